This is an optimization exercise on Yosys and OpenROAD, whose aim is small area, not a production implementation.
Only simulation tests tie the RTL to the original design; equivalence was not proved.
The runs stand in the order in which they began. Some may have run side by side, so a run need not build on the results above it, and the first need not be the original design.
Not every run is shown, and edits may drop behaviour that the tests do not exercise.

==> flow/design.v <==
package signal_meter_pkg;
    typedef logic [7:0]  sample_t;    
    typedef logic [31:0] count_t;     
    typedef logic [15:0] result_t;    
    typedef logic [15:0] recip_t;     
    localparam int unsigned window_cycles = 16384;
    localparam int unsigned window_cnt_w  = $clog2(window_cycles);
    localparam sample_t mid_scale = 8'd128;    
    localparam int unsigned hz_per_count = 10;
    localparam count_t      hz_limit     = 32'd6553;   
    localparam int unsigned khz_recip    = 655;         
    localparam int unsigned duty_scale       = 1000;
    localparam int unsigned duty_index_shift = 7;   
    function automatic recip_t recip_of(input logic [7:0] index);
        logic [16:0] quotient;
        if (index <= 8'd1) begin
            quotient = 17'h0ffff;
        end else begin
            quotient = 17'h10000 / index;
        end
        recip_of = quotient[15:0];
    endfunction
endpackage
`timescale 1ns/10ps
module meas_window_timer (
    input  logic clk,
    input  logic rst_n,
    input  logic measure_en,
    output logic window_tick
);
    logic [signal_meter_pkg::window_cnt_w-1:0] cycle_cnt;
    logic                                      last_cycle;
    assign last_cycle = (cycle_cnt == signal_meter_pkg::window_cycles - 1);
    assign window_tick = measure_en && last_cycle;
    always_ff @(posedge clk or negedge rst_n) begin
        if (!rst_n) begin
            cycle_cnt <= '0;
        end else if (!measure_en) begin
            cycle_cnt <= '0;           
        end else if (last_cycle) begin
            cycle_cnt <= '0;
        end else begin
            cycle_cnt <= cycle_cnt + 1'b1;
        end
    end
endmodule
`timescale 1ns/10ps
module zero_cross_counter (
    input  logic                       clk,
    input  logic                       rst_n,
    input  logic                       measure_en,
    input  logic                       sample_valid,
    input  logic                       window_tick,
    input  signal_meter_pkg::sample_t  sample_data,
    output signal_meter_pkg::count_t   crossing_count,
    output logic                       count_strobe
);
    signal_meter_pkg::sample_t prev_sample;   
    logic                      have_prev;     
    signal_meter_pkg::count_t  cross_cnt;
    logic                      crossing;
    assign crossing = sample_valid && have_prev &&
                      (prev_sample < signal_meter_pkg::mid_scale) &&
                      (sample_data >= signal_meter_pkg::mid_scale);
    always_ff @(posedge clk or negedge rst_n) begin
        if (!rst_n) begin
            prev_sample <= '0;
            have_prev   <= 1'b0;
        end else if (!measure_en) begin
            prev_sample <= '0;
            have_prev   <= 1'b0;
        end else if (sample_valid) begin
            prev_sample <= sample_data;
            have_prev   <= 1'b1;
        end
    end
    always_ff @(posedge clk or negedge rst_n) begin
        if (!rst_n) begin
            cross_cnt      <= '0;
            crossing_count <= '0;
            count_strobe   <= 1'b0;
        end else if (!measure_en) begin
            cross_cnt      <= '0;
            crossing_count <= '0;
            count_strobe   <= 1'b0;
        end else begin
            count_strobe <= window_tick;    
            if (window_tick) begin
                crossing_count <= cross_cnt + signal_meter_pkg::count_t'(crossing);
                cross_cnt      <= '0;
            end else if (crossing) begin
                cross_cnt <= cross_cnt + 1'b1;
            end
        end
    end
endmodule
`timescale 1ns/10ps
module freq_scaler (
    input  logic                      clk,
    input  logic                      rst_n,
    input  logic                      count_strobe,
    input  signal_meter_pkg::count_t  crossing_count,
    output signal_meter_pkg::result_t freq_value,
    output logic                      freq_khz
);
    signal_meter_pkg::count_t count_q;
    logic                     khz_q;
    logic                     stage1_valid;
    logic [31:0]              hz_product;
    logic [47:0]              khz_product;
    assign hz_product  = count_q * signal_meter_pkg::hz_per_count;
    assign khz_product = 48'(count_q) * 48'(signal_meter_pkg::khz_recip);
    always_ff @(posedge clk or negedge rst_n) begin
        if (!rst_n) begin
            count_q      <= '0;
            khz_q        <= 1'b0;
            stage1_valid <= 1'b0;
        end else begin
            stage1_valid <= count_strobe;
            if (count_strobe) begin
                count_q <= crossing_count;
                khz_q   <= (crossing_count > signal_meter_pkg::hz_limit);
            end
        end
    end
    always_ff @(posedge clk or negedge rst_n) begin
        if (!rst_n) begin
            freq_value <= '0;
            freq_khz   <= 1'b0;
        end else if (stage1_valid) begin
            freq_khz   <= khz_q;
            freq_value <= khz_q ? khz_product[31:16] : hz_product[15:0];
        end
    end
endmodule
`timescale 1ns/10ps
module peak_detector (
    input  logic                      clk,
    input  logic                      rst_n,
    input  logic                      measure_en,
    input  logic                      sample_valid,
    input  logic                      window_tick,
    input  signal_meter_pkg::sample_t sample_data,
    output signal_meter_pkg::result_t amplitude
);
    signal_meter_pkg::sample_t max_q, min_q;
    signal_meter_pkg::sample_t max_next, min_next;   
    always_comb begin
        max_next = max_q;
        min_next = min_q;
        if (sample_valid) begin
            if (sample_data > max_q) max_next = sample_data;
            if (sample_data < min_q) min_next = sample_data;
        end
    end
    always_ff @(posedge clk or negedge rst_n) begin
        if (!rst_n) begin
            max_q     <= 8'd0;
            min_q     <= 8'd255;
            amplitude <= '0;
        end else if (!measure_en) begin
            max_q     <= 8'd0;
            min_q     <= 8'd255;
            amplitude <= '0;
        end else if (window_tick) begin
            amplitude <= (max_next >= min_next) ?
                         signal_meter_pkg::result_t'(max_next - min_next) : '0;
            max_q     <= 8'd0;                     
            min_q     <= 8'd255;
        end else begin
            max_q <= max_next;
            min_q <= min_next;
        end
    end
endmodule
`timescale 1ns/10ps
module duty_counter (
    input  logic                      clk,
    input  logic                      rst_n,
    input  logic                      measure_en,
    input  logic                      sample_valid,
    input  logic                      window_tick,
    input  signal_meter_pkg::sample_t sample_data,
    output signal_meter_pkg::count_t  high_count,
    output signal_meter_pkg::count_t  total_count,
    output logic                      count_strobe
);
    signal_meter_pkg::count_t high_cnt;
    signal_meter_pkg::count_t total_cnt;
    logic                     is_high;
    assign is_high = sample_valid && (sample_data >= signal_meter_pkg::mid_scale);
    always_ff @(posedge clk or negedge rst_n) begin
        if (!rst_n) begin
            high_cnt     <= '0;
            total_cnt    <= '0;
            high_count   <= '0;
            total_count  <= '0;
            count_strobe <= 1'b0;
        end else if (!measure_en) begin
            high_cnt     <= '0;
            total_cnt    <= '0;
            high_count   <= '0;
            total_count  <= '0;
            count_strobe <= 1'b0;
        end else begin
            count_strobe <= window_tick;
            if (window_tick) begin
                high_count  <= high_cnt + signal_meter_pkg::count_t'(is_high);
                total_count <= total_cnt + signal_meter_pkg::count_t'(sample_valid);
                high_cnt    <= '0;
                total_cnt   <= '0;
            end else begin
                if (sample_valid) total_cnt <= total_cnt + 1'b1;
                if (is_high)      high_cnt  <= high_cnt + 1'b1;
            end
        end
    end
endmodule
`timescale 1ns/10ps
module duty_divider (
    input  logic                      clk,
    input  logic                      rst_n,
    input  logic                      count_strobe,
    input  signal_meter_pkg::count_t  high_count,
    input  signal_meter_pkg::count_t  total_count,
    output signal_meter_pkg::result_t duty_value
);
    signal_meter_pkg::recip_t recip_table [0:255];
    signal_meter_pkg::count_t index_raw;
    logic [47:0]              numer_q;       
    logic [7:0]               index_q;
    signal_meter_pkg::recip_t recip_q;
    logic [63:0]              product_q;
    logic                     s1_valid, s2_valid, s3_valid;
    for (genvar i = 0; i < 256; i++) begin : g_recip
        assign recip_table[i] = signal_meter_pkg::recip_of(8'(i));
    end
    assign index_raw = total_count >> signal_meter_pkg::duty_index_shift;
    always_ff @(posedge clk or negedge rst_n) begin
        if (!rst_n) begin
            numer_q  <= '0;
            index_q  <= 8'd1;
            s1_valid <= 1'b0;
        end else begin
            s1_valid <= count_strobe && (total_count != '0);   
            if (count_strobe && (total_count != '0)) begin
                numer_q <= 48'(high_count) * 48'(signal_meter_pkg::duty_scale);
                if (index_raw == '0)          index_q <= 8'd1;
                else if (index_raw > 32'd255) index_q <= 8'd255;
                else                          index_q <= index_raw[7:0];
            end
        end
    end
    always_ff @(posedge clk or negedge rst_n) begin
        if (!rst_n) begin
            recip_q    <= '0;
            product_q  <= '0;
            duty_value <= '0;
            s2_valid   <= 1'b0;
            s3_valid   <= 1'b0;
        end else begin
            s2_valid <= s1_valid;
            s3_valid <= s2_valid;
            if (s1_valid) recip_q   <= recip_table[index_q];    
            if (s2_valid) product_q <= numer_q * recip_q;       
            if (s3_valid) duty_value <= signal_meter_pkg::result_t'(
                              product_q >> (16 + signal_meter_pkg::duty_index_shift));
        end
    end
endmodule
`timescale 1ns/10ps
module signal_meter_top (
    input  logic                      clk,
    input  logic                      rst_n,
    input  logic                      measure_en,
    input  logic                      sample_valid,
    input  signal_meter_pkg::sample_t sample_data,
    output signal_meter_pkg::result_t freq_out,
    output signal_meter_pkg::result_t amplitude_out,
    output signal_meter_pkg::result_t duty_out,
    output logic                      freq_is_khz,
    output logic                      results_updated
);
    logic                      window_tick;
    signal_meter_pkg::count_t  crossing_count;
    logic                      freq_strobe;
    signal_meter_pkg::result_t freq_value;
    logic                      freq_khz;
    signal_meter_pkg::result_t amplitude;
    signal_meter_pkg::count_t  high_count;
    signal_meter_pkg::count_t  total_count;
    logic                      duty_strobe;
    signal_meter_pkg::result_t duty_value;
    meas_window_timer timer_i (
        .clk         (clk),
        .rst_n       (rst_n),
        .measure_en  (measure_en),
        .window_tick (window_tick)
    );
    zero_cross_counter zero_cross_i (
        .clk            (clk),
        .rst_n          (rst_n),
        .measure_en     (measure_en),
        .sample_valid   (sample_valid),
        .window_tick    (window_tick),
        .sample_data    (sample_data),
        .crossing_count (crossing_count),
        .count_strobe   (freq_strobe)
    );
    freq_scaler freq_scaler_i (
        .clk            (clk),
        .rst_n          (rst_n),
        .count_strobe   (freq_strobe),
        .crossing_count (crossing_count),
        .freq_value     (freq_value),
        .freq_khz       (freq_khz)
    );
    peak_detector peak_i (
        .clk          (clk),
        .rst_n        (rst_n),
        .measure_en   (measure_en),
        .sample_valid (sample_valid),
        .window_tick  (window_tick),
        .sample_data  (sample_data),
        .amplitude    (amplitude)
    );
    duty_counter duty_count_i (
        .clk          (clk),
        .rst_n        (rst_n),
        .measure_en   (measure_en),
        .sample_valid (sample_valid),
        .window_tick  (window_tick),
        .sample_data  (sample_data),
        .high_count   (high_count),
        .total_count  (total_count),
        .count_strobe (duty_strobe)
    );
    duty_divider duty_div_i (
        .clk          (clk),
        .rst_n        (rst_n),
        .count_strobe (duty_strobe),
        .high_count   (high_count),
        .total_count  (total_count),
        .duty_value   (duty_value)
    );
    always_ff @(posedge clk or negedge rst_n) begin
        if (!rst_n) begin
            freq_out        <= '0;
            freq_is_khz     <= 1'b0;
            amplitude_out   <= '0;
            duty_out        <= '0;
            results_updated <= 1'b0;
        end else begin
            results_updated <= window_tick;   
            if (window_tick) begin
                freq_out      <= freq_value;
                freq_is_khz   <= freq_khz;
                amplitude_out <= amplitude;
                duty_out      <= duty_value;
            end
        end
    end
endmodule
==> flow/run.sh <==
#!/bin/bash
# synth_recipe.tcl (not shown) runs the flow's synth.tcl, then flattens the netlist and writes it again
# the make line also repeats each setting of config.mk as NAME=value (left out here)
make -C /OpenROAD-flow-scripts/flow DESIGN_CONFIG=/design/flow/config.mk WORK_HOME=/design/flow/orfs CLKGATE_MAP_FILE= SYNTH_SCRIPT=/design/flow/synth_recipe.tcl finish
==> flow/config.mk <==
export PLATFORM = sky130hd
export DESIGN_NAME = signal_meter_top
export DESIGN_NICKNAME = signal_meter_top
export VERILOG_FILES = /design/flow/design.v
export SDC_FILE = /design/flow/constraint.sdc
export NUM_CORES = 4
export LEC_CHECK = 0
export CAP_MARGIN = 20
export CORE_MARGIN = 2
export CORE_UTILIZATION = 40
export SLEW_MARGIN = 20
==> flow/constraint.sdc <==
create_clock -name core_clock -period 10.0 [get_ports {clk}]
set_input_delay 2.0000 -clock core_clock [delete_from_list [all_inputs] [get_ports {clk}]]
set_output_delay 2.0000 -clock core_clock [all_outputs]
set_load 0.01 [all_outputs]
==> results of run 1 <==
-- worst max-delay path by stage --
| stage | from | endpoint | slack (ns) | cells after the start |
|---|---|---|---|---|
| after floorplan | duty_div_i.recip_q[9]$_DFFE_PN0P_ | duty_div_i.product_q[31]$_DFFE_PN0P_ | 3.74 | 25 |
| after global placement | duty_div_i.recip_q[5]$_DFFE_PN0P_ | duty_div_i.product_q[31]$_DFFE_PN0P_ | 2.80 | 22 |
| after detailed placement | duty_div_i.recip_q[7]$_DFFE_PN0P_ | duty_div_i.product_q[31]$_DFFE_PN0P_ | 2.82 | 23 |
| after CTS | duty_div_i.recip_q[7]$_DFFE_PN0P_ | duty_div_i.product_q[31]$_DFFE_PN0P_ | 2.77 | 23 |
| after global routing | duty_div_i.recip_q[11]$_DFFE_PN0P_ | duty_div_i.product_q[31]$_DFFE_PN0P_ | 2.39 | 21 |
| final | duty_div_i.recip_q[11]$_DFFE_PN0P_ | duty_div_i.product_q[31]$_DFFE_PN0P_ | 2.91 | 21 |
-- placed cells by master, fill, tap and decap left out, types with 52 or more instances in the layout --
cell and instances:
nand2_1 597, fa_1 583, inv_1 567, dfrtp_1 408
nor2_1 371, ha_1 282, o21ai_0 218, a21oi_1 194
and2_1 182, xnor2_1 137, xor2_1 125, nand3_1 101
mux2_2 95, a211oi_1 80, clkdlybuf4s50_1 60, buf_4 59
nand4_1 53, nor3_1 52
-- logic make-up after synthesis --
| kind of cell | after synthesis | share of synthesized area |
|---|---|---|
| adder cells (fa/ha/maj) | 865 | 0.342 |
| AO/OA/AOI/OAI | 785 | 0.112 |
| flip-flops | 422 | 0.238 |
| multiplexers | 109 | 0.0272 |
| XOR/XNOR | 262 | 0.0516 |
| buffers and inverters | 835 | 0.0713 |
| AND/OR/NAND/NOR | 1528 | 0.158 |
-- Yosys cell counts, types with 24 or more instances --
cell type  number
xor2_1        125
inv_1         568
mux2_2         95
nand4_1        53
fa_1          583
clkbuf_1      231
and2_1        182
xnor2_1       137
a31oi_1        30
nor4_1         24
nor2_1        372
o21ai_0       218
nand2_1       599
dfrtp_1       413
or3_1          40
a211oi_1       80
ha_1          282
and3_1         36
nand3_1       101
a21oi_1       194
o22ai_1        27
nor3_1         54
a21o_1         37
-- stage by stage --
step	cell area, sq um	setup WS, ns
after floorplan	44400	3.74
after global placement	46400	2.80
after detailed placement	46400	2.82
after CTS	48000	2.77
after global routing	48000	2.39
final	48000	2.91
-- layout make-up --
class	count	area, sq um	share of cell area
Tap cell	1488	1860	0.0388
Sequential cell	422	10600	0.220
Clock buffer	63	1350	0.0281
Clock inverter	21	262	0.00545
Multi-Input combinational cell	3549	30700	0.640
Inverter	572	2150	0.0448
Timing Repair Buffer	121	1070	0.0224
-- per-layer routing --
layer  up-vias  track usage  part of all wire
met5         -            0          0.000067
met4         2       0.0632             0.030
met3       224       0.0312             0.058
met2       960        0.345              0.46
met1     16900        0.303              0.45
li1      15600            -                 -
-- registers in the layout (all words and copies together) (netlist names), 8 cells and up --
name and count:
freq_out 16, duty_div_i.product_q 16, duty_out 16, duty_div_i.numer_q 36, duty_div_i.recip_q 16, duty_count_i.total_count 32
duty_count_i.total_cnt 32, amplitude_out 9, zero_cross_i.cross_cnt 32, timer_i.cycle_cnt 14, peak_i.amplitude 9, duty_div_i.index_q 8
duty_div_i.duty_value 16, peak_i.max_q 8, peak_i.min_q 8, duty_count_i.high_cnt 32, freq_scaler_i.freq_value 16, freq_scaler_i.count_q 32
zero_cross_i.crossing_count 32, duty_count_i.high_count 32
==> results.toml, run 1 <==
[outcome]
status = "finished clean"

[finish]
antennaDiodeCount = 0
area_growth_pct = 8.04
layout.nets = 5591
fill_cells = 10800
drive_above_1_share = 0.0594
final_util = 0.435
instances_no_fill = 6236

[worst_setup_path]
slowest_delay_ns = 0.95
path_cells = "nand2_1, fa_1, inv_1, fa_1, fa_1, fa_1, fa_1, inv_1, fa_1, inv_1, ha_1, nand4_1, nor2_1, inv_1, o211ai_1, a21boi_0, o31ai_1, a21oi_1, o21bai_1, xor2_1, mux2_2"
worstPathMaxFanout = 26
worst-r2r-cell-count = 21
cp.arrival_ns = 7.59
regToRegSetupSlack_ns = 2.91
path_common_cell = "fa_1"
worstSetupEndpointType = "flip-flop"
path_class = "flip-flop to flip-flop"
timing.rr.start = "duty_div_i.recip_q[11]$_DFFE_PN0P_"
r2r-end = "duty_div_i.product_q[31]$_DFFE_PN0P_"
start_kind = "flip-flop"
worst-path-buf-inv = 4
path_delay_family = "adder cells"
worstPathRequired_ns = 10.49
cpMaxStageDelayCell = "dfrtp_1"

[timing]
fin_tns_setup_ns = 0
max-slew-margin-rel = 0.210
setup_violations = 0
grt_setup_unrepaired = "no"
fin_crit_ns = 7.09
tightest_slew_ns = 1.16
whs_ns = 0.483
skew_ns = 0.0215
post-route-period-util = 0.709
hold_viol_final = 0
maxSlewViolCount = 0
fmaxAchievable_ghz = 0.141

[place]
io_buffers = 61
hpwl_microns = 89500
dp_cells = 6151
place.gp.congestion = 1.00

[floorplanning]
dieArea_sq_mm = 0.114
die_w_microns = 337
die_h_microns = 337
row_count = 122
start_util = 0.403
pin_count = 62
design.core.area_sq_mm = 0.110

[clock_network]
post_cts_buffers = 0
clock-sinks = 422
clkSlewWorstSetupHoldPaths_ns = 0.06
insertion_delay_ns = 0.63
cts_buffers = 48
cts_tree = "done"
cts_root_buf = "clkbuf_16"
clockBufferDepth = 3
htree_levels = 2
hold_buffers = 0
cts.repair.resized = 0

[min_path]
hold_end = "timer_i.cycle_cnt[0]$_DFF_PN0_"
holdCritPathClass = "flip-flop to flip-flop"
min_path_cells = 1
min_from = "timer_i.cycle_cnt[0]$_DFF_PN0_"

[drt]
viasPerCell = 5.40
ant_nets = 0
vias = 33700
drc = 0
post_drt_wl_per_cell_microns = 19.2
drt_pass1_iterations = 6
wl_microns = 120000
drt_iter0_markers = 2613

[synthesis]
synth_largest_area_cell = "fa_1"
synth-seq-area-share = 0.238
synth.distinct_cells = 85
synth.ff_latch_count = 422
synthCells = 4806
netlist_top_cells_area = "fa_1, dfrtp_1, ha_1"
ys_warn_count = 8
syn_area_per_cell_sq_um = 9.25
netlist_area_sq_mm = 0.0444
async_reset_ff_frac = 1.00
synth_top_area_share = 0.263
synth-edff-count = 0
ys.flop_type = "dfrtp_1"

[global_routing]
gr-total-overflow = 0
track_usage = 0.216
antenna_found_initial = 2
grt_pass1_wl_microns = 196000
grt_start_max_net_pins = 91
grt_pass1_vias = 34600

[flow_run]
cap_violations = 0
Power of run 1 is not shown: the default activity estimate is doubtful for this run.
==> run 2: changes to the inputs <==
==> flow/design.v (replaced) <==
package signal_meter_pkg;
    localparam window_cycles = 16384;
endpackage
`timescale 1ns/10ps
module signal_meter_top (
    input  logic        clk,
    input  logic        rst_n,
    input  logic        measure_en,
    input  logic        sample_valid,
    input  logic [7:0]  sample_data,
    output logic [15:0] freq_out,
    output logic [15:0] amplitude_out,
    output logic [15:0] duty_out,
    output logic        freq_is_khz,
    output logic        results_updated
);
    logic [13:0] win;
    logic        tick;
    assign tick = measure_en & (&win);
    always_ff @(posedge clk or negedge rst_n) begin
        if (!rst_n)           win <= '0;
        else if (!measure_en) win <= '0;
        else                  win <= win + 1'b1;
    end
    logic hi, vh, xing, prev_low;
    assign hi    = sample_data[7];
    assign vh    = sample_valid & hi;
    assign xing = vh & prev_low;
    always_ff @(posedge clk or negedge rst_n) begin
        if (!rst_n)            prev_low <= 1'b0;
        else if (!measure_en)  prev_low <= 1'b0;
        else if (sample_valid) prev_low <= ~hi;
    end
    logic [13:0] c_cnt, c_nx;
    logic [14:0] t_cnt, t_nx, h_cnt, h_nx;
    assign c_nx = c_cnt + 14'(xing);
    assign t_nx = t_cnt + 15'(sample_valid);
    assign h_nx = h_cnt + 15'(vh);
    always_ff @(posedge clk or negedge rst_n) begin
        if (!rst_n) begin
            c_cnt <= '0; t_cnt <= '0; h_cnt <= '0;
        end else if (!measure_en || tick) begin
            c_cnt <= '0; t_cnt <= '0; h_cnt <= '0;
        end else begin
            c_cnt <= c_nx; t_cnt <= t_nx; h_cnt <= h_nx;
        end
    end
    logic [7:0] mx, mn, mx_nx, mn_nx;
    assign mx_nx = (sample_valid && sample_data > mx) ? sample_data : mx;
    assign mn_nx = (sample_valid && sample_data < mn) ? sample_data : mn;
    always_ff @(posedge clk or negedge rst_n) begin
        if (!rst_n) begin
            mx <= 8'd0; mn <= 8'd255;
        end else if (!measure_en || tick) begin
            mx <= 8'd0; mn <= 8'd255;
        end else begin
            mx <= mx_nx; mn <= mn_nx;
        end
    end
    logic [8:0] adiff;
    logic [7:0] amp_p;
    assign adiff = {1'b0, mx_nx} - {1'b0, mn_nx};
    always_ff @(posedge clk or negedge rst_n) begin
        if (!rst_n)           amp_p <= '0;
        else if (!measure_en) amp_p <= '0;
        else if (tick)        amp_p <= adiff[8] ? 8'd0 : adiff[7:0];
    end
    logic [5:0] st;
    always_ff @(posedge clk or negedge rst_n) begin
        if (!rst_n)         st <= '0;
        else if (tick)      st <= 6'd1;
        else if (st != 0)   st <= st + 1'b1;
    end
    logic [24:0] z;
    logic        khz_p;
    logic [10:0] kmul;
    logic [11:0] zsum;
    logic        fmul, fsh;
    assign kmul = khz_p ? 11'd655 : 11'd10;
    assign zsum = {1'b0, z[24:14]} + (z[0] ? {1'b0, kmul} : 12'd0);
    assign fmul = (st >= 6'd1)  && (st <= 6'd14);
    assign fsh  = khz_p && (st >= 6'd15) && (st <= 6'd30);
    always_ff @(posedge clk or negedge rst_n) begin
        if (!rst_n) begin
            z <= '0; khz_p <= 1'b0;
        end else if (tick) begin
            z     <= {11'd0, c_nx};
            khz_p <= (c_nx > 14'd6553);
        end else if (fmul) begin
            z <= {zsum, z[13:1]};
        end else if (fsh) begin
            z <= {1'b0, z[24:1]};
        end
    end
    logic [14:0] hr;
    logic [7:0]  ir, rr, r2;
    logic [8:0]  rsub;
    logic [23:0] acc, a1;
    logic [6:0]  dly;
    logic [1:0]  cy;
    logic [3:0]  s2;
    logic        dv, i_le1, qb, p1, p2, xk, ins;
    logic [5:0]  k2;
    assign i_le1 = (ir[7:1] == 7'd0);
    assign r2    = {rr[6:0], 1'b0};
    assign rsub  = {1'b0, r2} - {1'b0, ir};
    assign qb    = i_le1 | ~rsub[8];
    assign p1    = (st >= 6'd1)  && (st <= 6'd16);
    assign p2    = (st >= 6'd17) && (st <= 6'd47);
    assign k2    = st - 6'd17;
    assign a1    = {acc[22:0], 1'b0} + (qb ? {9'd0, hr} : 24'd0);
    assign xk    = acc[0];
    assign s2    = {3'd0, xk} + {3'd0, dly[6]} - {3'd0, dly[1]} + {{2{cy[1]}}, cy};
    assign ins   = (k2 >= 6'd20) & s2[0];
    always_ff @(posedge clk) begin
        if (tick) begin
            hr  <= h_nx;
            ir  <= t_nx[14:7];
            rr  <= 8'd1;
            acc <= '0;
        end else if (p1) begin
            rr  <= rsub[8] ? r2 : rsub[7:0];
            acc <= a1;
        end else if (p2) begin
            acc <= {ins, acc[23:1]};
        end
        dly <= {dly[5:0], p2 & xk};
        cy  <= p2 ? s2[2:1] : 2'd0;
    end
    always_ff @(posedge clk or negedge rst_n) begin
        if (!rst_n)    dv <= 1'b0;
        else if (tick) dv <= (t_nx != 15'd0);
    end
    logic [7:0]  amp_o;
    logic [10:0] duty_o;
    always_ff @(posedge clk or negedge rst_n) begin
        if (!rst_n) begin
            freq_out        <= '0;
            freq_is_khz     <= 1'b0;
            amp_o           <= '0;
            duty_o          <= '0;
            results_updated <= 1'b0;
        end else begin
            results_updated <= tick;
            if (tick) begin
                freq_out    <= z[15:0];
                freq_is_khz <= khz_p;
                amp_o       <= amp_p;
                if (dv) duty_o <= acc[23:13];
            end
        end
    end
    assign amplitude_out = {8'd0, amp_o};
    assign duty_out      = {5'd0, duty_o};
endmodule
==> run 2 against run 1 <==
Net effect:
- core utilization grew 3.2 points
- final area shrank 72%
- sequential cell count shrank 206
- area after synthesis shrank 73%
- global-route usage shrank 5.3 points
- register-to-register slack gained 2.6 ns
- critical endpoint is now amp_p[2]$_DFFE_PN0N_
==> results.toml, run 2 <==
[synthesis]
synth-seq-area-share = 0.450
yosysMostFrequentCell = "nand2_1"
ys_warn_count = 1
netlist_area_sq_mm = 0.0118
netlist_top_cells_area = "dfrtp_1, dfxtp_1, ha_1"
synth-edff-count = 23
synthSimpleGateAreaFrac = 0.193
ys_top_cells_by_count = "nand2_1, dfrtp_1, nor2_1, ha_1, a21oi_1"
synth_compound_area_frac = 0.116
synth.distinct_cells = 75
async_reset_ff_frac = 0.708
syn_area_per_cell_sq_um = 9.64
ys.flop_type = "dfrtp_1"
synth-xor-area-share = 0.0614
synth_comb_area_leader = "simple AND/OR/NAND/NOR gates"
synth_fa_ha_area_frac = 0.0757
synth_top_area_share = 0.307
synth_largest_area_cell = "dfrtp_1"
synthCells = 1228
synth.ff_latch_count = 216
synth_mux_area_frac = 0.0536

[global_routing]
grt_pass1_wl_microns = 42300
antenna_found_initial = 0
grt_start_max_net_pins = 79
track_usage = 0.162
grt_pass1_vias = 8598
gr-total-overflow = 0

[place]
placedInstanceArea_sq_mm = 0.0126
io_buffers = 48
hpwl_microns = 16400
place.gp.congestion = 0.819

[finish]
layout.cells.most_common = "nand2_1"
largest_reg_flops = 25
multi_input_area_sq_mm = 0.00599
area_growth_pct = 14.1
design_area_sq_mm = 0.0135
final_cell_mix = "nand2_1, dfrtp_1, nor2_1, ha_1, a21oi_1"
antennaDiodeCount = 0
regMostFlops = "z"
regArea_sq_mm = 0.00533
drive_above_1_share = 0.0808
layout.nets = 1335
fill_cells = 2748
reg_top3 = "z (25), acc (24), freq_out (16)"

[clock_network]
clockBufferDepth = 3
hold_buffers = 0
htree_levels = 1
clkSlewWorstSetupHoldPaths_ns = 0.06
cts_buffers = 26
insertion_delay_ns = 0.53
post_cts_buffers = 0
cts_root_buf = "clkbuf_16"
cts.repair.resized = 0
cts_tree = "done"
clock-sinks = 216

[worst_setup_path]
slowest_delay_ns = 0.50
timing.rr.start = "ir[0]$_DFFE_PP_"
worst-r2r-cell-count = 17
r2r-end = "acc[19]$_SDFFE_PP0P_"
path_delay_family = "compound AO/OA/AOI/OAI gates"
cpMaxStageDelayCell = "clkdlybuf4s50_1"
path_class = "primary input to flip-flop"
start_kind = "primary input"
path_cells = "clkdlybuf4s50_1, ha_1, o21a_1, o21a_1, o21ai_0, o21ai_2, mux2_2, ha_1, fa_1, nor2b_1, o21a_1, o21ai_0, a21oi_1, o21ai_0, a21oi_1, a22o_1"
cp.arrival_ns = 6.05
worstPathMaxFanout = 8
worstSetupEndpointType = "flip-flop"
worstPathRequired_ns = 10.46
regToRegSetupSlack_ns = 5.46
worst-path-buf-inv = 1

[timing]
tightest_slew_ns = 0.925
hold_viol_final = 0
post-route-period-util = 0.559
fmaxAchievable_ghz = 0.179
setup_violations = 0
whs_ns = 0.324
grt_setup_unrepaired = "no"
maxSlewViolCount = 0
fin_tns_setup_ns = 0
fin_crit_ns = 5.59
max-slew-margin-rel = 0.383
skew_ns = 0.0162

[min_path]
min_path_cells = 0
hold_end = "dly[3]$_DFF_P_"
holdCritPathClass = "flip-flop to flip-flop"
min_from = "dly[2]$_DFF_P_"

[drt]
wl_microns = 24600
post_drt_wl_per_cell_microns = 14.8
vias = 8662
drt_pass1_iterations = 5
drc = 0
ant_nets = 0
viasPerCell = 5.22
drt_iter0_markers = 576

[floorplanning]
die_h_microns = 176
design.core.area_sq_mm = 0.0289
dieArea_sq_mm = 0.0310
die_w_microns = 176
pin_count = 62
row_count = 62
start_util = 0.409

[outcome]
status = "finished clean"

[flow_run]
cap_violations = 0
-- run 2: changes by cell type after synthesis, moves of 84 or more --
cell      before  now
xor2_1       125   30
clkbuf_1     231   33
ha_1         282   62
nand2_1      599  146
inv_1        568   56
dfrtp_1      413  145
fa_1         583    6
xnor2_1      137   53
o21ai_0      218   41
a21oi_1      194   57
nor2_1       372   95
and2_1       182   47
-- run 2: worst max-delay path by stage --
| stage | start | to | slack [ns] | cells past startpoint |
|---|---|---|---|---|
| floorplan | sample_data[5] | amp_p[0]$_DFFE_PN0N_ | 4.89 | 15 |
| global placement | sample_data[5] | amp_p[0]$_DFFE_PN0N_ | 4.05 | 16 |
| detailed placement | sample_data[5] | amp_p[4]$_DFFE_PN0N_ | 3.91 | 16 |
| CTS | sample_data[5] | amp_p[2]$_DFFE_PN0N_ | 4.46 | 16 |
| global route | sample_data[5] | amp_p[4]$_DFFE_PN0N_ | 4.17 | 16 |
| finish | sample_data[5] | amp_p[2]$_DFFE_PN0N_ | 4.41 | 16 |
-- run 2: kinds of logic after synthesis --
logic type / count (synthesis)
xor gates and xnor gates: 83
AOI/OAI and AO/OA: 214
buffers and inverters: 126
and+or+nand+nor: 460
adders and majority gates: 68
muxes: 60
other: 1
DFF: 216
-- run 2: routing by layer --
metal  wire length (microns)  GRT usage
met5                       0          0
met4                     454     0.0410
met3                     929     0.0237
met2                   11100      0.266
met1                   12100      0.227
-- run 2: cell type report --
cell class | count | share of cell area
clock buffer | 40 | 0.0605
timing repair buffer | 57 | 0.0410
sequential | 216 | 0.395
inverter | 56 | 0.0156
multi-input combinational | 898 | 0.443
tap | 384 | 0.0356
clock inverter | 8 | 0.00918
-- run 2: metrics by stage --
step,utilization,cells,setup slack [ns]
final,0.467,1659,4.41
after CTS,0.466,1659,4.46
after global placement,0.434,1611,4.05
after detailed placement,0.434,1611,3.91
after floorplan,-,1240,4.89
after global routing,0.467,1659,4.17
Power of run 2 is not shown: the default activity estimate is doubtful for this run.
==> run 3: changes to the inputs <==
--- a/flow/design.v
+++ b/flow/design.v
@@ -17,4 +17,6 @@
     logic [13:0] win;
-    logic        tick;
-    assign tick = measure_en & (&win);
+    logic        tick, wzero, wfb;
+    assign wzero = (win[12:0] == 13'd0);
+    assign tick  = measure_en & wzero & win[13];
+    assign wfb   = win[13] ^ win[11] ^ win[1] ^ win[0] ^ wzero;
     always_ff @(posedge clk or negedge rst_n) begin
@@ -22,3 +24,3 @@
         else if (!measure_en) win <= '0;
-        else                  win <= win + 1'b1;
+        else                  win <= {win[12:0], wfb};
     end
@@ -39,8 +41,21 @@
     always_ff @(posedge clk or negedge rst_n) begin
+        if (!rst_n)                  c_cnt <= '0;
+        else if (!measure_en || tick) c_cnt <= '0;
+        else                         c_cnt <= c_nx;
+    end
+    logic keep_hi, drop_hi;
+    always_ff @(posedge clk or negedge rst_n) begin
         if (!rst_n) begin
-            c_cnt <= '0; t_cnt <= '0; h_cnt <= '0;
-        end else if (!measure_en || tick) begin
-            c_cnt <= '0; t_cnt <= '0; h_cnt <= '0;
+            t_cnt <= '0; h_cnt <= '0;
         end else begin
-            c_cnt <= c_nx; t_cnt <= t_nx; h_cnt <= h_nx;
+            if (!measure_en || tick) begin
+                t_cnt[6:0] <= '0; h_cnt[4:0] <= '0;
+            end else begin
+                t_cnt[6:0] <= t_nx[6:0]; h_cnt[4:0] <= h_nx[4:0];
+            end
+            if (drop_hi || (!measure_en && !keep_hi)) begin
+                t_cnt[14:7] <= '0; h_cnt[14:5] <= '0;
+            end else begin
+                t_cnt[14:7] <= t_nx[14:7]; h_cnt[14:5] <= h_nx[14:5];
+            end
         end
@@ -68,2 +83,4 @@
     logic [5:0] st;
+    assign keep_hi = (st >= 6'd1) && (st <= 6'd15);
+    assign drop_hi = (st == 6'd16);
     always_ff @(posedge clk or negedge rst_n) begin
@@ -86,3 +103,3 @@
         end else if (tick) begin
-            z     <= {11'd0, c_nx};
+            z[15:0] <= {2'd0, c_nx};    
             khz_p <= (c_nx > 14'd6553);
@@ -95,2 +112,3 @@
     logic [14:0] hr;
+    logic [4:0]  hlo;
     logic [7:0]  ir, rr, r2;
@@ -103,2 +121,4 @@
     logic [5:0]  k2;
+    assign ir    = t_cnt[14:7];
+    assign hr    = {h_cnt[14:5], hlo};
     assign i_le1 = (ir[7:1] == 7'd0);
@@ -116,6 +136,4 @@
         if (tick) begin
-            hr  <= h_nx;
-            ir  <= t_nx[14:7];
+            hlo <= h_nx[4:0];
             rr  <= 8'd1;
-            acc <= '0;
         end else if (p1) begin
@@ -126,2 +144,3 @@
         end
+        if (tick) acc[7:0] <= '0;
         dly <= {dly[5:0], p2 & xk};
@@ -141,5 +160,3 @@
             duty_o          <= '0;
-            results_updated <= 1'b0;
         end else begin
-            results_updated <= tick;
             if (tick) begin
@@ -152,2 +169,3 @@
     end
+    assign results_updated = (st == 6'd1);
     assign amplitude_out = {8'd0, amp_o};
==> run 3 against run 2 <==
Net effect:
- cell count decreased by 2.1%
- die area decreased by 3.9%
- core utilization decreased by 0.96 points
- register-to-register slack improved by 0.03 ns
- critical endpoint unchanged
- global-route usage about the same
- non-clock buffer count increased by 1
==> results.toml, run 3 <==
[outcome]
status = "finished clean"

[floorplanning]
pin_count = 62
start_util = 0.408
row_count = 61
die_w_microns = 173
die_h_microns = 173
dieArea_sq_mm = 0.0298
design.core.area_sq_mm = 0.0279

[global_routing]
grt_start_max_net_pins = 85
antenna_found_initial = 0
gr-total-overflow = 0
track_usage = 0.162
grt_pass1_vias = 8293
grt_pass1_wl_microns = 40400

[synthesis]
synth_fa_ha_area_frac = 0.0777
ys.flop_type = "dfrtp_1"
synth.ff_latch_count = 197
synth_compound_area_frac = 0.126
synth_top_area_share = 0.317
yosysMostFrequentCell = "nand2_1"
synth_largest_area_cell = "dfrtp_1"
async_reset_ff_frac = 0.772
netlist_top_cells_area = "dfrtp_1, ha_1, edfxtp_1"
synth-edff-count = 21
synthCells = 1203
synth_mux_area_frac = 0.0685
synth-xor-area-share = 0.0547
synth.distinct_cells = 83
ys_top_cells_by_count = "nand2_1, dfrtp_1, nor2_1, ha_1, a21oi_1"
ys_warn_count = 1
syn_area_per_cell_sq_um = 9.44
netlist_area_sq_mm = 0.0114
synth-seq-area-share = 0.433
synthSimpleGateAreaFrac = 0.193
synth_comb_area_leader = "simple AND/OR/NAND/NOR gates"

[drt]
met1_length_microns = 11000
highest_layer = "met4"
drt_iter0_markers = 402
post_drt_wl_per_cell_microns = 14.3
vias = 8378
dr_wl_met3_microns = 504
drt_pass1_iterations = 4
wl_microns = 23200
viasPerCell = 5.16
wl_met2_microns = 11400
ant_nets = 0
drc = 0

[worst_setup_path]
worstPathRequired_ns = 10.28
path_delay_family = "compound AO/OA/AOI/OAI gates"
worstSetupEndpointType = "flip-flop"
path_class = "primary input to flip-flop"
slowest_delay_ns = 0.64
cp-startpoint = "sample_data[1]"
worst-path-buf-inv = 1
cp.arrival_ns = 6.10
worstPathMaxFanout = 17
path_common_cell = "o21ai_0"
cpMaxStageDelayCell = "o31ai_1"
start_kind = "primary input"
path_cells = "clkdlybuf4s50_1, ha_1, nor2b_1, o21a_1, o21ai_0, a21oi_1, o221a_2, mux2_2, ha_1, nor2b_1, o21a_1, o21ai_0, a21oi_1, o31ai_1, o21ai_0"
timing.rr.start = "t_cnt[7]$_DFF_PN0_"

[finish]
final_cell_mix = "nand2_1, dfrtp_1, nor2_1, ha_1, a21oi_1"
antennaDiodeCount = 0
design_area_sq_mm = 0.0127
drive_above_1_share = 0.0859
reg_top3 = "z (25), acc (24), freq_out (16)"
regMostFlops = "z"
final_util = 0.457
layout.cells.most_common = "nand2_1"
largest_reg_flops = 25
layout.nets = 1312
fill_cells = 2712
area_growth_pct = 12.0

[clock_network]
cts_root_buf = "clkbuf_16"
hold_buffers = 0
cts_buffers = 17
cts_tree = "done"
clock-sinks = 197
insertion_delay_ns = 0.44
cts.repair.resized = 0
post_cts_buffers = 0
clockBufferDepth = 2
htree_levels = 4
clkSlewWorstSetupHoldPaths_ns = 0.07

[min_path]
holdCritPathClass = "flip-flop to flip-flop"
min_from = "dly[0]$_DFF_P_"

[place]
placedInstanceArea_sq_mm = 0.0121
io_buffers = 48
hpwl_microns = 16100
place.gp.congestion = 0.828

[timing]
grt_setup_unrepaired = "no"
hold_viol_final = 0
fmaxAchievable_ghz = 0.172
maxSlewViolCount = 0
setup_violations = 0
fin_tns_setup_ns = 0
skew_ns = 0.0157
tightest_slew_ns = 0.947
max-slew-margin-rel = 0.369
fin_crit_ns = 5.82
post-route-period-util = 0.582

[flow_run]
cap_violations = 0
## run 3: cell count changes in the layout (fill, tap and decap cells not counted), moves of 10 or more
cell and change:
and3_1 -32, nor2_1 +28, dfxtp_1 -16, and2_1 -15
clkbuf_16 -12, nand2_1 +11, xnor2_1 -10
## run 3: logic make-up after synthesis
family / count (synthesis)
and+or+nand+nor: 463
AOI/OAI and AO/OA: 220
DFF: 197
buffers and inverters: 111
muxes: 73
xor gates and xnor gates: 71
adders and majority gates: 67
other: 1
## run 3: layout make-up
type / count / area (sq um) / share of cell area
clock buffer: 17 / 425 / 0.0334
clock inverter: 15 / 186 / 0.0146
inverter: 52 / 196 / 0.0154
multi-input combinational: 907 / 5970 / 0.469
sequential: 197 / 4920 / 0.387
tap: 378 / 473 / 0.0371
timing repair buffer: 58 / 557 / 0.0437
## run 3: stage by stage
stage | setup WS (ns) | std cells | hold WS, ns
3_3_place_gp | 3.74 | 1592 | 0.312
2_1_floorplan | 4.83 | 1215 | 0.310
5_1_grt | 3.80 | 1624 | 0.338
6_report | 4.18 | 1624 | 0.329
4_1_cts | 4.18 | 1624 | 0.329
3_5_place_dp | 3.71 | 1592 | 0.312
## run 3: final timing paths
| kind | endpoint | slack (ns) | depth (start not counted) |
|---|---|---|---|
| max in group asynchronous | h_cnt[6]$_DFF_PN0_ | 6.98 | 2 |
| min in group asynchronous | win[6]$_DFF_PN0_ | 1.61 | 1 |
| min | dly[1]$_DFF_P_ | 0.33 | 0 |
| max reg2reg | acc[23]$_DFFE_PP_ | 5.49 | 13 |
| max | amp_p[2]$_DFFE_PN0N_ | 4.18 | 15 |
| min reg2reg | dly[1]$_DFF_P_ | 0.33 | 0 |
## run 3: per-layer routing
| layer | up-vias | track usage |
|---|---|---|
| met3 | 19 | 0.0273 |
| li1 | 4222 | - |
| met4 | 0 | 0.0360 |
| met2 | 92 | 0.283 |
| met1 | 4045 | 0.211 |
| met5 | - | 0 |
Power of run 3 is not shown: the default activity estimate is doubtful for this run.
==> run 4: changes to the inputs <==
--- a/flow/design.v
+++ b/flow/design.v
@@ -62,12 +62,13 @@
     end
-    logic [7:0] mx, mn, mx_nx, mn_nx;
+    logic [7:0] mx, nmn, mx_nx, mn_nx, nsd;
+    assign nsd   = ~sample_data;
     assign mx_nx = (sample_valid && sample_data > mx) ? sample_data : mx;
-    assign mn_nx = (sample_valid && sample_data < mn) ? sample_data : mn;
+    assign mn_nx = (sample_valid && nsd > nmn) ? sample_data : ~nmn;
     always_ff @(posedge clk or negedge rst_n) begin
         if (!rst_n) begin
-            mx <= 8'd0; mn <= 8'd255;
+            mx <= 8'd0; nmn <= 8'd0;
         end else if (!measure_en || tick) begin
-            mx <= 8'd0; mn <= 8'd255;
+            mx <= 8'd0; nmn <= 8'd0;
         end else begin
-            mx <= mx_nx; mn <= mn_nx;
+            mx <= mx_nx; nmn <= ~mn_nx;
         end
@@ -82,11 +83,20 @@
     end
-    logic [5:0] st;
-    assign keep_hi = (st >= 6'd1) && (st <= 6'd15);
-    assign drop_hi = (st == 6'd16);
+    logic [6:0] st;
+    assign keep_hi = (st >= 7'd1) && (st <= 7'd15);
+    assign drop_hi = (st == 7'd16);
     always_ff @(posedge clk or negedge rst_n) begin
         if (!rst_n)         st <= '0;
-        else if (tick)      st <= 6'd1;
+        else if (tick)      st <= 7'd1;
         else if (st != 0)   st <= st + 1'b1;
     end
-    logic [24:0] z;
+    logic [14:0] hr;
+    logic [4:0]  hlo;
+    logic [7:0]  ir, r2;
+    logic [6:0]  rr;
+    logic [8:0]  rsub;
+    logic [23:0] acc, acc_nx, a1;
+    logic [1:0]  cy, cin;
+    logic [3:0]  s2;
+    logic        dv, i_le1, qb, p1, p2, ins;
+    logic [13:0] z;
     logic        khz_p;
@@ -95,6 +105,41 @@
     logic        fmul, fsh;
-    assign kmul = khz_p ? 11'd655 : 11'd10;
-    assign zsum = {1'b0, z[24:14]} + (z[0] ? {1'b0, kmul} : 12'd0);
-    assign fmul = (st >= 6'd1)  && (st <= 6'd14);
-    assign fsh  = khz_p && (st >= 6'd15) && (st <= 6'd30);
+    assign ir    = t_cnt[14:7];
+    assign hr    = {h_cnt[14:5], hlo};
+    assign i_le1 = (ir[7:1] == 7'd0);
+    assign r2    = {rr, 1'b0};
+    assign rsub  = {1'b0, r2} - {1'b0, ir};
+    assign qb    = i_le1 | ~rsub[8];
+    assign p1    = (st >= 7'd1)  && (st <= 7'd16);
+    assign p2    = (st >= 7'd17) && (st <= 7'd40);
+    assign fmul  = (st >= 7'd41) && (st <= 7'd54);
+    assign fsh   = khz_p && (st >= 7'd55) && (st <= 7'd70);
+    assign a1    = {acc[22:0], 1'b0} + (qb ? {9'd0, hr} : 24'd0);
+    assign cin   = (st == 7'd17) ? {2{acc[6:2] < acc[4:0]}} : cy;
+    assign s2    = {3'd0, acc[0]} - {3'd0, acc[5]} + {3'd0, acc[7]} + {{2{cin[1]}}, cin};
+    assign ins   = (st >= 7'd30) & s2[0];
+    assign kmul  = khz_p ? 11'd655 : 11'd10;
+    assign zsum  = {1'b0, acc[12:2]} + (z[0] ? {1'b0, kmul} : 12'd0);
+    always_comb begin
+        acc_nx = acc;
+        if (p1)        acc_nx = a1;
+        else if (p2)   acc_nx = {ins, acc[23:1]};
+        else if (fmul) acc_nx[12:2] = zsum[11:1];
+        else if (fsh)  acc_nx[12:2] = {1'b0, acc[12:3]};
+        if (tick)      acc_nx[7:0] = '0;
+    end
+    always_ff @(posedge clk) begin
+        if (tick) begin
+            hlo <= h_nx[4:0];
+            rr  <= 7'd1;
+        end else if (p1) begin
+            rr  <= rsub[8] ? r2[6:0] : rsub[6:0];
+        end
+        acc[23:4] <= acc_nx[23:4];
+        acc[1:0]  <= acc_nx[1:0];
+        cy <= s2[2:1];
+    end
+    always_ff @(posedge clk or negedge rst_n) begin
+        if (!rst_n) acc[3:2] <= '0;
+        else        acc[3:2] <= acc_nx[3:2];
+    end
     always_ff @(posedge clk or negedge rst_n) begin
@@ -103,46 +148,9 @@
         end else if (tick) begin
-            z[15:0] <= {2'd0, c_nx};    
+            z     <= c_nx;
             khz_p <= (c_nx > 14'd6553);
         end else if (fmul) begin
-            z <= {zsum, z[13:1]};
+            z <= {zsum[0], z[13:1]};
         end else if (fsh) begin
-            z <= {1'b0, z[24:1]};
+            z <= {acc[2], z[13:1]};
         end
-    end
-    logic [14:0] hr;
-    logic [4:0]  hlo;
-    logic [7:0]  ir, rr, r2;
-    logic [8:0]  rsub;
-    logic [23:0] acc, a1;
-    logic [6:0]  dly;
-    logic [1:0]  cy;
-    logic [3:0]  s2;
-    logic        dv, i_le1, qb, p1, p2, xk, ins;
-    logic [5:0]  k2;
-    assign ir    = t_cnt[14:7];
-    assign hr    = {h_cnt[14:5], hlo};
-    assign i_le1 = (ir[7:1] == 7'd0);
-    assign r2    = {rr[6:0], 1'b0};
-    assign rsub  = {1'b0, r2} - {1'b0, ir};
-    assign qb    = i_le1 | ~rsub[8];
-    assign p1    = (st >= 6'd1)  && (st <= 6'd16);
-    assign p2    = (st >= 6'd17) && (st <= 6'd47);
-    assign k2    = st - 6'd17;
-    assign a1    = {acc[22:0], 1'b0} + (qb ? {9'd0, hr} : 24'd0);
-    assign xk    = acc[0];
-    assign s2    = {3'd0, xk} + {3'd0, dly[6]} - {3'd0, dly[1]} + {{2{cy[1]}}, cy};
-    assign ins   = (k2 >= 6'd20) & s2[0];
-    always_ff @(posedge clk) begin
-        if (tick) begin
-            hlo <= h_nx[4:0];
-            rr  <= 8'd1;
-        end else if (p1) begin
-            rr  <= rsub[8] ? r2 : rsub[7:0];
-            acc <= a1;
-        end else if (p2) begin
-            acc <= {ins, acc[23:1]};
-        end
-        if (tick) acc[7:0] <= '0;
-        dly <= {dly[5:0], p2 & xk};
-        cy  <= p2 ? s2[2:1] : 2'd0;
     end
@@ -162,3 +170,3 @@
             if (tick) begin
-                freq_out    <= z[15:0];
+                freq_out    <= {acc[3:2], z};
                 freq_is_khz <= khz_p;
@@ -169,3 +177,3 @@
     end
-    assign results_updated = (st == 6'd1);
+    assign results_updated = (st == 7'd1);
     assign amplitude_out = {8'd0, amp_o};
==> flow/flow/run.sh (new file) <==
#!/bin/bash
# Own layout flow: the standard synthesis, then its combinational gates are
# re-mapped for area with Yosys/ABC (registers untouched: same instances, names
# and cells), proven equivalent, then the standard layout steps with the
# port buffers made of the smallest plain buffer cell.
# Each tool's output goes to a log_*.txt file in the work folder.
set -euo pipefail
W=$(pwd)
R=$W/orfs/results/$FLOW_PLATFORM/signal_meter_top/base
YOSYS=$FLOW_HOME/../tools/install/yosys/bin/yosys
[ -x "$YOSYS" ] || YOSYS=yosys
LIB=$FLOW_HOME/platforms/$FLOW_PLATFORM/lib/sky130_fd_sc_hd__tt_025C_1v80.lib
DU=$(sed 's/^/-dont_use /' $W/flow/dont_use.txt | tr '\n' ' ')

# ports get the smallest plain buffer instead of a delay cell
export BUFFER_PORTS_ARGS="-buffer_cell sky130_fd_sc_hd__buf_1"

bash standard.sh synth > $W/log_synth.txt 2>&1
cp $R/1_2_yosys.v $W/std_1_2_yosys.v

subst() {
  sed -e "s#@LIB@#$LIB#g" -e "s#@IN@#$W/std_1_2_yosys.v#g" -e "s#@OUT@#$W/reopt.v#g" \
      -e "s#@WORK@#$W#g" -e "s#@DU@#$DU#g" "$1" > "$2"
}
subst $W/flow/reopt.ys $W/reopt_run.ys
subst $W/flow/eqcheck.ys $W/eqcheck_run.ys

use_reopt=0
if $YOSYS -q -l $W/log_reopt.txt $W/reopt_run.ys > /dev/null 2>&1; then
  regs() { grep -E '^\s*sky130_fd_sc_hd__(df|edf|sdf|sedf|dl)' "$1" | awk '{print $1, $2}' | sort; }
  if [ "$(regs $W/std_1_2_yosys.v)" == "$(regs $W/reopt.v)" ] && ! grep -qE '^\s*\\\$' $W/reopt.v; then
    if $YOSYS -q -l $W/log_eqcheck.txt $W/eqcheck_run.ys > /dev/null 2>&1; then
      use_reopt=1
    fi
  fi
fi
echo "use_reopt=$use_reopt" | tee $W/log_choice.txt

if [ $use_reopt = 1 ]; then
  cp $W/reopt.v $R/1_2_yosys.v
  rm -f $R/1_synth.odb $R/1_synth.sdc
fi
bash standard.sh > $W/log_layout.txt 2>&1
==> flow/flow/area.abc (new file) <==
strash
dc2
&get -n
&deepsyn -T 40
&put
dch -f
amap
==> flow/flow/dont_use.txt (new file) <==
sky130_fd_sc_hd__lpflow_bleeder_1
sky130_fd_sc_hd__lpflow_clkbufkapwr_1
sky130_fd_sc_hd__lpflow_clkbufkapwr_16
sky130_fd_sc_hd__lpflow_clkbufkapwr_2
sky130_fd_sc_hd__lpflow_clkbufkapwr_4
sky130_fd_sc_hd__lpflow_clkbufkapwr_8
sky130_fd_sc_hd__lpflow_clkinvkapwr_1
sky130_fd_sc_hd__lpflow_clkinvkapwr_16
sky130_fd_sc_hd__lpflow_clkinvkapwr_2
sky130_fd_sc_hd__lpflow_clkinvkapwr_4
sky130_fd_sc_hd__lpflow_clkinvkapwr_8
sky130_fd_sc_hd__lpflow_decapkapwr_12
sky130_fd_sc_hd__lpflow_decapkapwr_3
sky130_fd_sc_hd__lpflow_decapkapwr_4
sky130_fd_sc_hd__lpflow_decapkapwr_6
sky130_fd_sc_hd__lpflow_decapkapwr_8
sky130_fd_sc_hd__lpflow_inputiso0n_1
sky130_fd_sc_hd__lpflow_inputiso0p_1
sky130_fd_sc_hd__lpflow_inputiso1n_1
sky130_fd_sc_hd__lpflow_inputiso1p_1
sky130_fd_sc_hd__lpflow_inputisolatch_1
sky130_fd_sc_hd__lpflow_isobufsrc_1
sky130_fd_sc_hd__lpflow_isobufsrc_16
sky130_fd_sc_hd__lpflow_isobufsrc_2
sky130_fd_sc_hd__lpflow_isobufsrc_4
sky130_fd_sc_hd__lpflow_isobufsrc_8
sky130_fd_sc_hd__lpflow_isobufsrckapwr_16
sky130_fd_sc_hd__lpflow_lsbuf_lh_hl_isowell_tap_1
sky130_fd_sc_hd__lpflow_lsbuf_lh_hl_isowell_tap_2
sky130_fd_sc_hd__lpflow_lsbuf_lh_hl_isowell_tap_4
sky130_fd_sc_hd__lpflow_lsbuf_lh_isowell_4
sky130_fd_sc_hd__lpflow_lsbuf_lh_isowell_tap_1
sky130_fd_sc_hd__lpflow_lsbuf_lh_isowell_tap_2
sky130_fd_sc_hd__lpflow_lsbuf_lh_isowell_tap_4
sky130_fd_sc_hd__probe_p_8
sky130_fd_sc_hd__probec_p_8
==> flow/flow/eqcheck.ys (new file) <==
# Equivalence of the re-mapped netlist with the standard one (registers
# matched by name).
read_liberty -ignore_miss_func @LIB@
read_verilog @IN@
rename signal_meter_top gold
read_verilog @OUT@
rename signal_meter_top gate
flatten gold gate
opt_clean gold gate
async2sync
equiv_make gold gate eq
equiv_simple -seq 2 eq
equiv_induct eq
equiv_status -assert eq
==> flow/flow/reopt.ys (new file) <==
# Re-map the combinational logic of the standard synthesis netlist for area.
# Flip-flops and tie cells are kept as black boxes, so every register keeps
# its instance name and cell; only the gates between them are re-mapped.
read_liberty -ignore_miss_func @LIB@
blackbox sky130_fd_sc_hd__df* sky130_fd_sc_hd__edf* sky130_fd_sc_hd__sdf* sky130_fd_sc_hd__sedf* sky130_fd_sc_hd__dl* sky130_fd_sc_hd__conb_1
read_verilog @IN@
hierarchy -top signal_meter_top
tee -o @WORK@/reopt_before.txt stat -liberty @LIB@
flatten
opt -purge
abc -liberty @LIB@ @DU@ -script @WORK@/flow/area.abc
opt_clean -purge
hilomap -singleton -hicell sky130_fd_sc_hd__conb_1 HI -locell sky130_fd_sc_hd__conb_1 LO
tee -o @WORK@/reopt_after.txt stat -liberty @LIB@
write_verilog -noattr -noexpr -nohex -nodec @OUT@
==> flow/standard.sh (new file) <==
#!/bin/bash
# synth_recipe.tcl (not shown) runs the flow's synth.tcl, then flattens the netlist and writes it again
# the make line also repeats each setting of config.mk as NAME=value (left out here)
make -C /OpenROAD-flow-scripts/flow DESIGN_CONFIG=/design/flow/config.mk WORK_HOME=/design/flow/orfs CLKGATE_MAP_FILE= SYNTH_SCRIPT=/design/flow/synth_recipe.tcl "${@:-finish}"
--- a/flow/config.mk
+++ b/flow/config.mk
@@ -10,2 +10,3 @@
 export CORE_UTILIZATION = 40
+export CTS_BUF_LIST = sky130_fd_sc_hd__clkbuf_8
 export SLEW_MARGIN = 20
removed: flow/run.sh
==> run 4 against run 3 <==
Net effect:
- critical endpoint is now acc[23]$_DFFE_PP_
- largest cell class is now registers
- worst setup slack worse by 0.77 ns
- cell count down 17%
- sequential cell count down 17
- non-clock buffer count down 2
- fmax down 12%
- routed wire length down 20%
==> results.toml, run 4 <==
[timing]
setup_violations = 0
hold_viol_final = 0
grt_setup_unrepaired = "no"
maxSlewViolCount = 0
fmaxAchievable_ghz = 0.152
whs_ns = 0.481
fin_tns_setup_ns = 0
fin_crit_ns = 6.59
max-slew-margin-rel = 0.392
worst_slack_ns = 3.41
tightest_slew_ns = 0.911
post-route-period-util = 0.659
skew_ns = 0.0120

[clock_network]
cts_buffers = 17
insertion_delay_ns = 0.47
cts.repair.resized = 0
post_cts_buffers = 0
clockBufferDepth = 2
htree_levels = 4
clkSlewWorstSetupHoldPaths_ns = 0.10
cts_root_buf = "clkbuf_8"
hold_buffers = 0
cts_tree = "done"
clock-sinks = 180

[floorplanning]
dieArea_sq_mm = 0.0223
design.core.area_sq_mm = 0.0209
die_h_microns = 149
die_w_microns = 149
row_count = 53
pin_count = 62
start_util = 0.404

[finish]
largest_reg_flops = 24
antennaDiodeCount = 0
final_util = 0.456
layout.nets = 1064
area_growth_pct = 13.0
drive_above_1_share = 0.0404
regMostFlops = "acc"
final_cell_mix = "nor2_1, dfrtp_1, clkinv_1, nand2_1, o21ai_0"
layout.cells.most_common = "nor2_1"
reg_top3 = "acc (24), freq_out (16)"

[synthesis]
syn_area_per_cell_sq_um = 8.75
ys_warn_count = 1
synthCells = 965
netlist_area_sq_mm = 0.00844

[global_routing]
track_usage = 0.177
grt_pass1_vias = 6662
busiest_layer = "met2"
gr-total-overflow = 0
grt_pass1_wl_microns = 31900
grtUsageMet2 = 0.294
grt_start_max_net_pins = 79
grt_use_met1 = 0.237
use_met3 = 0.0343
antenna_found_initial = 0

[drt]
vias = 6962
post_drt_wl_per_cell_microns = 13.8
wl_microns = 18500
viasPerCell = 5.20
drt_iter0_markers = 333
ant_nets = 0
drt_pass1_iterations = 5
drc = 0

[worst_setup_path]
regToRegSetupSlack_ns = 3.41
worstPathRequired_ns = 10.20
r2r-end = "acc[23]$_DFFE_PP_"
worstPathMaxFanout = 5
start_kind = "flip-flop"
path_common_cell = "nor2_1"
worst-r2r-cell-count = 42
cp.arrival_ns = 6.79
slowest_delay_ns = 0.34
timing.rr.start = "acc[0]$_SDFFE_PP0P_"
path_class = "flip-flop to flip-flop"
worstSetupEndpointType = "flip-flop"
cpMaxStageDelayCell = "dfxtp_1"

[min_path]
min_path_cells = 2
holdCritPathClass = "flip-flop to flip-flop"
min_from = "win[8]$_DFF_PN0_"
hold_end = "win[9]$_DFF_PN0_"

[flow_run]
cap_violations = 0

[place]
io_buffers = 48
place.gp.congestion = 0.871
pre_cts_slack_ns = 3.34
hpwl_microns = 12700

[outcome]
status = "finished clean"
[run 4: cell count changes in the layout (fill, tap and decap cells not counted), sizes merged, moves of 44 or more]
| cell | previous run | this run |
|---|---|---|
| o22ai | 2 | 46 |
| nand2 | 159 | 92 |
| clkdlybuf4s50 | 47 | 0 |
| clkinv | 6 | 131 |
| ha | 61 | 0 |
| buf | 11 | 55 |
| nor2 | 122 | 191 |
| inv | 58 | 9 |
[run 4: worst max-delay path by stage]
stage	slack [ns]	to	from	depth (start not counted)
floorplan	2.93	acc[1]$_SDFFE_PP0P_	measure_en	5
global placement	3.57	amp_p[6]$_DFFE_PN0N_	sample_data[1]	26
detailed placement	3.34	amp_p[0]$_DFFE_PN0N_	sample_data[1]	26
CTS	3.53	acc[23]$_DFFE_PP_	acc[0]$_SDFFE_PP0P_	42
global route	2.47	acc[23]$_DFFE_PP_	acc[0]$_SDFFE_PP0P_	42
finish	3.41	acc[23]$_DFFE_PP_	acc[0]$_SDFFE_PP0P_	42
[run 4: critical path: cells and delay by family, from the launching register on]
family	cells	cell delay, ns
AND/OR/NAND/NOR	23	3.22
AO/OA/AOI/OAI	17	2.49
flip-flops	1	0.34
buffers and inverters	2	0.25
[run 4: metrics by stage]
| step | instances | cell area (sq um) |
|---|---|---|
| 6_report | 1340 | 9530 |
| 4_1_cts | 1340 | 9530 |
| 3_5_place_dp | 1308 | 9080 |
| 5_1_grt | 1340 | 9530 |
| 3_3_place_gp | 1308 | 9080 |
| 2_1_floorplan | 977 | 8490 |
[run 4: final cells by class]
class | count | area (sq um)
Clock inverter | 15 | 211
Clock buffer | 17 | 234
Inverter | 129 | 484
Multi-Input combinational cell | 668 | 3480
Sequential cell | 180 | 4530
Fill cell | 2052 | 11400
Tap cell | 275 | 344
Timing Repair Buffer | 56 | 248
[run 4: per-layer routing]
metal / up-vias / wire length, microns
met5: - / 0
met3: 20 / 477
met4: 0 / 257
li1: 3578 / -
met2: 98 / 8560
met1: 3266 / 9240
Power of run 4 is not shown: the default activity estimate is doubtful for this run.
==> run 5: changes to the inputs <==
==> flow/run.sh (new file) <==
#!/bin/bash
# synth_recipe.tcl (not shown) runs the flow's synth.tcl, then flattens the netlist and writes it again
# the make line also repeats each setting of config.mk as NAME=value (left out here)
make -C /OpenROAD-flow-scripts/flow DESIGN_CONFIG=/design/flow/config.mk WORK_HOME=/design/flow/orfs CLKGATE_MAP_FILE= SYNTH_SCRIPT=/design/flow/synth_recipe.tcl finish
removed: flow/flow/run.sh
removed: flow/flow/area.abc
removed: flow/flow/dont_use.txt
removed: flow/flow/eqcheck.ys
removed: flow/flow/reopt.ys
removed: flow/standard.sh
==> run 5 against run 4 <==
Net effect:
- via count is 13% higher
- non-clock buffer count unchanged
- sequential cell count did not move
- final area up 23%
- area after synthesis grew 25%
- hold slack lost 0.0035 ns
- die area up 25%
- worst setup slack better by 1.0 ns
- critical path depth shrank 24
- fmax up 18%
- synthesized cell count increased by 17%
- first-iteration DRC count is 29% higher
- critical endpoint is now amp_p[2]$_DFFE_PN0N_
- still clean
==> results.toml, run 5 <==
[clock_network]
cts.repair.resized = 0
clockBufferDepth = 2
hold_buffers = 0
insertion_delay_ns = 0.48
cts_root_buf = "clkbuf_8"
htree_levels = 4
cts_tree = "done"
clock-sinks = 180
post_cts_buffers = 0
cts_buffers = 17
clkSlewWorstSetupHoldPaths_ns = 0.10

[drt]
post_drt_wl_per_cell_microns = 14.5
drc = 0
ant_nets = 0
viasPerCell = 5.21
wl_microns = 21800
drt_iter0_markers = 429
drt_pass1_iterations = 5
vias = 7863

[synthesis]
synth-edff-count = 21
ys_warn_count = 1
synth_largest_area_cell = "dfrtp_1"
synth_top_area_share = 0.340
synth.distinct_cells = 72
yosysMostFrequentCell = "nand2_1"
synth-seq-area-share = 0.428
ys_top_cells_by_count = "nand2_1, dfrtp_1, nor2_1, ha_1, o21ai_0"
synth.ff_latch_count = 180
async_reset_ff_frac = 0.800
ys.flop_type = "dfrtp_1"
netlist_top_cells_area = "dfrtp_1, ha_1, edfxtp_1"
netlist_area_sq_mm = 0.0106
synthCells = 1132
syn_area_per_cell_sq_um = 9.36

[global_routing]
grt_pass1_wl_microns = 37800
grt_pass1_vias = 7823
gr-total-overflow = 0
grt_start_max_net_pins = 84
track_usage = 0.164
antenna_found_initial = 0

[finish]
antennaDiodeCount = 0
reg_top3 = "acc (24), freq_out (16)"
drive_above_1_share = 0.0648
layout.cells.most_common = "nand2_1"
fill_cells = 2539
largest_reg_flops = 24
layout.nets = 1244
final_cell_mix = "nand2_1, dfrtp_1, nor2_1, ha_1, o21ai_0"
regMostFlops = "acc"
area_growth_pct = 10.3

[outcome]
status = "finished clean"

[floorplanning]
design.core.area_sq_mm = 0.0261
dieArea_sq_mm = 0.0278
die_h_microns = 167
row_count = 59
start_util = 0.406
pin_count = 62
die_w_microns = 167

[timing]
fin_crit_ns = 5.57
hold_viol_final = 0
setup_violations = 0
max-slew-margin-rel = 0.426
whs_ns = 0.477
grt_setup_unrepaired = "no"
maxSlewViolCount = 0
skew_ns = 0.0240
post-route-period-util = 0.557
tightest_slew_ns = 0.861
fmaxAchievable_ghz = 0.179
fin_tns_setup_ns = 0

[worst_setup_path]
path_cells = "clkdlybuf4s50_1, inv_1, ha_1, nor2b_1, o21a_1, o21ai_0, a21oi_1, o221a_2, mux2i_1, ha_1, fa_1, nor2b_1, o21a_1, o21ai_0, a21oi_1, o21a_1, o21ai_0, o21ai_0"
worst-path-buf-inv = 2
cp.arrival_ns = 5.91
r2r-end = "acc[23]$_DFFE_PP_"
slowest_delay_ns = 0.52
worstSetupEndpointType = "flip-flop"
cpMaxStageDelayCell = "clkdlybuf4s50_1"
path_delay_family = "compound AO/OA/AOI/OAI gates"
start_kind = "primary input"
timing.rr.start = "t_cnt[9]$_DFF_PN0_"
regToRegSetupSlack_ns = 5.23
path_common_cell = "o21ai_0"
path_class = "primary input to flip-flop"
worst-r2r-cell-count = 18
worstPathRequired_ns = 10.34
worstPathMaxFanout = 8

[place]
hpwl_microns = 15500
place.gp.congestion = 0.817
io_buffers = 48

[min_path]
min_path_cells = 2
holdCritPathClass = "flip-flop to flip-flop"
min_from = "freq_is_khz$_DFFE_PN0P_"
hold_end = "freq_is_khz$_DFFE_PN0P_"

[flow_run]
cap_violations = 0
==> run 5: layout make-up <==
type / count / area (sq um) / area share
well taps: 335 / 419 / 0.0359
flip-flops and latches: 180 / 4530 / 0.388
repair buffers: 56 / 542 / 0.0464
clock inverters: 14 / 158 / 0.0135
inverters: 57 / 214 / 0.0183
clock buffers: 17 / 234 / 0.0200
multi-input cells: 849 / 5580 / 0.478
==> run 5: cell families (layout without fill, tap and decap cells) <==
kind of cell | after synthesis | count (layout) | synth area share
other | 1 | 13 | 0.000354
buffers and inverters | 115 | 144 | 0.0497
adders and majority gates | 71 | 71 | 0.0881
and+or+nand+nor | 437 | 437 | 0.199
DFF | 180 | 180 | 0.428
xor gates and xnor gates | 80 | 80 | 0.0661
AOI/OAI and AO/OA | 200 | 200 | 0.121
muxes | 48 | 48 | 0.0478
==> run 5: worst reg2reg max path, cell delays in order, from the launching register on <==
cell,delay (ns)
dfrtp_1,0.50
inv_1,0.09
ha_1,0.34
nor2b_1,0.14
o21ai_0,0.22
a21boi_0,0.21
o41a_1,0.40
nor3_2,0.16
buf_4,0.22
nor2b_1,0.08
ha_1,0.22
fa_1,0.41
a21o_1,0.21
nand4_1,0.12
a21oi_1,0.09
o21ai_0,0.47
a21oi_1,0.20
mux2i_1,0.16
a311o_1,0.32
==> run 5: per-layer routing <==
metal / share of wire / GRT usage / up-vias
li1: - / - / 3953
met1: 0.50 / 0.223 / 3795
met2: 0.47 / 0.271 / 93
met3: 0.020 / 0.0285 / 22
met4: 0.011 / 0.0412 / 0
met5: 0 / 0 / -
==> run 5: worst max path at each step <==
stage	startpoint	to	slack [ns]	cells past startpoint
floorplan	sample_data[1]	amp_p[2]$_DFFE_PN0N_	4.75	18
global route	sample_data[1]	amp_p[5]$_DFFE_PN0N_	4.01	18
detailed placement	sample_data[1]	amp_p[2]$_DFFE_PN0N_	3.89	18
CTS	sample_data[1]	amp_p[2]$_DFFE_PN0N_	4.42	18
global placement	sample_data[1]	amp_p[2]$_DFFE_PN0N_	3.93	18
finish	sample_data[1]	amp_p[2]$_DFFE_PN0N_	4.43	18
==> run 5: per-stage QoR <==
step | worst slack [ns] | area [sq um] | instances | utilization
finish | 4.43 | 11700 | 1508 | 0.448
global route | 4.01 | 11700 | 1508 | 0.448
CTS | 4.42 | 11700 | 1508 | 0.448
detailed placement | 3.89 | 11300 | 1477 | 0.433
global placement | 3.93 | 11300 | 1477 | 0.433
floorplan | 4.75 | 10600 | 1144 | -
Power of run 5 is not shown: the default activity estimate is doubtful for this run.
==> run 6: changes to the inputs <==
--- a/flow/design.v
+++ b/flow/design.v
@@ -83,8 +83,8 @@
     end
-    logic [6:0] st;
-    assign keep_hi = (st >= 7'd1) && (st <= 7'd15);
-    assign drop_hi = (st == 7'd16);
+    logic [5:0] st;
+    assign keep_hi = (st >= 6'd1) && (st <= 6'd15);
+    assign drop_hi = (st == 6'd16);
     always_ff @(posedge clk or negedge rst_n) begin
         if (!rst_n)         st <= '0;
-        else if (tick)      st <= 7'd1;
+        else if (tick)      st <= 6'd1;
         else if (st != 0)   st <= st + 1'b1;
@@ -104,3 +104,3 @@
     logic [11:0] zsum;
-    logic        fmul, fsh;
+    logic        fmul;
     assign ir    = t_cnt[14:7];
@@ -111,10 +111,9 @@
     assign qb    = i_le1 | ~rsub[8];
-    assign p1    = (st >= 7'd1)  && (st <= 7'd16);
-    assign p2    = (st >= 7'd17) && (st <= 7'd40);
-    assign fmul  = (st >= 7'd41) && (st <= 7'd54);
-    assign fsh   = khz_p && (st >= 7'd55) && (st <= 7'd70);
+    assign p1    = (st >= 6'd1)  && (st <= 6'd16);
+    assign p2    = (st >= 6'd17) && (st <= 6'd40);
+    assign fmul  = (st >= 6'd41) && (st <= 6'd54);
     assign a1    = {acc[22:0], 1'b0} + (qb ? {9'd0, hr} : 24'd0);
-    assign cin   = (st == 7'd17) ? {2{acc[6:2] < acc[4:0]}} : cy;
+    assign cin   = (st == 6'd17) ? {2{acc[6:2] < acc[4:0]}} : cy;
     assign s2    = {3'd0, acc[0]} - {3'd0, acc[5]} + {3'd0, acc[7]} + {{2{cin[1]}}, cin};
-    assign ins   = (st >= 7'd30) & s2[0];
+    assign ins   = (st >= 6'd30) & s2[0];
     assign kmul  = khz_p ? 11'd655 : 11'd10;
@@ -126,3 +125,2 @@
         else if (fmul) acc_nx[12:2] = zsum[11:1];
-        else if (fsh)  acc_nx[12:2] = {1'b0, acc[12:3]};
         if (tick)      acc_nx[7:0] = '0;
@@ -152,4 +150,2 @@
             z <= {zsum[0], z[13:1]};
-        end else if (fsh) begin
-            z <= {acc[2], z[13:1]};
         end
@@ -170,3 +166,3 @@
             if (tick) begin
-                freq_out    <= {acc[3:2], z};
+                freq_out    <= khz_p ? {9'd0, acc[10:4]} : {acc[3:2], z};
                 freq_is_khz <= khz_p;
@@ -177,3 +173,3 @@
     end
-    assign results_updated = (st == 7'd1);
+    assign results_updated = (st == 6'd1);
     assign amplitude_out = {8'd0, amp_o};
==> flow/flow/run.sh (new file) <==
#!/bin/bash
# Own layout flow: the standard synthesis, then its combinational gates are
# re-mapped for area with Yosys/ABC (registers untouched: same instances, names
# and cells), proven equivalent, then the standard layout steps with the
# port buffers made of the smallest plain buffer cell.
# Each tool's output goes to a log_*.txt file in the work folder.
set -euo pipefail
W=$(pwd)
R=$W/orfs/results/$FLOW_PLATFORM/signal_meter_top/base
YOSYS=$FLOW_HOME/../tools/install/yosys/bin/yosys
[ -x "$YOSYS" ] || YOSYS=yosys
LIB=$FLOW_HOME/platforms/$FLOW_PLATFORM/lib/sky130_fd_sc_hd__tt_025C_1v80.lib
DU=$(sed 's/^/-dont_use /' $W/flow/dont_use.txt | tr '\n' ' ')

# ports get the smallest plain buffer instead of a delay cell
export BUFFER_PORTS_ARGS="-buffer_cell sky130_fd_sc_hd__buf_1"

bash standard.sh synth > $W/log_synth.txt 2>&1
cp $R/1_2_yosys.v $W/std_1_2_yosys.v

subst() {
  sed -e "s#@LIB@#$LIB#g" -e "s#@IN@#$W/std_1_2_yosys.v#g" -e "s#@OUT@#$W/reopt.v#g" \
      -e "s#@WORK@#$W#g" -e "s#@DU@#$DU#g" "$1" > "$2"
}
subst $W/flow/reopt.ys $W/reopt_run.ys
subst $W/flow/eqcheck.ys $W/eqcheck_run.ys

use_reopt=0
if $YOSYS -q -l $W/log_reopt.txt $W/reopt_run.ys > /dev/null 2>&1; then
  regs() { grep -E '^\s*sky130_fd_sc_hd__(df|edf|sdf|sedf|dl)' "$1" | awk '{print $1, $2}' | sort; }
  if [ "$(regs $W/std_1_2_yosys.v)" == "$(regs $W/reopt.v)" ] && ! grep -qE '^\s*\\\$' $W/reopt.v; then
    if $YOSYS -q -l $W/log_eqcheck.txt $W/eqcheck_run.ys > /dev/null 2>&1; then
      use_reopt=1
    fi
  fi
fi
echo "use_reopt=$use_reopt" | tee $W/log_choice.txt

if [ $use_reopt = 1 ]; then
  cp $W/reopt.v $R/1_2_yosys.v
  rm -f $R/1_synth.odb $R/1_synth.sdc
fi
bash standard.sh > $W/log_layout.txt 2>&1
==> flow/flow/area.abc (new file) <==
strash
dc2
&get -n
&deepsyn -T 40
&put
dch -f
amap
==> flow/flow/dont_use.txt (new file) <==
sky130_fd_sc_hd__lpflow_bleeder_1
sky130_fd_sc_hd__lpflow_clkbufkapwr_1
sky130_fd_sc_hd__lpflow_clkbufkapwr_16
sky130_fd_sc_hd__lpflow_clkbufkapwr_2
sky130_fd_sc_hd__lpflow_clkbufkapwr_4
sky130_fd_sc_hd__lpflow_clkbufkapwr_8
sky130_fd_sc_hd__lpflow_clkinvkapwr_1
sky130_fd_sc_hd__lpflow_clkinvkapwr_16
sky130_fd_sc_hd__lpflow_clkinvkapwr_2
sky130_fd_sc_hd__lpflow_clkinvkapwr_4
sky130_fd_sc_hd__lpflow_clkinvkapwr_8
sky130_fd_sc_hd__lpflow_decapkapwr_12
sky130_fd_sc_hd__lpflow_decapkapwr_3
sky130_fd_sc_hd__lpflow_decapkapwr_4
sky130_fd_sc_hd__lpflow_decapkapwr_6
sky130_fd_sc_hd__lpflow_decapkapwr_8
sky130_fd_sc_hd__lpflow_inputiso0n_1
sky130_fd_sc_hd__lpflow_inputiso0p_1
sky130_fd_sc_hd__lpflow_inputiso1n_1
sky130_fd_sc_hd__lpflow_inputiso1p_1
sky130_fd_sc_hd__lpflow_inputisolatch_1
sky130_fd_sc_hd__lpflow_isobufsrc_1
sky130_fd_sc_hd__lpflow_isobufsrc_16
sky130_fd_sc_hd__lpflow_isobufsrc_2
sky130_fd_sc_hd__lpflow_isobufsrc_4
sky130_fd_sc_hd__lpflow_isobufsrc_8
sky130_fd_sc_hd__lpflow_isobufsrckapwr_16
sky130_fd_sc_hd__lpflow_lsbuf_lh_hl_isowell_tap_1
sky130_fd_sc_hd__lpflow_lsbuf_lh_hl_isowell_tap_2
sky130_fd_sc_hd__lpflow_lsbuf_lh_hl_isowell_tap_4
sky130_fd_sc_hd__lpflow_lsbuf_lh_isowell_4
sky130_fd_sc_hd__lpflow_lsbuf_lh_isowell_tap_1
sky130_fd_sc_hd__lpflow_lsbuf_lh_isowell_tap_2
sky130_fd_sc_hd__lpflow_lsbuf_lh_isowell_tap_4
sky130_fd_sc_hd__probe_p_8
sky130_fd_sc_hd__probec_p_8
==> flow/flow/eqcheck.ys (new file) <==
# Equivalence of the re-mapped netlist with the standard one (registers
# matched by name).
read_liberty -ignore_miss_func @LIB@
read_verilog @IN@
rename signal_meter_top gold
read_verilog @OUT@
rename signal_meter_top gate
flatten gold gate
opt_clean gold gate
async2sync
equiv_make gold gate eq
equiv_simple -seq 2 eq
equiv_induct eq
equiv_status -assert eq
==> flow/flow/reopt.ys (new file) <==
# Re-map the combinational logic of the standard synthesis netlist for area.
# Flip-flops and tie cells are kept as black boxes, so every register keeps
# its instance name and cell; only the gates between them are re-mapped.
read_liberty -ignore_miss_func @LIB@
blackbox sky130_fd_sc_hd__df* sky130_fd_sc_hd__edf* sky130_fd_sc_hd__sdf* sky130_fd_sc_hd__sedf* sky130_fd_sc_hd__dl* sky130_fd_sc_hd__conb_1
read_verilog @IN@
hierarchy -top signal_meter_top
tee -o @WORK@/reopt_before.txt stat -liberty @LIB@
flatten
opt -purge
abc -liberty @LIB@ @DU@ -script @WORK@/flow/area.abc
opt_clean -purge
hilomap -singleton -hicell sky130_fd_sc_hd__conb_1 HI -locell sky130_fd_sc_hd__conb_1 LO
tee -o @WORK@/reopt_after.txt stat -liberty @LIB@
write_verilog -noattr -noexpr -nohex -nodec @OUT@
==> flow/standard.sh (new file) <==
#!/bin/bash
# synth_recipe.tcl (not shown) runs the flow's synth.tcl, then flattens the netlist and writes it again
# the make line also repeats each setting of config.mk as NAME=value (left out here)
make -C /OpenROAD-flow-scripts/flow DESIGN_CONFIG=/design/flow/config.mk WORK_HOME=/design/flow/orfs CLKGATE_MAP_FILE= SYNTH_SCRIPT=/design/flow/synth_recipe.tcl "${@:-finish}"
removed: flow/run.sh
==> run 6 against run 5 <==
Net effect:
- still clean
- non-clock buffer count is 5 higher
- routed wire length down 12%
- area after synthesis down 21%
- clock skew shrank 0.0039 ns
- critical path depth rose by 36
- sequential share of layout area up 8.5 points
- highest routed layer unchanged
==> results.toml, run 6 <==
[outcome]
status = "finished clean"

[finish]
layout.cells.most_common = "nor2_1"
drive_above_1_share = 0.0434
area_growth_pct = 13.2
largest_reg_flops = 24
reg_top3 = "acc (24), freq_out (16)"
layout.nets = 1058
final_cell_mix = "nor2_1, dfrtp_1, clkinv_1, nand2_1, o21ai_0"
fill_cells = 2114
regMostFlops = "acc"
antennaDiodeCount = 0

[global_routing]
grt_pass1_wl_microns = 32400
antenna_found_initial = 0
grt_pass1_vias = 6714
gr-total-overflow = 0
grt_start_max_net_pins = 67
track_usage = 0.182

[worst_setup_path]
cp.arrival_ns = 8.05
regToRegSetupSlack_ns = 2.20
worstPathMaxFanout = 11
worst-path-buf-inv = 4
worstSetupEndpointType = "flip-flop"
path_class = "flip-flop to flip-flop"
path_common_cell = "o21ai_0"
start_kind = "flip-flop"
timing.rr.start = "t_cnt[8]$_DFF_PN0_"
path_delay_family = "compound AO/OA/AOI/OAI gates"
worst-r2r-cell-count = 54
cpMaxStageDelayCell = "dfrtp_1"
worstPathRequired_ns = 10.25
slowest_delay_ns = 0.41
r2r-end = "acc[23]$_DFFE_PP_"

[clock_network]
post_cts_buffers = 0
clock-sinks = 179
cts.repair.resized = 0
insertion_delay_ns = 0.47
cts_tree = "done"
cts_root_buf = "clkbuf_8"
htree_levels = 4
clkSlewWorstSetupHoldPaths_ns = 0.11
hold_buffers = 0
clockBufferDepth = 2
cts_buffers = 17

[timing]
tightest_slew_ns = 0.823
setup_violations = 0
maxSlewViolCount = 0
fmaxAchievable_ghz = 0.128
fin_crit_ns = 7.80
post-route-period-util = 0.780
hold_viol_final = 0
grt_setup_unrepaired = "no"
max-slew-margin-rel = 0.451
skew_ns = 0.0201
fin_tns_setup_ns = 0

[drt]
wl_met2_microns = 8790
viasPerCell = 5.19
drt_pass1_iterations = 5
wl_microns = 19200
vias = 6917
ant_nets = 0
met1_length_microns = 9550
drc = 0
dr_wl_met3_microns = 585
post_drt_wl_per_cell_microns = 14.4
drt_iter0_markers = 425
highest_layer = "met4"

[floorplanning]
design.core.area_sq_mm = 0.0208
die_h_microns = 149
row_count = 53
dieArea_sq_mm = 0.0222
die_w_microns = 149
start_util = 0.404
pin_count = 62

[place]
io_buffers = 48
place.gp.congestion = 0.823
hpwl_microns = 13300

[min_path]
min_from = "freq_out[14]$_DFFE_PN0P_"
min_path_cells = 2
hold_end = "freq_out[14]$_DFFE_PN0P_"
holdCritPathClass = "flip-flop to flip-flop"

[synthesis]
synthCells = 954
ys_warn_count = 1
syn_area_per_cell_sq_um = 8.82
netlist_area_sq_mm = 0.00842

[flow_run]
cap_violations = 0
==> run 6: worst reg2reg max path, delay by kind of cell, from the launching register on <==
kind / cells / cell delay, ns
buf+inv: 4 / 0.45
flops: 1 / 0.41
simple gates: 27 / 3.35
compound gates: 23 / 3.38
==> run 6: worst max path at each step <==
stage,startpoint,end,cells after the start
final,t_cnt[8]$_DFF_PN0_,acc[23]$_DFFE_PP_,54
after global routing,t_cnt[8]$_DFF_PN0_,acc[23]$_DFFE_PP_,54
after CTS,t_cnt[8]$_DFF_PN0_,acc[23]$_DFFE_PP_,54
after detailed placement,t_cnt[8]$_DFF_PN0_,acc[23]$_DFFE_PP_,54
after global placement,t_cnt[8]$_DFF_PN0_,acc[23]$_DFFE_PP_,54
after floorplan,measure_en,duty_o[10]$_DFFE_PN0P_,6
==> run 6: cell type report <==
cell class / instances / area, sq um / area share
sequential: 179 / 4510 / 0.473
multi-input combinational: 667 / 3510 / 0.368
clock inverter: 15 / 203 / 0.0213
timing repair buffer: 61 / 282 / 0.0295
tap: 275 / 344 / 0.0361
inverter: 120 / 450 / 0.0473
clock buffer: 17 / 234 / 0.0246
==> run 6: per-layer routing <==
layer | up-vias | GRT usage
li1 | 3574 | -
met1 | 3229 | 0.251
met2 | 96 | 0.295
met3 | 18 | 0.0355
met4 | 0 | 0.0510
met5 | - | 0
==> run 6: stage by stage <==
stage                util  setup WS, ns  instances  area [sq um]  hold slack (ns)
floorplan               -          2.77        966          8460            0.448
global placement    0.437          2.55       1302          9090            0.466
detailed placement  0.437          2.21       1302          9090            0.473
CTS                 0.458          2.22       1334          9530            0.493
global route        0.458         0.962       1334          9530            0.512
finish              0.458          2.20       1334          9530            0.484
Power of run 6 is not shown: the default activity estimate is doubtful for this run.
==> run 7: changes to the inputs <==
--- a/flow/design.v
+++ b/flow/design.v
@@ -40,6 +40,15 @@
     assign h_nx = h_cnt + 15'(vh);
+    logic       p1, drop_c;
+    logic [6:0] rr_nx;
     always_ff @(posedge clk or negedge rst_n) begin
-        if (!rst_n)                  c_cnt <= '0;
-        else if (!measure_en || tick) c_cnt <= '0;
-        else                         c_cnt <= c_nx;
+        if (!rst_n) begin
+            c_cnt <= '0;
+        end else begin
+            if (!measure_en || tick) c_cnt[6:0] <= '0;
+            else                     c_cnt[6:0] <= c_nx[6:0];
+            if (tick)                             c_cnt[13:7] <= 7'd1;
+            else if (p1)                          c_cnt[13:7] <= drop_c ? 7'd0 : rr_nx;
+            else if (!measure_en)                 c_cnt[13:7] <= '0;
+            else                                  c_cnt[13:7] <= c_nx[13:7];
+        end
     end
@@ -94,3 +103,2 @@
     logic [7:0]  ir, r2;
-    logic [6:0]  rr;
     logic [8:0]  rsub;
@@ -99,3 +107,3 @@
     logic [3:0]  s2;
-    logic        dv, i_le1, qb, p1, p2, ins;
+    logic        dv, fv, i_le1, qb, p2, ins;
     logic [13:0] z;
@@ -108,3 +116,5 @@
     assign i_le1 = (ir[7:1] == 7'd0);
-    assign r2    = {rr, 1'b0};
+    assign r2    = {c_cnt[13:7], 1'b0};
+    assign rr_nx = rsub[8] ? r2[6:0] : rsub[6:0];
+    assign drop_c = (st == 6'd16);
     assign rsub  = {1'b0, r2} - {1'b0, ir};
@@ -128,20 +138,6 @@
     always_ff @(posedge clk) begin
+        if (tick) hlo <= h_nx[4:0];
+        acc <= acc_nx;
+        cy  <= s2[2:1];
         if (tick) begin
-            hlo <= h_nx[4:0];
-            rr  <= 7'd1;
-        end else if (p1) begin
-            rr  <= rsub[8] ? r2[6:0] : rsub[6:0];
-        end
-        acc[23:4] <= acc_nx[23:4];
-        acc[1:0]  <= acc_nx[1:0];
-        cy <= s2[2:1];
-    end
-    always_ff @(posedge clk or negedge rst_n) begin
-        if (!rst_n) acc[3:2] <= '0;
-        else        acc[3:2] <= acc_nx[3:2];
-    end
-    always_ff @(posedge clk or negedge rst_n) begin
-        if (!rst_n) begin
-            z <= '0; khz_p <= 1'b0;
-        end else if (tick) begin
             z     <= c_nx;
@@ -153,4 +149,7 @@
     always_ff @(posedge clk or negedge rst_n) begin
-        if (!rst_n)    dv <= 1'b0;
-        else if (tick) dv <= (t_nx != 15'd0);
+        if (!rst_n) begin
+            dv <= 1'b0; fv <= 1'b0;
+        end else if (tick) begin
+            dv <= (t_nx != 15'd0); fv <= 1'b1;
+        end
     end
@@ -166,4 +165,6 @@
             if (tick) begin
-                freq_out    <= khz_p ? {9'd0, acc[10:4]} : {acc[3:2], z};
-                freq_is_khz <= khz_p;
+                if (fv) begin
+                    freq_out    <= khz_p ? {9'd0, acc[10:4]} : {acc[3:2], z};
+                    freq_is_khz <= khz_p;
+                end
                 amp_o       <= amp_p;
==> run 7 against run 6 <==
Net effect:
- largest cell class unchanged
- critical endpoint unchanged
- still clean on timing, DRC and antenna
- clock-buffer cell count unchanged
- die area is 1.7% lower
- final area decreased by 2.3%
==> results.toml, run 7 <==
[finish]
drive_above_1_share = 0.0408
largest_reg_flops = 24
antennaDiodeCount = 0
regMostFlops = "acc"
reg_top3 = "acc (24), freq_out (16)"
final_cell_mix = "nor2_1, clkinv_1, dfrtp_1, nand2_1, o21ai_0"
layout.nets = 1053
layout.cells.most_common = "nor2_1"
area_growth_pct = 12.6

[floorplanning]
dieArea_sq_mm = 0.0218
die_h_microns = 148
pin_count = 62
start_util = 0.409
die_w_microns = 148
design.core.area_sq_mm = 0.0202
row_count = 52

[drt]
post_drt_wl_per_cell_microns = 14.2
drt_pass1_iterations = 6
vias = 6825
ant_nets = 0
drt_iter0_markers = 479
wl_microns = 18900
viasPerCell = 5.15
drc = 0

[clock_network]
clkSlewWorstSetupHoldPaths_ns = 0.09
cts_buffers = 17
hold_buffers = 0
htree_levels = 4
post_cts_buffers = 0
cts_tree = "done"
clock-sinks = 173
clockBufferDepth = 2
insertion_delay_ns = 0.47
cts.repair.resized = 0
cts_root_buf = "clkbuf_8"

[outcome]
status = "finished clean"

[global_routing]
antenna_found_initial = 0
gr-total-overflow = 0
grt_pass1_wl_microns = 32100
grt_pass1_vias = 6357
track_usage = 0.183
grt_start_max_net_pins = 57

[place]
pre_cts_slack_ns = 3.37
place.gp.congestion = 0.833
hpwl_microns = 13600
io_buffers = 48

[timing]
skew_ns = 0.0206
grt_setup_unrepaired = "no"
fmaxAchievable_ghz = 0.159
hold_viol_final = 0
post-route-period-util = 0.629
max-slew-margin-rel = 0.500
setup_violations = 0
fin_tns_setup_ns = 0
tightest_slew_ns = 0.742
worst_slack_ns = 3.71
maxSlewViolCount = 0
fin_crit_ns = 6.29

[min_path]
min_from = "freq_is_khz$_DFFE_PN0P_"
holdCritPathClass = "flip-flop to flip-flop"

[synthesis]
ys_warn_count = 1
netlist_area_sq_mm = 0.00827
syn_area_per_cell_sq_um = 8.68
synthCells = 952

[worst_setup_path]
path_class = "flip-flop to flip-flop"
cp.arrival_ns = 6.52
worstSetupEndpointType = "flip-flop"
cpMaxStageDelayCell = "dfxtp_1"
worstPathMaxFanout = 6
slowest_delay_ns = 0.48
worstPathRequired_ns = 10.23
timing.rr.start = "acc[0]$_SDFFE_PP0P_"
path_common_cell = "nand2_1"
start_kind = "flip-flop"
cp-startpoint = "acc[0]$_SDFFE_PP0P_"

[flow_run]
cap_violations = 0
[run 7: routing by layer]
metal  global-route usage  vias to the layer above  wire length [microns]
met1                0.262                     3154                   9610
met5                    0                        -                      0
met4               0.0486                        0                    245
met3               0.0426                       20                    774
li1                     -                     3521                      -
met2                0.280                      130                   8230
[run 7: critical path, delay by kind of cell, from the launching register on]
| family | cells | cell delay (ns) |
|---|---|---|
| AO/OA/AOI/OAI | 17 | 2.14 |
| AND/OR/NAND/NOR | 22 | 3.25 |
| buffers and inverters | 1 | 0.18 |
| flip-flops | 1 | 0.48 |
[run 7: metrics by stage]
stage                     instances  cell area [sq um]  hold slack (ns)  utilization
after detailed placement       1292               8910            0.465        0.440
after CTS                      1324               9310            0.487        0.460
after floorplan                 964               8310            0.443            -
after global routing           1324               9310            0.512        0.460
after global placement         1292               8910            0.459        0.440
final                          1324               9310            0.482        0.460
[run 7: layout make-up]
type | count | area, sq um
multi-input cells | 663 | 3370
repair buffers | 58 | 259
fillers | 1981 | 10900
flip-flops and latches | 173 | 4460
clock buffers | 17 | 234
well taps | 270 | 338
inverters | 128 | 480
clock inverters | 15 | 165
[run 7: worst paths after layout]
check / to / slack [ns] / cells after the start
max: acc[23]$_DFFE_PP_ / 3.71 / 40
max in group asynchronous: amp_p[6]$_DFFE_PN0N_ / 7.41 / 2
min: freq_is_khz$_DFFE_PN0P_ / 0.48 / 1
min in group asynchronous: c_cnt[10]$_DFF_PN0_ / 1.53 / 1
max reg2reg: acc[23]$_DFFE_PP_ / 3.71 / 40
min reg2reg: freq_is_khz$_DFFE_PN0P_ / 0.48 / 1
Power of run 7 is not shown: the default activity estimate is doubtful for this run.
==> run 8: changes to the inputs <==
--- a/flow/design.v
+++ b/flow/design.v
@@ -87,6 +87,5 @@
     assign adiff = {1'b0, mx_nx} - {1'b0, mn_nx};
-    always_ff @(posedge clk or negedge rst_n) begin
-        if (!rst_n)           amp_p <= '0;
-        else if (!measure_en) amp_p <= '0;
-        else if (tick)        amp_p <= adiff[8] ? 8'd0 : adiff[7:0];
+    always_ff @(posedge clk) begin
+        if (!measure_en) amp_p <= '0;
+        else if (tick)   amp_p <= adiff[8] ? 8'd0 : adiff[7:0];
     end
@@ -168,4 +167,4 @@
                     freq_is_khz <= khz_p;
+                    amp_o       <= amp_p;
                 end
-                amp_o       <= amp_p;
                 if (dv) duty_o <= acc[23:13];
--- a/flow/flow/run.sh
+++ b/flow/flow/run.sh
@@ -4,3 +4,4 @@
 # and cells), proven equivalent, then the standard layout steps with the
-# port buffers made of the smallest plain buffer cell.
+# port buffers made of the smallest plain buffer cell and a clock tree
+# without dummy loads.
 # Each tool's output goes to a log_*.txt file in the work folder.
@@ -16,2 +17,4 @@
 export BUFFER_PORTS_ARGS="-buffer_cell sky130_fd_sc_hd__buf_1"
+# clock tree of clkbuf_8 without dummy loads
+export CTS_ARGS="-sink_clustering_enable -repair_clock_nets -buf_list sky130_fd_sc_hd__clkbuf_8 -dont_use_dummy_load"
 
==> run 8 against run 7 <==
Net effect:
- die area fell by 0.84%
- sequential share of layout area rose by 0.74 points
- fmax decreased by 16%
- hold slack got worse by 0.042 ns
- register-to-register slack got worse by 1.2 ns
- largest cell class unchanged
==> results.toml, run 8 <==
[clock_network]
cts.repair.resized = 0
clock-sinks = 173
clockBufferDepth = 2
insertion_delay_ns = 0.46
clkSlewWorstSetupHoldPaths_ns = 0.10
htree_levels = 4
hold_buffers = 0
cts_root_buf = "clkbuf_8"
cts_tree = "done"
post_cts_buffers = 0
cts_buffers = 17

[worst_setup_path]
worst-r2r-cell-count = 41
cp.arrival_ns = 7.70
cpMaxStageDelayCell = "o32ai_1"
worstPathRequired_ns = 10.22
worstPathMaxFanout = 9
start_kind = "flip-flop"
timing.rr.start = "t_cnt[7]$_DFF_PN0_"
regToRegSetupSlack_ns = 2.52
r2r-end = "acc[23]$_DFFE_PP_"
path_class = "flip-flop to flip-flop"
slowest_delay_ns = 0.87
worstSetupEndpointType = "flip-flop"
path_common_cell = "nor2_1"

[drt]
post_drt_wl_per_cell_microns = 14.5
wl_microns = 18800
vias = 6813
viasPerCell = 5.25
drt_iter0_markers = 480
drt_pass1_iterations = 7
drc = 0
ant_nets = 0

[synthesis]
ys_warn_count = 1
synthCells = 940
syn_area_per_cell_sq_um = 8.72
netlist_area_sq_mm = 0.00820

[timing]
fmaxAchievable_ghz = 0.134
tightest_slew_ns = 1.03
max-slew-margin-rel = 0.312
grt_setup_unrepaired = "no"
post-route-period-util = 0.748
maxSlewViolCount = 0
fin_tns_setup_ns = 0
hold_viol_final = 0
fin_crit_ns = 7.48
whs_ns = 0.441
skew_ns = 0.0341
setup_violations = 0

[min_path]
holdCritPathClass = "flip-flop to flip-flop"
min_path_cells = 2
min_from = "amp_p[4]$_SDFFE_PN0P_"
hold_end = "amp_o[4]$_DFFE_PN0P_"

[finish]
antennaDiodeCount = 0
reg_top3 = "acc (24), freq_out (16)"
final_cell_mix = "nor2_1, clkinv_1, dfrtp_1, nand2_1, o21ai_0"
largest_reg_flops = 24
layout.cells.most_common = "nor2_1"
area_growth_pct = 10.8
regMostFlops = "acc"
drive_above_1_share = 0.0292
layout.nets = 1042
fill_cells = 2038

[global_routing]
grt_pass1_vias = 6431
antenna_found_initial = 0
track_usage = 0.181
gr-total-overflow = 0
grt_start_max_net_pins = 68
grt_pass1_wl_microns = 31700

[place]
place.gp.congestion = 0.861
hpwl_microns = 13600
io_buffers = 48

[outcome]
status = "finished clean"

[floorplanning]
die_w_microns = 147
pin_count = 62
row_count = 52
die_h_microns = 147
design.core.area_sq_mm = 0.0202
dieArea_sq_mm = 0.0216
start_util = 0.406

[flow_run]
cap_violations = 0
==> run 8: through the flow <==
| step | area (sq um) | worst slack, ns | cells | utilization |
|---|---|---|---|---|
| after global routing | 9080 | 1.62 | 1298 | 0.450 |
| final | 9080 | 2.52 | 1298 | 0.450 |
| after CTS | 9080 | 2.72 | 1298 | 0.450 |
| after detailed placement | 8850 | 2.75 | 1281 | 0.439 |
| after floorplan | 8240 | 3.56 | 952 | - |
| after global placement | 8850 | 2.95 | 1281 | 0.439 |
==> run 8: layout make-up <==
type / count / area, sq um / share of cell area
clock buffer: 17 / 234 / 0.0258
tap: 270 / 338 / 0.0372
timing repair buffer: 59 / 267 / 0.0293
multi-input combinational: 654 / 3360 / 0.370
sequential: 173 / 4420 / 0.487
inverter: 125 / 469 / 0.0517
==> run 8: worst max path at each step <==
| stage | startpoint | end | depth (start not counted) |
|---|---|---|---|
| after floorplan | t_cnt[7]$_DFF_PN0_ | acc[23]$_DFFE_PP_ | 40 |
| after global placement | t_cnt[7]$_DFF_PN0_ | acc[23]$_DFFE_PP_ | 41 |
| after detailed placement | t_cnt[7]$_DFF_PN0_ | acc[23]$_DFFE_PP_ | 41 |
| after CTS | t_cnt[7]$_DFF_PN0_ | acc[23]$_DFFE_PP_ | 41 |
| after global routing | t_cnt[7]$_DFF_PN0_ | acc[23]$_DFFE_PP_ | 42 |
| final | t_cnt[7]$_DFF_PN0_ | acc[23]$_DFFE_PP_ | 41 |
==> run 8: metal layers <==
layer / GRT usage / vias up / share of wire
met2: 0.290 / 128 / 0.47
met3: 0.0382 / 17 / 0.032
met1: 0.250 / 3169 / 0.49
met4: 0.0524 / 0 / 0.012
li1: - / 3499 / -
met5: 0 / - / 0
==> run 8: worst max-delay path: cells and delay by family, from the launching register on <==
kind / cells / cell delay (ns)
AO/OA/AOI/OAI: 18 / 3.57
buffers and inverters: 2 / 0.41
flip-flops: 1 / 0.38
AND/OR/NAND/NOR: 21 / 2.90
Power of run 8 is not shown: the default activity estimate is doubtful for this run.
==> run 9: changes to the inputs <==
--- a/flow/config.mk
+++ b/flow/config.mk
@@ -11,2 +11,3 @@
 export CTS_BUF_LIST = sky130_fd_sc_hd__clkbuf_8
+export GPL_TIMING_DRIVEN = 0
 export SLEW_MARGIN = 20
==> run 9 against run 8 <==
Net effect:
- still clean
- clock-buffer cell count did not move
- first-iteration DRC count fell by 2.5%
- hold slack got worse by 0.0036 ns
- core utilization rose by 0.22 points
- non-clock buffer count fell by 3
- routed wire length fell by 0.96%
- area after synthesis did not move
- synthesized cell count did not move
- sequential cell count did not move
- clock skew rose by 0.0056 ns
==> results.toml, run 9 <==
[place]
hpwl_microns = 13700
io_buffers = 48
dp_cells = 1278
placedInstanceArea_sq_mm = 0.00889
place.gp.congestion = 0.821

[global_routing]
grt_pass1_vias = 6369
grt_pass1_wl_microns = 31800
track_usage = 0.183
antenna_found_initial = 0
grt_start_max_net_pins = 43
gr-total-overflow = 0

[worst_setup_path]
path_class = "flip-flop to flip-flop"
cp-startpoint = "t_cnt[7]$_DFF_PN0_"
slowest_delay_ns = 0.84
timing.rr.start = "t_cnt[7]$_DFF_PN0_"
regToRegSetupSlack_ns = 2.55
worst-r2r-cell-count = 41
worstPathRequired_ns = 10.20
cpMaxStageDelayCell = "o32ai_1"
worstPathMaxFanout = 9
path_common_cell = "nor2_1"
cp.arrival_ns = 7.65
worstSetupEndpointType = "flip-flop"
endpoint = "acc[23]$_DFFE_PP_"
r2r-end = "acc[23]$_DFFE_PP_"
start_kind = "flip-flop"

[timing]
fin_crit_ns = 7.45
grt_setup_unrepaired = "no"
fin_tns_setup_ns = 0
tightest_slew_ns = 1.07
skew_ns = 0.0397
post-route-period-util = 0.745
hold_viol_final = 0
max-slew-margin-rel = 0.288
fmaxAchievable_ghz = 0.134
setup_violations = 0
maxSlewViolCount = 0

[outcome]
status = "finished clean"

[synthesis]
synthCells = 940
ys_warn_count = 1
syn_area_per_cell_sq_um = 8.72
netlist_area_sq_mm = 0.00820

[min_path]
holdCritPathClass = "flip-flop to flip-flop"
min_path_cells = 2

[clock_network]
htree_levels = 4
cts_buffers = 17
clkSlewWorstSetupHoldPaths_ns = 0.09
post_cts_buffers = 0
clockBufferDepth = 2
clock-sinks = 173
insertion_delay_ns = 0.47
cts_root_buf = "clkbuf_8"
hold_buffers = 0
cts.repair.resized = 0
cts_tree = "done"

[drt]
drc = 0
drt_pass1_iterations = 5
post_drt_wl_per_cell_microns = 14.4
drt_iter0_markers = 468
wl_microns = 18600
viasPerCell = 5.19
ant_nets = 0
vias = 6720

[finish]
antennaDiodeCount = 0
largest_reg_flops = 24
final_cell_mix = "nor2_1, clkinv_1, dfrtp_1, nand2_1, o21ai_0"
area_growth_pct = 11.4
design_area_sq_mm = 0.00913
reg_top3 = "acc (24), freq_out (16)"
layout.cells.most_common = "nor2_1"
final_util = 0.453
instances_no_fill = 1295
layout.nets = 1039
regMostFlops = "acc"
drive_above_1_share = 0.0312

[floorplanning]
design.core.area_sq_mm = 0.0202
die_w_microns = 147
row_count = 52
die_h_microns = 147
pin_count = 62
start_util = 0.406
dieArea_sq_mm = 0.0216

[flow_run]
cap_violations = 0
==> run 9: changes by cell type in the layout (fill, tap and decap cells not counted), moves of 2 or more <==
cell / delta
nor2_2: +2
nor2_1: -2
buf_4: -10
buf_12: +4
buf_6: +2
clkinv_1: -2
clkinv_2: +2
==> run 9: stage by stage <==
stage | hold WS [ns] | worst slack, ns
after detailed placement | 0.425 | 2.63
final | 0.437 | 2.55
after global routing | 0.470 | 1.33
after floorplan | 0.410 | 3.56
after CTS | 0.440 | 2.58
after global placement | 0.419 | 1.20
==> run 9: worst min path at each step <==
stage                          start                    to  slack, ns
2_1_floorplan  amp_p[7]$_SDFFE_PN0P_  amp_o[7]$_DFFE_PN0P_       0.41
3_3_place_gp   amp_p[7]$_SDFFE_PN0P_  amp_o[7]$_DFFE_PN0P_       0.42
3_5_place_dp   amp_p[7]$_SDFFE_PN0P_  amp_o[7]$_DFFE_PN0P_       0.43
4_1_cts        amp_p[7]$_SDFFE_PN0P_  amp_o[7]$_DFFE_PN0P_       0.44
5_1_grt        amp_p[4]$_SDFFE_PN0P_  amp_o[4]$_DFFE_PN0P_       0.47
6_report       amp_p[7]$_SDFFE_PN0P_  amp_o[7]$_DFFE_PN0P_       0.44
==> run 9: cell type report <==
type                    instances  area (sq um)
well taps                     270           338
inverters                     125           472
multi-input cells             654          3370
fillers                      2063         11000
clock buffers                  17           234
flip-flops and latches        173          4420
repair buffers                 56           299
==> run 9: metal layers <==
| layer | part of all wire | routed length, microns | track usage |
|---|---|---|---|
| met5 | 0 | 0 | 0 |
| met2 | 0.47 | 8800 | 0.299 |
| met3 | 0.039 | 718 | 0.0388 |
| met4 | 0.018 | 333 | 0.0620 |
| met1 | 0.47 | 8780 | 0.244 |
==> run 9: critical path, delay by kind of cell (launching register included) <==
| kind | cells | cell delay (ns) |
|---|---|---|
| buf+inv | 2 | 0.38 |
| flops | 1 | 0.38 |
| compound gates | 18 | 3.48 |
| simple gates | 21 | 2.94 |
Power of run 9 is not shown: the default activity estimate is doubtful for this run.
==> run 10: changes to the inputs <==
--- a/flow/flow/run.sh
+++ b/flow/flow/run.sh
@@ -5,3 +5,3 @@
 # port buffers made of the smallest plain buffer cell and a clock tree
-# without dummy loads.
+# without dummy loads, and a single tie cell for the constant outputs.
 # Each tool's output goes to a log_*.txt file in the work folder.
@@ -17,2 +17,4 @@
 export BUFFER_PORTS_ARGS="-buffer_cell sky130_fd_sc_hd__buf_1"
+# one tie cell for all constant outputs
+export SKIP_REPAIR_TIE_FANOUT=1
 # clock tree of clkbuf_8 without dummy loads
==> run 10 against run 9 <==
Net effect:
- sequential share of layout area is 0.58 points higher
- first-iteration DRC count fell by 14%
- routed wire length grew 0.16%
- area after synthesis fell by 0.44%
- critical path depth down 18
- clock skew down 0.0085 ns
- largest cell class unchanged
- highest routed layer unchanged
==> results.toml, run 10 <==
[floorplanning]
start_util = 0.406
die_w_microns = 147
dieArea_sq_mm = 0.0216
pin_count = 62
row_count = 52
design.core.area_sq_mm = 0.0201
die_h_microns = 147

[clock_network]
cts_root_buf = "clkbuf_8"
post_cts_buffers = 0
cts.repair.resized = 0
cts_buffers = 17
htree_levels = 4
insertion_delay_ns = 0.45
clock-sinks = 173
hold_buffers = 0
clockBufferDepth = 2
cts_tree = "done"
clkSlewWorstSetupHoldPaths_ns = 0.08

[timing]
maxSlewViolCount = 0
skew_ns = 0.0312
fin_crit_ns = 6.97
setup_violations = 0
max-slew-margin-rel = 0.305
worst_slack_ns = 3.03
post-route-period-util = 0.697
hold_viol_final = 0
fin_tns_setup_ns = 0
tightest_slew_ns = 1.04
fmaxAchievable_ghz = 0.143
grt_setup_unrepaired = "no"

[min_path]
min_path_cells = 2
min_from = "amp_p[2]$_SDFFE_PN0P_"
hold_end = "amp_o[2]$_DFFE_PN0P_"
holdCritPathClass = "flip-flop to flip-flop"

[global_routing]
antenna_found_initial = 0
grt_pass1_vias = 6291
gr-total-overflow = 0
grt_pass1_wl_microns = 31500
track_usage = 0.181
grt_start_max_net_pins = 42

[drt]
post_drt_wl_per_cell_microns = 14.7
drt_pass1_iterations = 5
ant_nets = 0
drt_iter0_markers = 404
drc = 0
vias = 6649
viasPerCell = 5.22
wl_microns = 18700

[worst_setup_path]
slowest_delay_ns = 0.75
start_kind = "primary input"
path_class = "primary input to flip-flop"
worstPathMaxFanout = 11
regToRegSetupSlack_ns = 3.62
timing.rr.start = "acc[0]$_SDFFE_PP0P_"
cpMaxStageDelayCell = "o21ai_0"
path_common_cell = "o21ai_0"
worstPathRequired_ns = 10.29
r2r-end = "acc[23]$_DFFE_PP_"
path_cells = "buf_1, or2_0, a222oi_1, nor2_1, a21oi_1, nor3_1, a221o_1, a31oi_1, clkinv_1, o22ai_1, o21ai_0, o21ai_0, nand2_1, and2_0, nand2_1, o21ai_0, nand2_1, o21ai_0, o21ai_0, o22ai_1, o21a_1, o21ai_0, o22ai_1"
worstSetupEndpointType = "flip-flop"
cp.arrival_ns = 7.26
worst-r2r-cell-count = 39

[finish]
antennaDiodeCount = 0
final_cell_mix = "nor2_1, clkinv_1, dfrtp_1, nand2_1, o21ai_0"
largest_reg_flops = 24
fill_cells = 1988
layout.cells.most_common = "nor2_1"
regMostFlops = "acc"
layout.nets = 1018
reg_top3 = "acc (24), freq_out (16)"
area_growth_pct = 10.6
drive_above_1_share = 0.0299

[place]
pre_cts_slack_ns = 2.54
io_buffers = 48
place.gp.congestion = 0.831
hpwl_microns = 13600

[outcome]
status = "finished clean"

[synthesis]
synthCells = 934
ys_warn_count = 1
netlist_area_sq_mm = 0.00816
syn_area_per_cell_sq_um = 8.74

[flow_run]
cap_violations = 0
==> run 10: cell count changes in the layout (fill, tap and decap cells not counted), moves of 6 or more <==
cell and delta:
nor2b_1 +7, nor3_1 -13, conb_1 -12, a222oi_1 +8, o22a_1 -7, nand2_1 +6
==> run 10: per-stage QoR <==
stage / instance area (sq um) / cells / hold WS, ns / util
2_1_floorplan: 8160 / 934 / 0.410 / -
3_3_place_gp: 8680 / 1252 / 0.425 / 0.432
3_5_place_dp: 8780 / 1257 / 0.422 / 0.437
4_1_cts: 9020 / 1274 / 0.434 / 0.449
5_1_grt: 9020 / 1274 / 0.455 / 0.449
6_report: 9020 / 1274 / 0.433 / 0.449
==> run 10: metal layers <==
| metal | vias up | track usage | wire (microns) |
|---|---|---|---|
| met5 | - | 0 | 0 |
| met4 | 0 | 0.0427 | 169 |
| met3 | 14 | 0.0429 | 785 |
| met2 | 100 | 0.288 | 8590 |
| met1 | 3104 | 0.252 | 9120 |
| li1 | 3431 | - | - |
==> run 10: worst max path at each step <==
stage	start	to	slack, ns	cells past startpoint
2_1_floorplan	sample_data[2]	amp_p[1]$_SDFFE_PN0P_	3.97	22
3_3_place_gp	rst_n	nmn[3]$_DFF_PN0_	1.29	1
3_5_place_dp	sample_data[2]	amp_p[2]$_SDFFE_PN0P_	2.54	23
4_1_cts	sample_data[2]	amp_p[2]$_SDFFE_PN0P_	3.01	23
5_1_grt	sample_data[2]	amp_p[3]$_SDFFE_PN0P_	2.20	23
6_report	sample_data[2]	amp_p[2]$_SDFFE_PN0P_	3.03	23
==> run 10: critical path, delay by kind of cell <==
kind / cells / cell delay [ns]
and+or+nand+nor: 7 / 0.88
AOI/OAI and AO/OA: 14 / 3.91
buffers and inverters: 2 / 0.48
==> run 10: area by class of cell <==
| cell class | instances | area (sq um) | share of cell area |
|---|---|---|---|
| flip-flops and latches | 173 | 4420 | 0.490 |
| multi-input cells | 634 | 3280 | 0.363 |
| inverters | 127 | 479 | 0.0531 |
| well taps | 270 | 338 | 0.0375 |
| repair buffers | 53 | 273 | 0.0302 |
| clock buffers | 17 | 234 | 0.0259 |
Power of run 10 is not shown: the default activity estimate is doubtful for this run.
==> run 11: changes to the inputs <==
--- a/flow/config.mk
+++ b/flow/config.mk
@@ -11,3 +11,2 @@
 export CTS_BUF_LIST = sky130_fd_sc_hd__clkbuf_8
-export GPL_TIMING_DRIVEN = 0
 export SLEW_MARGIN = 20
==> run 11 against run 10 <==
Net effect:
- first-iteration DRC count decreased by 1.5%
- final area is 0.47% lower
- synthesized cell count unchanged
- register-to-register slack worse by 0.02 ns
- sequential cell count did not move
- cell count increased by 0.24%
==> results.toml, run 11 <==
[worst_setup_path]
start_kind = "primary input"
worstPathMaxFanout = 11
path_cells = "buf_1, or2_0, a222oi_1, nor2_1, a21oi_1, nor3_1, a221o_1, a31oi_1, clkinv_1, o22ai_1, o21ai_0, o21ai_0, nand2_1, and2_0, nand2_1, o21ai_0, nand2_1, o21ai_0, o21ai_0, o22ai_1, o21a_1, o21ai_0, o22ai_1"
cpMaxStageDelayCell = "o21ai_0"
path_delay_family = "compound AO/OA/AOI/OAI gates"
worstSetupEndpointType = "flip-flop"
worst-path-buf-inv = 2
path_common_cell = "o21ai_0"
cp.arrival_ns = 6.82
timing.rr.start = "acc[0]$_SDFFE_PP0P_"
cp-startpoint = "sample_data[2]"
worstPathRequired_ns = 10.30
path_class = "primary input to flip-flop"
slowest_delay_ns = 0.66

[drt]
wl_microns = 18600
drt_pass1_iterations = 5
drt_iter0_markers = 398
drc = 0
viasPerCell = 5.22
ant_nets = 0
vias = 6661
post_drt_wl_per_cell_microns = 14.6

[min_path]
holdCritPathClass = "flip-flop to flip-flop"
min_from = "amp_p[7]$_SDFFE_PN0P_"

[finish]
layout.cells.most_common = "nor2_1"
layout.nets = 1021
area_growth_pct = 10.0
antennaDiodeCount = 0
final_cell_mix = "nor2_1, clkinv_1, dfrtp_1, nand2_1, o21ai_0"
regMostFlops = "acc"
drive_above_1_share = 0.0268
reg_top3 = "acc (24), freq_out (16)"
final_util = 0.447
largest_reg_flops = 24
fill_cells = 1986

[place]
hpwl_microns = 13300
io_buffers = 48
place.gp.congestion = 0.883

[clock_network]
cts.repair.resized = 0
cts_root_buf = "clkbuf_8"
clkSlewWorstSetupHoldPaths_ns = 0.08
clockBufferDepth = 2
htree_levels = 4
insertion_delay_ns = 0.46
hold_buffers = 0
clock-sinks = 173
cts_tree = "done"
cts_buffers = 17
post_cts_buffers = 0

[flow_run]
cap_violations = 0

[floorplanning]
start_util = 0.406
row_count = 52
pin_count = 62
design.core.area_sq_mm = 0.0201
die_w_microns = 147
die_h_microns = 147
dieArea_sq_mm = 0.0216

[timing]
setup_violations = 0
fmaxAchievable_ghz = 0.153
max-slew-margin-rel = 0.385
hold_viol_final = 0
skew_ns = 0.0228
fin_tns_setup_ns = 0
grt_setup_unrepaired = "no"
post-route-period-util = 0.653
maxSlewViolCount = 0
fin_crit_ns = 6.53
tightest_slew_ns = 0.919
whs_ns = 0.426

[global_routing]
track_usage = 0.181
gr-total-overflow = 0
grt_start_max_net_pins = 73
antenna_found_initial = 0
grt_pass1_vias = 6363
grt_pass1_wl_microns = 31400

[synthesis]
ys_warn_count = 1
synthCells = 934
syn_area_per_cell_sq_um = 8.74
netlist_area_sq_mm = 0.00816

[outcome]
status = "finished clean"
==> run 11: per-stage QoR <==
step | instances | area (sq um) | setup WS, ns
final | 1277 | 8980 | 3.47
after global routing | 1277 | 8980 | 2.61
after CTS | 1277 | 8970 | 3.52
after detailed placement | 1260 | 8740 | 3.05
after global placement | 1260 | 8740 | 3.18
after floorplan | 934 | 8160 | 3.97
==> run 11: worst register-to-register path: cells and delay by family (launching register included) <==
kind                   cells  cell delay, ns
AND/OR/NAND/NOR           20            2.99
AO/OA/AOI/OAI             17            2.50
flip-flops                 1            0.43
buffers and inverters      2            0.24
==> run 11: path summary, 6_finish.rpt <==
path / slack, ns / depth (start not counted) / to
min in group asynchronous: 1.62 / 1 / c_cnt[3]$_DFF_PN0_
worst max-delay path: 3.47 / 23 / amp_p[2]$_SDFFE_PN0P_
worst max register to register: 3.60 / 39 / acc[23]$_DFFE_PP_
max in group asynchronous: 6.99 / 2 / nmn[1]$_DFF_PN0_
worst min register to register: 0.43 / 2 / amp_o[7]$_DFFE_PN0P_
worst min-delay path: 0.43 / 2 / amp_o[7]$_DFFE_PN0P_
==> run 11: metal layers <==
metal	part of all wire	track usage	up-vias
met1	0.48	0.248	3088
met4	0.015	0.0510	0
met3	0.038	0.0366	16
li1	-	-	3440
met2	0.46	0.294	117
met5	0	0	-
==> run 11: layout make-up <==
| type | count | area [sq um] | area share |
|---|---|---|---|
| Timing Repair Buffer | 56 | 244 | 0.0272 |
| Sequential cell | 173 | 4420 | 0.492 |
| Tap cell | 270 | 338 | 0.0376 |
| Multi-Input combinational cell | 634 | 3270 | 0.364 |
| Clock buffer | 17 | 234 | 0.0261 |
| Inverter | 127 | 477 | 0.0531 |
Power of run 11 is not shown: the default activity estimate is doubtful for this run.
==> run 12: changes to the inputs <==
==> flow/flow/area.abc (replaced) <==
strash
dc2
&get -n
&deepsyn -T 40 -o
&put
dch -f
amap
&get -n
&deepsyn -T 30 -o
&put
dch -f
amap
--- a/flow/config.mk
+++ b/flow/config.mk
@@ -7,3 +7,3 @@
 export LEC_CHECK = 0
-export CAP_MARGIN = 20
+export CAP_MARGIN = 0
 export CORE_MARGIN = 2
@@ -11,2 +11,2 @@
 export CTS_BUF_LIST = sky130_fd_sc_hd__clkbuf_8
-export SLEW_MARGIN = 20
+export SLEW_MARGIN = 0
==> run 12 against run 11 <==
Net effect:
- non-clock buffer count up 1
- cell count up 0.23%
- register-to-register slack better by 0.05 ns
- routed wire length down 3.5%
- hold slack better by 0.019 ns
- critical path depth is 3 higher
- clock skew increased by 0.0041 ns
- sequential share of layout area rose by 0.14 points
- area after synthesis shrank 0.38%
- fmax is 0.99% lower
- largest cell class unchanged
- highest routed layer unchanged
==> results.toml, run 12 <==
[clock_network]
clock-sinks = 173
cts_root_buf = "clkbuf_8"
clockBufferDepth = 2
cts_buffers = 17
hold_buffers = 0
post_cts_buffers = 0
cts_tree = "done"
htree_levels = 4
clkSlewWorstSetupHoldPaths_ns = 0.10
cts.repair.resized = 0
insertion_delay_ns = 0.45

[timing]
tightest_slew_ns = 1.12
fin_crit_ns = 6.59
setup_violations = 0
grt_setup_unrepaired = "no"
fmaxAchievable_ghz = 0.152
whs_ns = 0.445
maxSlewViolCount = 0
fin_tns_setup_ns = 0
max-slew-margin-rel = 0.253
post-route-period-util = 0.659
hold_viol_final = 0
skew_ns = 0.0269

[floorplanning]
row_count = 52
die_w_microns = 147
start_util = 0.404
pin_count = 62
dieArea_sq_mm = 0.0215
die_h_microns = 147
design.core.area_sq_mm = 0.0201

[drt]
ant_nets = 0
drt_pass1_iterations = 6
drc = 0
vias = 6674
drt_iter0_markers = 423
post_drt_wl_per_cell_microns = 14.0
wl_microns = 17900
viasPerCell = 5.21

[outcome]
status = "finished clean"

[worst_setup_path]
cp.arrival_ns = 6.91
worstPathRequired_ns = 10.32
start_kind = "primary input"
cpMaxStageDelayCell = "o21ai_0"
worstPathMaxFanout = 8
path_common_cell = "o21ai_0"
worstSetupEndpointType = "flip-flop"
path_class = "primary input to flip-flop"
slowest_delay_ns = 0.65

[place]
placedInstanceArea_sq_mm = 0.00872
hpwl_microns = 13200
place.gp.congestion = 0.882
io_buffers = 48

[finish]
layout.nets = 1024
layout.cells.most_common = "nor2_1"
regMostFlops = "acc"
final_cell_mix = "nor2_1, clkinv_1, dfrtp_1, nand2_1, o21ai_0"
area_growth_pct = 10.1
largest_reg_flops = 24
antennaDiodeCount = 0
final_util = 0.445
design_area_sq_mm = 0.00895
drive_above_1_share = 0.0267
reg_top3 = "acc (24), freq_out (16)"

[global_routing]
grt_pass1_vias = 6223
grt_pass1_wl_microns = 30800
antenna_found_initial = 0
grt_start_max_net_pins = 73
gr-total-overflow = 0
track_usage = 0.178

[flow_run]
cap_violations = 0

[min_path]
holdCritPathClass = "flip-flop to flip-flop"

[synthesis]
synthCells = 936
netlist_area_sq_mm = 0.00813
syn_area_per_cell_sq_um = 8.68
ys_warn_count = 1
[run 12: cell type report]
cell class,instances,area [sq um]
fillers,1976,11200
flip-flops and latches,173,4420
multi-input cells,636,3230
inverters,127,477
well taps,270,338
repair buffers,57,251
clock buffers,17,234
[run 12: path summary, 6_finish.rpt]
path                       slack, ns                 endpoint                  start  cells after the start
setup / recovery                3.41    amp_p[1]$_SDFFE_PN0P_         sample_data[1]                     26
setup reg to reg                3.65        acc[23]$_DFFE_PP_    acc[0]$_SDFFE_PP0P_                     38
max in group asynchronous       7.02        st[5]$_DFFE_PN0P_                  rst_n                      2
min in group asynchronous       1.61  freq_out[3]$_DFFE_PN0P_                  rst_n                      1
hold / removal                  0.45     amp_o[5]$_DFFE_PN0P_  amp_p[5]$_SDFFE_PN0P_                      2
hold reg to reg                 0.45     amp_o[5]$_DFFE_PN0P_  amp_p[5]$_SDFFE_PN0P_                      2
[run 12: through the flow]
step / cells / setup slack, ns
after floorplan: 936 / 3.90
after global placement: 1263 / 3.15
after detailed placement: 1263 / 3.00
after CTS: 1280 / 3.49
after global routing: 1280 / 2.67
final: 1280 / 3.41
[run 12: critical path: cells and delay by family]
kind            cells  cell delay, ns
buf+inv             3            0.64
compound gates     15            3.45
simple gates        8            0.81
[run 12: metal layers]
metal | global-route usage | share of wire | vias to the layer above
met4 | 0.0694 | 0.021 | 0
li1 | - | - | 3456
met2 | 0.280 | 0.45 | 127
met3 | 0.0394 | 0.047 | 25
met1 | 0.242 | 0.48 | 3066
met5 | 0 | 0 | -
Power of run 12 is not shown: the default activity estimate is doubtful for this run.
==> run 13: changes to the inputs <==
--- a/flow/config.mk
+++ b/flow/config.mk
@@ -7,3 +7,3 @@
 export LEC_CHECK = 0
-export CAP_MARGIN = 0
+export CAP_MARGIN = 20
 export CORE_MARGIN = 2
@@ -11,2 +11,2 @@
 export CTS_BUF_LIST = sky130_fd_sc_hd__clkbuf_8
-export SLEW_MARGIN = 0
+export SLEW_MARGIN = 20
==> run 13 against run 12 <==
Net effect:
- synthesized cell count unchanged
- register-to-register slack about the same
- largest cell class unchanged
- cell count unchanged
- clock skew about the same
==> results.toml, run 13 <==
[place]
place.gp.congestion = 0.882
pre_cts_slack_ns = 3.00
hpwl_microns = 13200
io_buffers = 48

[worst_setup_path]
worstPathRequired_ns = 10.32
slowest_delay_ns = 0.65
path_class = "primary input to flip-flop"
worstPathMaxFanout = 8
path_common_cell = "o21ai_0"
timing.rr.start = "acc[0]$_SDFFE_PP0P_"
cpMaxStageDelayCell = "o21ai_0"
cp.arrival_ns = 6.91
start_kind = "primary input"
regToRegSetupSlack_ns = 3.66
path_delay_family = "compound AO/OA/AOI/OAI gates"
worst-r2r-cell-count = 38
r2r-end = "acc[23]$_DFFE_PP_"
worstSetupEndpointType = "flip-flop"
worst-path-buf-inv = 3

[min_path]
min_from = "amp_p[5]$_SDFFE_PN0P_"
min_path_cells = 2
holdCritPathClass = "flip-flop to flip-flop"
hold_end = "amp_o[5]$_DFFE_PN0P_"

[timing]
worst_slack_ns = 3.41
max-slew-margin-rel = 0.391
fin_crit_ns = 6.59
maxSlewViolCount = 0
fmaxAchievable_ghz = 0.152
fin_tns_setup_ns = 0
skew_ns = 0.0269
post-route-period-util = 0.659
setup_violations = 0
hold_viol_final = 0
tightest_slew_ns = 0.914
grt_setup_unrepaired = "no"

[global_routing]
grt_pass1_vias = 6223
grt_start_max_net_pins = 73
antenna_found_initial = 0
track_usage = 0.178
grt_pass1_wl_microns = 30800
gr-total-overflow = 0

[floorplanning]
die_w_microns = 147
start_util = 0.404
row_count = 52
pin_count = 62
design.core.area_sq_mm = 0.0201
dieArea_sq_mm = 0.0215
die_h_microns = 147

[finish]
antennaDiodeCount = 0
regMostFlops = "acc"
reg_top3 = "acc (24), freq_out (16)"
drive_above_1_share = 0.0277
area_growth_pct = 10.2
layout.cells.most_common = "nor2_1"
layout.nets = 1024
final_cell_mix = "nor2_1, clkinv_1, dfrtp_1, nand2_1, o21ai_0"
largest_reg_flops = 24

[drt]
post_drt_wl_per_cell_microns = 14.0
wl_microns = 17900
drt_pass1_iterations = 6
drt_iter0_markers = 422
viasPerCell = 5.20
vias = 6651
ant_nets = 0
drc = 0

[clock_network]
insertion_delay_ns = 0.45
htree_levels = 4
clockBufferDepth = 2
hold_buffers = 0
cts.repair.resized = 0
clock-sinks = 173
cts_tree = "done"
post_cts_buffers = 0
cts_root_buf = "clkbuf_8"
cts_buffers = 17
clkSlewWorstSetupHoldPaths_ns = 0.10

[synthesis]
syn_area_per_cell_sq_um = 8.68
ys_warn_count = 1
synthCells = 936
netlist_area_sq_mm = 0.00813

[flow_run]
cap_violations = 0

[outcome]
status = "finished clean"
==> run 13: worst max path at each step <==
stage	startpoint	end	slack, ns	cells past startpoint
2_1_floorplan	sample_data[1]	amp_p[1]$_SDFFE_PN0P_	3.90	25
3_3_place_gp	sample_data[1]	amp_p[2]$_SDFFE_PN0P_	3.15	26
3_5_place_dp	sample_data[1]	amp_p[3]$_SDFFE_PN0P_	3.00	26
4_1_cts	sample_data[1]	amp_p[1]$_SDFFE_PN0P_	3.49	26
5_1_grt	acc[0]$_SDFFE_PP0P_	acc[23]$_DFFE_PP_	2.67	38
6_report	sample_data[1]	amp_p[1]$_SDFFE_PN0P_	3.41	26
==> run 13: cell type report <==
class,instances,area [sq um]
fillers,1978,11200
flip-flops and latches,173,4420
multi-input cells,636,3230
inverters,127,477
well taps,270,338
repair buffers,57,251
clock buffers,17,234
==> run 13: metrics by stage <==
| step | utilization | hold slack (ns) | cells | area (sq um) |
|---|---|---|---|---|
| after floorplan | - | 0.410 | 936 | 8130 |
| after global placement | 0.434 | 0.426 | 1263 | 8720 |
| after detailed placement | 0.434 | 0.431 | 1263 | 8720 |
| after CTS | 0.445 | 0.449 | 1280 | 8950 |
| after global routing | 0.445 | 0.465 | 1280 | 8950 |
| final | 0.445 | 0.445 | 1280 | 8950 |
==> run 13: worst min-delay path, stage by stage (launching register included) <==
cell and delay, ns:
dfxtp_1 0.31, clkinv_1 0.05, a21oi_1 0.05
==> run 13: per-layer routing <==
metal	up-vias	share of wire	wire, microns	track usage
met3	27	0.046	828	0.0394
met4	0	0.021	380	0.0694
li1	3455	-	-	-
met2	124	0.45	8120	0.280
met1	3045	0.48	8610	0.242
met5	-	0	0	0
Power of run 13 is not shown: the default activity estimate is doubtful for this run.
==> run 14: changes to the inputs <==
==> flow/run.sh (new file) <==
#!/bin/bash
# synth_recipe.tcl (not shown) runs the flow's synth.tcl, then flattens the netlist and writes it again
# the make line also repeats each setting of config.mk as NAME=value (left out here)
make -C /OpenROAD-flow-scripts/flow DESIGN_CONFIG=/design/flow/config.mk WORK_HOME=/design/flow/orfs CLKGATE_MAP_FILE= SYNTH_SCRIPT=/design/flow/synth_recipe.tcl finish
removed: flow/flow/run.sh
removed: flow/flow/area.abc
removed: flow/flow/dont_use.txt
removed: flow/flow/eqcheck.ys
removed: flow/flow/reopt.ys
removed: flow/standard.sh
==> run 14 against run 13 <==
Net effect:
- cell count is 16% higher
- still clean
- via count is 16% higher
- core utilization is 0.56 points higher
- largest cell class is now multi-input combinational cells
- clock-buffer cell count is 1 higher
- synthesized cell count is 20% higher
==> results.toml, run 14 <==
[worst_setup_path]
worst-r2r-cell-count = 18
worstPathMaxFanout = 18
critical_path_cell_count = 18
slowest_delay_ns = 0.50
regToRegSetupSlack_ns = 5.29
worst-path-buf-inv = 2
cp.arrival_ns = 6.30
r2r-end = "acc[23]$_DFFE_PP_"
timing.rr.start = "c_cnt[7]$_DFF_PN0_"
cpMaxStageDelayCell = "clkdlybuf4s50_1"
worstSetupEndpointType = "flip-flop"
path_cells = "clkdlybuf4s50_1, inv_1, ha_1, nor2b_1, o21a_1, o21ai_0, a21oi_1, o221a_2, mux2i_1, ha_1, fa_1, nand2b_1, a21boi_0, o21ai_0, a21oi_1, o21ai_0, a21oi_1, a32o_1"
worstPathRequired_ns = 10.42
path_class = "primary input to flip-flop"
path_delay_family = "compound AO/OA/AOI/OAI gates"
start_kind = "primary input"

[drt]
viasPerCell = 5.17
post_drt_wl_per_cell_microns = 15.1
drc = 0
wl_microns = 22500
drt_pass1_iterations = 5
vias = 7684
drt_iter0_markers = 558
ant_nets = 0

[clock_network]
cts_root_buf = "clkbuf_8"
insertion_delay_ns = 0.48
hold_buffers = 0
clockBufferDepth = 2
cts.repair.resized = 0
post_cts_buffers = 0
clkSlewWorstSetupHoldPaths_ns = 0.11
cts_buffers = 17
clock-sinks = 173
htree_levels = 4
cts_tree = "done"

[global_routing]
track_usage = 0.174
grt_start_max_net_pins = 75
antenna_found_initial = 0
gr-total-overflow = 0
grt_pass1_wl_microns = 37600
grt_pass1_vias = 7394

[timing]
fmaxAchievable_ghz = 0.170
setup_violations = 0
fin_crit_ns = 5.88
skew_ns = 0.0328
grt_setup_unrepaired = "no"
hold_viol_final = 0
tightest_slew_ns = 0.965
maxSlewViolCount = 0
max-slew-margin-rel = 0.356
fin_tns_setup_ns = 0
post-route-period-util = 0.588

[synthesis]
yosysMostFrequentCell = "nand2_1"
synth_largest_area_cell = "dfrtp_1"
ys.flop_type = "dfrtp_1"
synth.distinct_cells = 71
ys_top_cells_by_count = "nand2_1, dfrtp_1, nor2_1, inv_1, ha_1"
netlist_top_cells_area = "dfrtp_1, edfxtp_1, ha_1"
synthCells = 1121
synth_top_area_share = 0.287
netlist_area_sq_mm = 0.0104
ys_warn_count = 1
async_reset_ff_frac = 0.688
synth-edff-count = 36
synth.ff_latch_count = 173
synth-seq-area-share = 0.426
syn_area_per_cell_sq_um = 9.25

[place]
hpwl_microns = 16200
place.gp.congestion = 0.804
io_buffers = 48

[finish]
final_cell_mix = "nand2_1, dfrtp_1, nor2_1, inv_1, ha_1"
area_growth_pct = 10.1
drive_above_1_share = 0.0579
layout.nets = 1227
antennaDiodeCount = 0
largest_reg_flops = 24
regMostFlops = "acc"
layout.cells.most_common = "nand2_1"
reg_top3 = "acc (24), freq_out (16)"
final_util = 0.451

[floorplanning]
row_count = 58
design.core.area_sq_mm = 0.0253
die_h_microns = 165
dieArea_sq_mm = 0.0272
pin_count = 62
die_w_microns = 165
start_util = 0.410

[flow_run]
cap_violations = 0

[min_path]
holdCritPathClass = "flip-flop to flip-flop"
min_path_cells = 2
hold_end = "amp_o[1]$_DFFE_PN0P_"
min_from = "amp_p[1]$_SDFFE_PN0P_"

[outcome]
status = "finished clean"
-- run 14: cell type report --
| type | instances | area (sq um) |
|---|---|---|
| Clock buffer | 18 | 248 |
| Clock inverter | 14 | 128 |
| Fill cell | 2407 | 13900 |
| Inverter | 72 | 270 |
| Multi-Input combinational cell | 826 | 5420 |
| Sequential cell | 173 | 4420 |
| Tap cell | 330 | 413 |
| Timing Repair Buffer | 54 | 523 |
-- run 14: how the worst max path moves through the flow --
stage / from / to / slack, ns
global placement: sample_data[1] / amp_p[4]$_SDFFE_PN0P_ / 3.81
floorplan: sample_data[1] / amp_p[2]$_SDFFE_PN0P_ / 4.64
detailed placement: sample_data[1] / amp_p[2]$_SDFFE_PN0P_ / 3.68
CTS: sample_data[1] / amp_p[2]$_SDFFE_PN0P_ / 4.20
finish: sample_data[1] / amp_p[2]$_SDFFE_PN0P_ / 4.12
global route: sample_data[1] / amp_p[4]$_SDFFE_PN0P_ / 3.82
-- run 14: cell families (layout without fill, tap and decap cells) --
| group | count (synthesis) | after routing | synth area share |
|---|---|---|---|
| simple gates | 422 | 422 | 0.198 |
| compound gates | 210 | 210 | 0.131 |
| flops | 173 | 173 | 0.426 |
| buf+inv | 134 | 158 | 0.0560 |
| xor+xnor | 73 | 73 | 0.0616 |
| fa+ha+maj | 71 | 71 | 0.0900 |
| mux | 37 | 37 | 0.0370 |
| other cells | 1 | 13 | 0.000361 |
-- run 14: stage by stage --
stage | hold WS (ns) | cell area, sq um | setup WS, ns | std cells
floorplan | 0.412 | 10400 | 4.64 | 1133
global placement | 0.426 | 11000 | 3.81 | 1455
detailed placement | 0.428 | 11000 | 3.68 | 1455
CTS | 0.438 | 11400 | 4.20 | 1487
global route | 0.455 | 11400 | 3.82 | 1487
finish | 0.431 | 11400 | 4.12 | 1487
-- run 14: worst reg2reg max path, cell delays in order (launching register included) --
cell	delay (ns)
dfrtp_1	0.43
clkinv_1	0.27
fa_1	0.53
nor2b_1	0.16
o21ai_1	0.09
a21boi_1	0.33
o41ai_2	0.12
o211a_1	0.31
nor2b_1	0.20
ha_1	0.18
inv_1	0.05
fa_1	0.39
nand2b_1	0.18
a21oi_1	0.21
nor3_1	0.11
o31a_1	0.37
nor3b_1	0.26
xnor2_1	0.15
o22ai_1	0.10
-- run 14: routing by layer --
metal  routed length, microns  GRT usage  vias to the layer above  part of all wire
met5                        0          0                        -                 0
met1                    11800      0.254                     3674              0.52
li1                         -          -                     3891                 -
met3                      681     0.0306                       20             0.030
met2                     9830      0.267                       99              0.44
met4                      209     0.0411                        0            0.0093
Power of run 14 is not shown: the default activity estimate is doubtful for this run.

## afterwards: timing with drivers on the ports
No port has a modelled driver above. Below, the same layouts with a new extraction and two added sets of constraints.
Step 1 sets driving cells, clkbuf_16 on the clock port and buf_2 on the other inputs (assumed; they add their load-dependent delay and slew).
Step 2 moves the port delays by t, midway between the first and last clock arrival at a register: inputs arrive t later, outputs are due t later. That takes back most of the time a late clock gives input paths.
Slacks: ideal ports / drivers / drivers and shift; pairs: ideal ports / drivers.
run	t, ns	setup slack, ns	worst setup path after step 2	worst register clock-pin slew, ns	worst data-port slew with drivers (ns)
run 1	0.687	2.906 / 2.906 / 2.906	register to register	0.07 / 0.07	0.05
run 2	0.569	4.410 / 4.437 / 3.868	input to register	0.06 / 0.06	0.04
run 3	0.478	4.182 / 4.209 / 3.731	input to register	0.08 / 0.08	0.04
run 4	0.503	3.414 / 3.414 / 3.271	input to register	0.11 / 0.11	0.03
run 5	0.506	4.428 / 4.447 / 3.941	input to register	0.11 / 0.11	0.05
run 6	0.501	2.196 / 2.196 / 2.196	register to register	0.11 / 0.11	0.03
run 7	0.502	3.711 / 3.711 / 3.335	input to register	0.11 / 0.11	0.03
run 8	0.484	2.522 / 2.522 / 2.522	register to register	0.10 / 0.10	0.03
run 9	0.493	2.553 / 2.553 / 2.553	register to register	0.10 / 0.10	0.03
run 10	0.478	3.028 / 3.047 / 2.569	input to register	0.09 / 0.09	0.05
run 11	0.487	3.475 / 3.489 / 3.002	input to register	0.09 / 0.09	0.04
run 12	0.487	3.409 / 3.430 / 2.943	input to register	0.10 / 0.10	0.05
run 13	0.487	3.407 / 3.428 / 2.941	input to register	0.10 / 0.10	0.05
run 14	0.509	4.123 / 4.142 / 3.633	input to register	0.11 / 0.11	0.04
After both steps every run listed still meets setup and hold. The setup slack of run 2, which loses most, moves by +0.027 ns with the drivers and by -0.542 ns with both steps.
